Source: an optimization exercise on an open RTL-to-GDS flow (aim: small area). Production flows keep margins and buffers that such runs may drop. In this exercise RTL edits were held to simulation tests only and were not proved equivalent to the original. Order is by start time. A run may have started before the one above it ended, and the first run may already hold edits. Not every run is shown, and edits may drop behaviour that the tests do not exercise. Power figures rest on the tool's default switching activity, not on a simulated workload.

==> flow/design.v <==
package tdes_pkg;
	localparam int HALF_W  = 64;
	localparam int BLOCK_W = 2 * HALF_W;
	localparam int LANE_W  = 16;
	typedef logic [HALF_W-1:0]  half_t;
	typedef logic [BLOCK_W-1:0] block_t;
	typedef logic [HALF_W-1:0]  key_t;
	typedef logic [LANE_W-1:0]  lane_t;
	localparam int ROUNDS_PER_STAGE = 16;
	localparam int NUM_STAGES       = 3;
	localparam int TOTAL_ROUNDS = NUM_STAGES * ROUNDS_PER_STAGE;
endpackage
package tdes_ctrl_pkg;
	typedef enum logic [1:0] {
		SEQ_LOAD,
		SEQ_RUN,
		SEQ_FINISH,
		SEQ_HOLD
	} seq_state_t;
	typedef enum logic [1:0] {
		STAGE_DEC3,
		STAGE_ENC2,
		STAGE_DEC1
	} stage_t;
	typedef logic [3:0] round_t;
endpackage
`timescale 1ns/1ps
module tdes_sequencer (
	input  logic                  clk,
	input  logic                  rst,
	output logic                  load,
	output logic                  run,
	output logic                  last_round,
	output logic                  finish,
	output tdes_ctrl_pkg::stage_t stage
);
	tdes_ctrl_pkg::seq_state_t state;
	tdes_ctrl_pkg::round_t     cnt;
	localparam tdes_ctrl_pkg::round_t LAST_CNT =
		tdes_ctrl_pkg::round_t'(tdes_pkg::ROUNDS_PER_STAGE - 1);
	always_ff @(posedge clk) begin
		if (rst) begin
			state <= tdes_ctrl_pkg::SEQ_LOAD;
			cnt   <= '0;
			stage <= tdes_ctrl_pkg::STAGE_DEC3;
		end else begin
			case (state)
				tdes_ctrl_pkg::SEQ_LOAD: begin
					state <= tdes_ctrl_pkg::SEQ_RUN;
					cnt   <= '0;
					stage <= tdes_ctrl_pkg::STAGE_DEC3;
				end
				tdes_ctrl_pkg::SEQ_RUN: begin
					cnt <= cnt + 1'b1;
					if (cnt == LAST_CNT) begin
						case (stage)
							tdes_ctrl_pkg::STAGE_DEC3: stage <= tdes_ctrl_pkg::STAGE_ENC2;
							tdes_ctrl_pkg::STAGE_ENC2: stage <= tdes_ctrl_pkg::STAGE_DEC1;
							default: state <= tdes_ctrl_pkg::SEQ_FINISH;
						endcase
					end
				end
				tdes_ctrl_pkg::SEQ_FINISH: begin
					state <= tdes_ctrl_pkg::SEQ_HOLD;
				end
				default: begin
					state <= tdes_ctrl_pkg::SEQ_HOLD;
				end
			endcase
		end
	end
	assign load       = !rst && (state == tdes_ctrl_pkg::SEQ_LOAD);
	assign run        = (state == tdes_ctrl_pkg::SEQ_RUN);
	assign last_round = run && (cnt == LAST_CNT);
	assign finish     = (state == tdes_ctrl_pkg::SEQ_FINISH);
endmodule
`timescale 1ns/1ps
module tdes_key_schedule (
	input  logic                  clk,
	input  logic                  load,
	input  logic                  run,
	input  logic                  last_round,
	input  tdes_ctrl_pkg::stage_t stage,
	input  tdes_pkg::key_t        ek1,
	input  tdes_pkg::key_t        ek2,
	input  tdes_pkg::key_t        ek3,
	output tdes_pkg::key_t        round_key
);
	function automatic tdes_pkg::key_t step_key(input tdes_pkg::key_t a);
		tdes_pkg::lane_t a0;
		tdes_pkg::lane_t a1;
		tdes_pkg::lane_t a2;
		tdes_pkg::lane_t a3;
		a0 = a[0*tdes_pkg::LANE_W +: tdes_pkg::LANE_W];
		a1 = a[1*tdes_pkg::LANE_W +: tdes_pkg::LANE_W];
		a2 = a[2*tdes_pkg::LANE_W +: tdes_pkg::LANE_W];
		a3 = a[3*tdes_pkg::LANE_W +: tdes_pkg::LANE_W];
		step_key = {a1 ^ a0 ^ a3, a2 ^ a3, a1 ^ a2, a1 ^ a0};
	endfunction
	always_ff @(posedge clk) begin
		if (load) begin
			round_key <= ek3;
		end else if (run) begin
			if (last_round) begin
				case (stage)
					tdes_ctrl_pkg::STAGE_DEC3: round_key <= ek2;
					tdes_ctrl_pkg::STAGE_ENC2: round_key <= ek1;
					default: round_key <= round_key;
				endcase
			end else begin
				round_key <= step_key(round_key);
			end
		end
	end
endmodule
`timescale 1ns/1ps
module tdes_feistel_round (
	input  logic                  clk,
	input  logic                  load,
	input  logic                  run,
	input  tdes_ctrl_pkg::stage_t stage,
	input  tdes_pkg::block_t      ct,
	input  tdes_pkg::key_t        round_key,
	output tdes_pkg::block_t      block
);
	tdes_pkg::half_t l;
	tdes_pkg::half_t r;
	tdes_pkg::half_t l_next;
	tdes_pkg::half_t r_next;
	always_comb begin
		if (stage == tdes_ctrl_pkg::STAGE_ENC2) begin
			l_next = r;
			r_next = l ^ r ^ round_key;
		end else begin
			l_next = r ^ round_key ^ l;
			r_next = l;
		end
	end
	always_ff @(posedge clk) begin
		if (load) begin
			l <= ct[tdes_pkg::BLOCK_W-1 -: tdes_pkg::HALF_W];
			r <= ct[tdes_pkg::HALF_W-1:0];
		end else if (run) begin
			l <= l_next;
			r <= r_next;
		end
	end
	assign block = {l, r};
endmodule
`timescale 1ns/1ps
module tdes_result_capture (
	input  logic                  clk,
	input  logic                  rst,
	input  logic                  last_round,
	input  logic                  finish,
	input  tdes_ctrl_pkg::stage_t stage,
	input  tdes_pkg::key_t        round_key,
	input  tdes_pkg::block_t      block,
	output tdes_pkg::block_t      pt,
	output tdes_pkg::key_t        k1,
	output tdes_pkg::key_t        k2,
	output tdes_pkg::key_t        k3
);
	always_ff @(posedge clk) begin
		if (rst) begin
			pt <= '0;
			k1 <= '0;
			k2 <= '0;
			k3 <= '0;
		end else begin
			if (last_round) begin
				case (stage)
					tdes_ctrl_pkg::STAGE_DEC3: k3 <= round_key;
					tdes_ctrl_pkg::STAGE_ENC2: k2 <= round_key;
					default: k1 <= round_key;
				endcase
			end
			if (finish) begin
				pt <= block;
			end
		end
	end
endmodule
`timescale 1ns/1ps
module tdes_dec (
	input  logic             clk,
	input  logic             rst,
	input  tdes_pkg::key_t   ek1,
	input  tdes_pkg::key_t   ek2,
	input  tdes_pkg::key_t   ek3,
	input  tdes_pkg::block_t ct,
	output tdes_pkg::block_t pt,
	output tdes_pkg::key_t   k1,
	output tdes_pkg::key_t   k2,
	output tdes_pkg::key_t   k3
);
	logic                  load;
	logic                  run;
	logic                  last_round;
	logic                  finish;
	tdes_ctrl_pkg::stage_t stage;
	tdes_pkg::key_t        round_key;
	tdes_pkg::block_t      block;
	tdes_sequencer seq0 (
		.clk        (clk),
		.rst        (rst),
		.load       (load),
		.run        (run),
		.last_round (last_round),
		.finish     (finish),
		.stage      (stage)
	);
	tdes_key_schedule keys0 (
		.clk        (clk),
		.load       (load),
		.run        (run),
		.last_round (last_round),
		.stage      (stage),
		.ek1        (ek1),
		.ek2        (ek2),
		.ek3        (ek3),
		.round_key  (round_key)
	);
	tdes_feistel_round round0 (
		.clk        (clk),
		.load       (load),
		.run        (run),
		.stage      (stage),
		.ct         (ct),
		.round_key  (round_key),
		.block      (block)
	);
	tdes_result_capture cap0 (
		.clk        (clk),
		.rst        (rst),
		.last_round (last_round),
		.finish     (finish),
		.stage      (stage),
		.round_key  (round_key),
		.block      (block),
		.pt         (pt),
		.k1         (k1),
		.k2         (k2),
		.k3         (k3)
	);
endmodule
==> flow/run.sh <==
#!/bin/bash
# synth_recipe.tcl (not shown) runs the flow's synth.tcl, then flattens the netlist and writes it again
# the make line also repeats each setting of config.mk as NAME=value (left out here)
make -C /OpenROAD-flow-scripts/flow DESIGN_CONFIG=/design/flow/config.mk WORK_HOME=/design/flow/orfs CLKGATE_MAP_FILE= SYNTH_SCRIPT=/design/flow/synth_recipe.tcl finish
==> flow/config.mk <==
export PLATFORM = sky130hd
export DESIGN_NAME = tdes_dec
export DESIGN_NICKNAME = tdes_dec
export VERILOG_FILES = /design/flow/design.v
export SDC_FILE = /design/flow/constraint.sdc
export NUM_CORES = 4
export LEC_CHECK = 0
export CAP_MARGIN = 20
export CORE_MARGIN = 2
export CORE_UTILIZATION = 40
export SLEW_MARGIN = 20
==> flow/constraint.sdc <==
create_clock -name core_clock -period 4.0 [get_ports {clk}]
set_input_delay 0.8000 -clock core_clock [delete_from_list [all_inputs] [get_ports {clk}]]
set_output_delay 0.8000 -clock core_clock [all_outputs]
set_load 0.01 [all_outputs]
==> results_dict.tcl, run 1 <==
set metrics [dict create \
    wl_um 96000 \
    cp_cell_sequence "nor2b_1 -> nand3_4 -> nand2_1 -> a21oi_1" \
    hold_ws_ns 0.453 \
    fin_ws_ns 1.29 \
    htree_num_levels 2 \
    pwr-share-clk_pct 27.6 \
    ctsHoldBuffers 0 \
    start_util_pct 40.5 \
    worst_pin_slew_ns 1.03 \
    reg2reg_to "cap0.k3[31]" \
    slowest_stage "nand3_4" \
    syn_area_um2 24000 \
    yosys_register_bits 520 \
    multi_input_area_um2 10600 \
    ir_drop_uv 365 \
    grt_setup_unrepaired "no" \
    syn-num-nets 3177 \
    cp_data_arrival_time_ns 3.16 \
    seq_area_frac_synth_pct 51.4 \
    power.switching_w 0.00659 \
    cts_resized 0 \
    critical_path_class "reg2reg" \
    drc 0 \
    io_buffers 641 \
    rows 89 \
    worstSetupPathDepth 4 \
    area_delta_synth_final_pct 35.6 \
    drt_iter0_markers 1922 \
    cts_tree "built" \
    synth_edf_count 192 \
    seqPwrFrac_pct 46.3 \
    slew_headroom_pct 31.0 \
    core_um2 59100 \
    nFillCells 5397 \
    syn_avg_cell_area_um2 8.40 \
    hold_path_class "reg2reg" \
    critPathLaunchType "register" \
    grt_pass1_vias 21225 \
    clk_pin_slew_ns 0.06 \
    synth.top_cell.area_share_pct 27.4 \
    dieArea_um2 61900 \
    yosysTopAreaCell "dfxtp_1" \
    avgViaCountPerCell 5.27 \
    clockRootBuffer "clkbuf_16" \
    drv_slew 0 \
    async_reset_ff_share_pct 0 \
    startpoint "seq0.state[0]" \
    reg2reg_from "seq0.state[0]" \
    finalHoldViolations 0 \
    slowest_delay_ns 0.87 \
    crit_family "simple AND/OR/NAND/NOR gates" \
    clock_tree.buffer_depth 3 \
    die_w_um 249 \
    rrSetupSlack_ns 1.29 \
    leakage_nw 11.1 \
    ys_types 31 \
    r2r_cells 4 \
    ys_top_cells_by_count "962 x nand2_1, 328 x dfxtp_1, 326 x a21oi_1" \
    crit_end "cap0.k3[31]" \
    dpl.hpwl_um 65500 \
    cts_buffers 57 \
    path_buf_inv 0 \
    p_int_w 0.0128 \
    synth_cells 2854 \
    finalCritPeriodShare_pct 67.8 \
    finalNetCount 3645 \
    detail_route.wl_per_cell_um 23.1 \
    finalSetupViolCount 0 \
    yosysWarnings 4 \
    postCtsSetupBuffers 0 \
    pre_cts_slack_ns 1.31 \
    fin_util_pct 55.0 \
    status "timing/DRC/antenna clean" \
    required_ns 4.45 \
    yosysMostFrequentCell "nand2_1" \
    postRouteAntennaNets 0 \
    die_height_um 249 \
    grt_pass1_wl_um 140000 \
    antenna_found_initial 22 \
    p_per_area_nw_per_um2 597 \
    track_usage_pct 29.9 \
    cp-end-kind "register" \
    grt_max_degree 197 \
    drive_above_1_share_pct 3.71 \
    fin_skew_ns 0.0178 \
    clock.fmax_mhz 369 \
    pwr-share-comb_pct 26.2 \
    yosys_most_used_dff "dfxtp_1" \
    drtPass1Iterations 5 \
    vias 21921 \
    clk_latency_ns 0.61 \
    place.gp.congestion 0.883 \
    grt_overflow 0 \
    num_io_pins 642 \
    power.share.switching_pct 33.9 \
    critical_path.max_fanout 64 \
    cap_violations 0 \
    cts.sinks 520 \
    synth_area_leaders "dfxtp_1 27%, edfxtp_1 24%, nand2_1 15%, xnor2_1 9.9%, a21oi_1 6.8%" \
    regArea_um2 12300 \
    post-route-min-period_ns 2.71 \
]
cells in the final DEF, fill, tap and decap left out, types with 3 or more instances in the layout:
cell type,n
nand2_1,961
clkdlybuf4s50_1,640
dfxtp_1,328
a21oi_1,325
xnor2_1,272
edfxtp_1,192
nor2_1,184
o21ai_0,112
clkbuf_16,60
and3_1,49
xor2_1,48
o31ai_1,48
clkbuf_1,19
diode_2,17
o21ai_1,17
a31oi_1,17
a22o_1,16
buf_4,14
clkbuf_8,11
clkinv_2,10
buf_12,9
nand3_1,4
inv_1,3
nand3_4,3
bufinv_16,3
worst reg2reg max path: stages, from the launching register on:
cell and delay [ns]:
dfxtp_1 0.57, nor2b_1 0.68, nand3_4 0.87, nand2_1 0.34, a21oi_1 0.09
metal layers:
layer	wire, um	share of wire (%)	vias to the layer above	global-route usage (%)
met5	68	0.071	-	0
met4	2850	3.0	10	10.6
met3	7300	7.6	148	5.75
met2	46800	49	894	50.2
met1	39000	41	10640	38.2
li1	-	-	10229	-
state kept, by name, summed over array words and instances (netlist names):
| signal | count |
|---|---|
| cap0.pt | 128 |
| round0.l | 64 |
| round0.r | 64 |
| seq0.stage | 2 |
| seq0.cnt | 4 |
| cap0.k1 | 64 |
| cap0.k2 | 64 |
| cap0.k3 | 64 |
| keys0.round_key | 64 |
| seq0.state | 2 |
cell type report:
type / count / area share [%]
multi-input cells: 2076 / 32.5
inverters: 3 / 0.0346
clock buffers: 90 / 5.30
repair buffers: 664 / 20.6
well taps: 773 / 2.98
diodes: 17 / 0.131
clock inverters: 15 / 0.462
flip-flops and latches: 520 / 37.9
metrics by stage:
stage,TNS [ns],cell area (um^2),cells,total power (W)
floorplan,-42.16,24000,2854,0.0121
global placement,0,30600,4036,0.0139
detailed placement,0,30600,4036,0.0141
CTS,0,32500,4141,0.0195
global route,0,32500,4156,0.0204
finish,0,32500,4158,0.0194
worst min path at each step:
| stage | start | end | depth (start not counted) |
|---|---|---|---|
| after floorplan | cap0.k1[0] | cap0.k1[0] | 2 |
| after global placement | cap0.k3[26] | cap0.k3[26] | 2 |
| after detailed placement | cap0.pt[25] | cap0.pt[25] | 2 |
| after CTS | cap0.pt[25] | cap0.pt[25] | 2 |
| after global routing | cap0.k1[15] | cap0.k1[15] | 2 |
| final | cap0.pt[45] | cap0.pt[45] | 2 |
power by group through the flow:
stage	combinational [W]	sequential (W)	clock [W]
2_1_floorplan	0.00461	0.00752	0
3_3_place_gp	0.00486	0.00901	0
3_5_place_dp	0.00501	0.00908	0
4_1_cts	0.00507	0.00898	0.00540
5_1_grt	0.00564	0.00910	0.00562
6_report	0.00508	0.00898	0.00535
cell families (layout without fill, tap and decap cells):
logic type / count (synthesis) / in the layout / synth area share [%]
and+or+nand+nor: 1214 / 1214 / 19.8
AOI/OAI and AO/OA: 540 / 540 / 12.2
DFF: 520 / 520 / 51.4
xor gates and xnor gates: 320 / 320 / 11.7
buffers and inverters: 258 / 772 / 4.81
adders and majority gates: 1 / 1 / 0.0522
muxes: 1 / 1 / 0.0470
other: 0 / 17 / 0
==> inputs of run 2 (changes only) <==
==> flow/design.v (replaced) <==
package tdes_pkg;
	localparam int HALF_W  = 64;
	localparam int BLOCK_W = 2 * HALF_W;
	localparam int LANE_W  = 16;
	typedef logic [HALF_W-1:0]  half_t;
	typedef logic [BLOCK_W-1:0] block_t;
	typedef logic [HALF_W-1:0]  key_t;
	typedef logic [LANE_W-1:0]  lane_t;
	localparam int ROUNDS_PER_STAGE = 16;
	localparam int NUM_STAGES       = 3;
	localparam int TOTAL_ROUNDS = NUM_STAGES * ROUNDS_PER_STAGE;
endpackage
package tdes_ctrl_pkg;
	typedef enum logic [1:0] {
		SEQ_LOAD,
		SEQ_RUN,
		SEQ_FINISH,
		SEQ_HOLD
	} seq_state_t;
	typedef enum logic [1:0] {
		STAGE_DEC3,
		STAGE_ENC2,
		STAGE_DEC1
	} stage_t;
	typedef logic [3:0] round_t;
endpackage
`timescale 1ns/1ps
module tdes_dec (
	input  logic             clk,
	input  logic             rst,
	input  tdes_pkg::key_t   ek1,
	input  tdes_pkg::key_t   ek2,
	input  tdes_pkg::key_t   ek3,
	input  tdes_pkg::block_t ct,
	output tdes_pkg::block_t pt,
	output tdes_pkg::key_t   k1,
	output tdes_pkg::key_t   k2,
	output tdes_pkg::key_t   k3
);
	function automatic tdes_pkg::key_t step_key(input tdes_pkg::key_t a);
		tdes_pkg::lane_t a0;
		tdes_pkg::lane_t a1;
		tdes_pkg::lane_t a2;
		tdes_pkg::lane_t a3;
		a0 = a[15:0];
		a1 = a[31:16];
		a2 = a[47:32];
		a3 = a[63:48];
		step_key = {a1 ^ a0 ^ a3, a2 ^ a3, a1 ^ a2, a1 ^ a0};
	endfunction
	logic [5:0]     n;
	tdes_pkg::half_t a;
	tdes_pkg::half_t b;
	tdes_pkg::half_t t;
	tdes_pkg::key_t  rk;
	tdes_pkg::key_t  k2_q;
	tdes_pkg::key_t  k3_q;
	logic            sw;
	logic            done;
	always_ff @(posedge clk) begin
		if (rst) n <= '0;
		else if (n != 6'd50) n <= n + 6'd1;
	end
	assign done = (n == 6'd50);
	assign sw   = (n == 6'd17) || (n == 6'd33) || done;
	always_comb begin
		if (n == 6'd0) t = ct[63:0];
		else if (n == 6'd1) t = ct[127:64];
		else if (done) t = b;
		else t = a ^ b ^ rk;
	end
	always_ff @(posedge clk) begin
		a <= sw ? a : t;
		b <= sw ? t : a;
	end
	always_ff @(posedge clk) begin
		if (n <= 6'd1) rk <= ek3;
		else if (n == 6'd17) rk <= ek2;
		else if (n == 6'd33) rk <= ek1;
		else if (n < 6'd49) rk <= step_key(rk);
	end
	always_ff @(posedge clk) begin
		if (rst) begin
			k2_q <= '0;
			k3_q <= '0;
		end else begin
			if (n == 6'd16) k3_q <= ek3;
			if (n == 6'd32) k2_q <= ek2;
		end
	end
	assign pt = done ? {a, b} : '0;
	assign k1 = (n >= 6'd49) ? rk : '0;
	assign k2 = k2_q;
	assign k3 = k3_q;
endmodule
==> results_dict.tcl, run 2 <==
set metrics [dict create \
    synth_cells 1924 \
    grt_pass1_wl_um 110000 \
    rrSetupSlack_ns 0.83 \
    cap_violations 0 \
    synth_edf_count 128 \
    syn-num-nets 2250 \
    seqPwrFrac_pct 42.9 \
    power.share.switching_pct 36.6 \
    io_buffers 641 \
    ir_drop_uv 294 \
    finalNetCount 2787 \
    startpoint "n[5]" \
    crit_family "simple AND/OR/NAND/NOR gates" \
    postRouteAntennaNets 0 \
    clk_latency_ns 0.55 \
    yosysTopAreaCell "dfxtp_1" \
    cp_cell_sequence "and3_4 -> buf_12 -> and3_1 -> clkdlybuf4s50_1" \
    crit_end "pt[31]" \
    clock_tree.buffer_depth 3 \
    syn_avg_cell_area_um2 8.90 \
    hold_ws_ns 0.453 \
    layout_common_cells "640 x clkdlybuf4s50_1, 417 x a21oi_1, 258 x nand2_1" \
    worstSetupPathDepth 4 \
    reg2reg_to "rk[41]" \
    finalNonFillerCells 3037 \
    ys_types 38 \
    finalCritPeriodShare_pct 96.2 \
    critPathLaunchType "register" \
    fin_skew_ns 0.0235 \
    core_um2 42100 \
    async_reset_ff_share_pct 0 \
    area_delta_synth_final_pct 46.5 \
    detail_route.wl_per_cell_um 25.7 \
    power.switching_w 0.00515 \
    drive_above_1_share_pct 6.95 \
    dpl.hpwl_um 58600 \
    cp-end-kind "output pin" \
    start_util_pct 40.6 \
    yosys_register_bits 326 \
    drv_slew 0 \
    yosys_most_used_dff "dfxtp_1" \
    wl_um 78000 \
    fin_util_pct 59.5 \
    synth.top_cell.area_share_pct 23.2 \
    slowest_stage "dfxtp_1" \
    clock.fmax_mhz 260 \
    clockRootBuffer "clkbuf_16" \
    cts.sinks 326 \
    rows 75 \
    layout.cells.most_common "clkdlybuf4s50_1" \
    critical_path_class "reg2out" \
    yosysMostFrequentCell "a21oi_1" \
    die_w_um 211 \
    finalHoldViolations 0 \
    cts_tree "built" \
    p_per_area_nw_per_um2 561 \
    hold_path_class "reg2reg" \
    pwr-share-comb_pct 33.4 \
    path_buf_inv 2 \
    p_int_w 0.00893 \
    yosysWarnings 1 \
    antenna_found_initial 15 \
    leakage_nw 8.91 \
    finalSetupViolCount 0 \
    vias 17085 \
    cp_data_arrival_time_ns 3.05 \
    avgViaCountPerCell 5.63 \
    num_io_pins 642 \
    track_usage_pct 33.8 \
    place.gp.congestion 0.865 \
    place_inst 2960 \
    critical_path.max_fanout 51 \
    drc 0 \
    postCtsSetupBuffers 0 \
    dieArea_um2 44500 \
    r2r_cells 7 \
    seq_area_frac_synth_pct 45.6 \
    grt_pass1_vias 16598 \
    grt_overflow 0 \
    grt_max_degree 179 \
    tns_ns 0 \
    drtPass1Iterations 7 \
    cts_buffers 38 \
    grt_setup_unrepaired "no" \
    die_height_um 211 \
    worst_pin_slew_ns 1.01 \
    slew_headroom_pct 32.6 \
    ys_top_cells_by_count "417 x a21oi_1, 259 x nand2_1, 198 x dfxtp_1" \
    required_ns 3.20 \
    post-route-min-period_ns 3.85 \
    htree_num_levels 2 \
    synth_area_leaders "dfxtp_1 23%, edfxtp_1 22%, a21oi_1 12%, xnor2_1 9.2%, nand2_1 5.7%" \
    reg2reg_from "n[1]" \
    status "timing/DRC/antenna clean" \
    clk_pin_slew_ns 0.06 \
    slowest_delay_ns 0.70 \
    pwr-share-clk_pct 23.8 \
    syn_area_um2 17100 \
    drt_iter0_markers 1523 \
]
[run 2: layout make-up]
class	instances	area, um^2
antenna	8	20.0
clock buffer	55	1070
clock inverter	14	96.3
fill	3735	17100
inverter	2	7.51
multi-input combinational	1412	8600
sequential	326	7810
tap	539	674
timing repair buffer	681	6790
[run 2: kinds of logic (layout without fill, tap and decap cells)]
logic type	Yosys count	count (layout)	share of synthesized area (%)
compound gates	660	660	23.7
simple gates	549	549	15.5
flops	326	326	45.6
xor+xnor	197	197	10.1
buf+inv	186	752	4.71
fa+ha+maj	4	4	0.292
mux	2	2	0.124
other cells	0	8	0
[run 2: through the flow]
step / total power [W] / instance area, um^2 / worst slack, ns
floorplan: 0.00880 / 17100 / 0.655
global placement: 0.0105 / 23900 / 0.742
detailed placement: 0.0107 / 23900 / 0.722
CTS: 0.0141 / 25000 / 0.135
global route: 0.0148 / 25100 / 0.00696
finish: 0.0141 / 25100 / 0.153
[run 2: worst min-delay path by stage]
| stage | startpoint | to | depth (start not counted) |
|---|---|---|---|
| floorplan | k2_q[0] | k2_q[0] | 2 |
| global placement | k2_q[2] | k2_q[2] | 2 |
| detailed placement | k2_q[41] | k2_q[41] | 2 |
| CTS | k2_q[41] | k2_q[41] | 2 |
| global route | k2_q[29] | k2_q[29] | 2 |
| finish | k3_q[38] | k3_q[38] | 2 |
[run 2: repair_timing]
action,4_1_cts,5_1_grt
setup endpoints to repair,0,7
gates resized for setup,0,1
hold buffers,0,0
[run 2: power groups by stage]
stage	clock [W]	combinational (W)	sequential, W
floorplan	0	0.00347	0.00533
global placement	0	0.00450	0.00603
detailed placement	0	0.00463	0.00605
CTS	0.00339	0.00468	0.00599
global route	0.00350	0.00519	0.00610
finish	0.00334	0.00470	0.00603
[run 2: worst register-to-register path, stage by stage (launching register included)]
cell,delay [ns]
dfxtp_1,0.35
inv_1,0.09
ha_1,0.36
or3b_4,0.53
buf_4,0.28
nor2b_4,0.82
a21oi_1,0.25
a21oi_1,0.31
[run 2: routing by layer]
layer | global-route usage, % | share of wire, %
met2 | 55.1 | 47
met1 | 40.3 | 38
met4 | 16.1 | 4.5
met5 | 0 | 0.062
met3 | 11.0 | 11
==> inputs of run 3 (changes only) <==
==> flow/flow/run.sh (new file) <==
#!/bin/bash
# Standard ORFS layout, but with the smallest buffer on every input and
# output port instead of the default port buffer.
set -euo pipefail
export BUFFER_PORTS_ARGS="-buffer_cell sky130_fd_sc_hd__buf_1"
bash standard.sh > standard.log 2>&1
==> flow/standard.sh (new file) <==
#!/bin/bash
# synth_recipe.tcl (not shown) runs the flow's synth.tcl, then flattens the netlist and writes it again
# the make line also repeats each setting of config.mk as NAME=value (left out here)
make -C /OpenROAD-flow-scripts/flow DESIGN_CONFIG=/design/flow/config.mk WORK_HOME=/design/flow/orfs CLKGATE_MAP_FILE= SYNTH_SCRIPT=/design/flow/synth_recipe.tcl "${@:-finish}"
removed: flow/run.sh
==> results_dict.tcl, run 3 <==
set metrics [dict create \
    status "timing/DRC/antenna clean" \
    drive_above_1_share_pct 6.62 \
    cts_resized 0 \
    cap_violations 0 \
    clock_tree.buffer_depth 3 \
    clk_pin_slew_ns 0.06 \
    hold_path_class "reg2reg" \
    p_per_area_nw_per_um2 664 \
    wl_um 74000 \
    syn_area_um2 17100 \
    io_buffers 641 \
    syn_avg_cell_area_um2 8.90 \
    synth_cells 1924 \
    cts.sinks 326 \
    post-route-min-period_ns 3.51 \
    ys_top_cells_by_count "417 x a21oi_1, 259 x nand2_1, 198 x dfxtp_1" \
    design_area_um2 21000 \
    finalNetCount 2776 \
    area_delta_synth_final_pct 22.9 \
    grt_overflow 0 \
    yosysMostFrequentCell "a21oi_1" \
    synth_edf_count 128 \
    use_met3_pct 5.89 \
    grt.busiest_layer "met2" \
    track_usage_pct 31.9 \
    vias 17155 \
    finalNonFillerCells 3021 \
    worst_pin_slew_ns 1.00 \
    drt_iter0_markers 1845 \
    drc 0 \
    slowest_stage "buf_4" \
    finalHoldViolations 0 \
    start_util_pct 40.6 \
    placed_cell_area_um2 19800 \
    cts_buffers 39 \
    critPathLaunchType "register" \
    tns_ns 0 \
    synth_area_leaders "dfxtp_1 23%, edfxtp_1 22%, a21oi_1 12%, xnor2_1 9.2%, nand2_1 5.7%" \
    place.gp.congestion 0.906 \
    dieArea_um2 44500 \
    core_um2 42100 \
    async_reset_ff_share_pct 0 \
    grt_max_degree 168 \
    met1_usage_pct 42.3 \
    synth.top_cell.area_share_pct 23.2 \
    finalCritPeriodShare_pct 87.7 \
    grt_setup_unrepaired "no" \
    postCtsSetupBuffers 0 \
    layout_common_cells "640 x buf_1, 417 x a21oi_1, 258 x nand2_1" \
    clockRootBuffer "clkbuf_16" \
    die_w_um 211 \
    yosysTopAreaCell "dfxtp_1" \
    seq_area_frac_synth_pct 45.6 \
    slowest_delay_ns 0.47 \
    power.share.switching_pct 37.4 \
    dpl.hpwl_um 53700 \
    cp-end-kind "output pin" \
    nFillCells 4197 \
    avgViaCountPerCell 5.68 \
    grt_pass1_vias 16492 \
    drv_slew 0 \
    drtPass1Iterations 6 \
    rrSetupSlack_ns 0.87 \
    die_height_um 211 \
    crit_family "buffers and inverters" \
    required_ns 3.20 \
    ctsHoldBuffers 0 \
    power.switching_w 0.00522 \
    fin_skew_ns 0.0210 \
    num_io_pins 642 \
    yosys_most_used_dff "dfxtp_1" \
    postRouteAntennaNets 0 \
    finalSetupViolCount 0 \
    path_buf_inv 3 \
    seqPwrFrac_pct 43.5 \
    antenna_found_initial 4 \
    critical_path_class "reg2out" \
    syn-num-nets 2250 \
    grtUsageMet2_pct 52.2 \
    clock.fmax_mhz 285 \
    cp_cell_sequence "inv_1 -> ha_1 -> nand2_1 -> o211a_2 -> buf_4 -> and2_1 -> buf_1" \
    fin_util_pct 49.9 \
    grt_pass1_wl_um 106000 \
    yosysWarnings 1 \
    critical_path.max_fanout 64 \
    yosys_register_bits 326 \
    clk_latency_ns 0.57 \
    ys_types 38 \
    rows 75 \
    cts_tree "built" \
    htree_num_levels 2 \
    pwr-share-clk_pct 24.5 \
    ir_drop_uv 352 \
    leakage_nw 7.29 \
    slew_headroom_pct 33.2 \
    p_int_w 0.00873 \
    place_inst 2948 \
    pwr-share-comb_pct 32.0 \
    power_w 0.0140 \
    cp_data_arrival_time_ns 2.71 \
    detail_route.wl_per_cell_um 24.5 \
    layout.cells.most_common "buf_1" \
]
run 3: worst register-to-register path, stage by stage, from the launching register on:
cell and delay [ns]:
dfxtp_1 0.35, inv_1 0.09, ha_1 0.34, or3b_4 0.68, or4_4 0.78, buf_12 0.36
o22ai_1 0.19, a21oi_1 0.06
run 3: kinds of logic (layout without fill, tap and decap cells):
kind of cell	count (synthesis)	in the layout	share of synthesized area, %
AO/OA/AOI/OAI	660	660	23.7
XOR/XNOR	197	197	10.1
adder cells (fa/ha/maj)	4	4	0.292
buffers and inverters	186	741	4.71
flip-flops	326	326	45.6
multiplexers	2	2	0.124
other	0	3	0
AND/OR/NAND/NOR	549	549	15.5
run 3: final cells by class:
cell class | count | area, um^2 | share of cell area (%)
tap | 539 | 674 | 3.21
clock buffer | 59 | 1120 | 5.33
sequential | 326 | 7810 | 37.1
clock inverter | 11 | 82.6 | 0.393
antenna | 3 | 7.51 | 0.0357
inverter | 2 | 7.51 | 0.0357
multi-input combinational | 1412 | 8600 | 40.9
timing repair buffer | 669 | 2730 | 13.0
run 3: metal layers:
| metal | vias up | part of all wire [%] |
|---|---|---|
| met2 | 809 | 47 |
| met4 | 2 | 3.0 |
| met3 | 113 | 7.8 |
| met5 | - | 0.014 |
| li1 | 7895 | - |
| met1 | 8336 | 42 |
run 3: stage by stage:
step / hold WS [ns] / setup WS (ns)
detailed placement: 0.446 / 0.923
global placement: 0.442 / 0.995
finish: 0.454 / 0.491
global route: 0.463 / 0.341
CTS: 0.447 / 0.439
floorplan: 0.481 / 0.655
run 3: power by group through the flow:
stage | sequential (W) | combinational [W] | clock, W
after global routing | 0.00613 | 0.00495 | 0.00358
after floorplan | 0.00533 | 0.00347 | 0
after detailed placement | 0.00609 | 0.00440 | 0
after global placement | 0.00605 | 0.00426 | 0
after CTS | 0.00603 | 0.00445 | 0.00346
final | 0.00606 | 0.00447 | 0.00342
run 3: final timing paths:
check	cells after the start	start	to
max reg2reg	7	n[1]	a[0]
max	7	n[0]	k1[2]
min reg2reg	2	k2_q[39]	k2_q[39]
min	2	k2_q[39]	k2_q[39]
==> inputs of run 4 (changes only) <==
==> flow/design.v (replaced) <==
package tdes_pkg;
	localparam int HALF_W  = 64;
	localparam int BLOCK_W = 2 * HALF_W;
	localparam int LANE_W  = 16;
	typedef logic [HALF_W-1:0]  half_t;
	typedef logic [BLOCK_W-1:0] block_t;
	typedef logic [HALF_W-1:0]  key_t;
	typedef logic [LANE_W-1:0]  lane_t;
	localparam int ROUNDS_PER_STAGE = 16;
	localparam int NUM_STAGES       = 3;
	localparam int TOTAL_ROUNDS = NUM_STAGES * ROUNDS_PER_STAGE;
endpackage
package tdes_ctrl_pkg;
	typedef enum logic [1:0] {
		SEQ_LOAD,
		SEQ_RUN,
		SEQ_FINISH,
		SEQ_HOLD
	} seq_state_t;
	typedef enum logic [1:0] {
		STAGE_DEC3,
		STAGE_ENC2,
		STAGE_DEC1
	} stage_t;
	typedef logic [3:0] round_t;
endpackage
`timescale 1ns/1ps
module tdes_sequencer (
	input  logic clk,
	input  logic rst,
	output logic ld_lo,     
	output logic ld_hi,     
	output logic rnd,       
	output logic sw,        
	output logic hold,      
	output logic key_e3,    
	output logic key_e2,    
	output logic key_e1,    
	output logic key_step,  
	output logic key_hold,  
	output logic cap3,      
	output logic cap2,      
	output logic k1_valid,
	output logic pt_valid
);
	logic [5:0] n;
	always_ff @(posedge clk) begin
		if (rst) n <= '0;
		else if (n != 6'd50) n <= n + 6'd1;
	end
	assign ld_lo    = (n == 6'd0);
	assign ld_hi    = (n == 6'd1);
	assign sw       = (n == 6'd17) || (n == 6'd33);
	assign hold     = (n == 6'd50);
	assign rnd      = (n >= 6'd2) && (n <= 6'd49) && !sw;
	assign key_e3   = (n <= 6'd1);
	assign key_e2   = (n == 6'd17);
	assign key_e1   = (n == 6'd33);
	assign key_step = (n >= 6'd2) && (n <= 6'd48) && !sw;
	assign key_hold = (n >= 6'd49) && (n <= 6'd50);
	assign cap3     = (n == 6'd16);
	assign cap2     = (n == 6'd32);
	assign k1_valid = (n >= 6'd49);
	assign pt_valid = hold;
endmodule
`timescale 1ns/1ps
module tdes_key_schedule (
	input  logic       clk,
	input  logic       key_e3,
	input  logic       key_e2,
	input  logic       key_e1,
	input  logic       key_step,
	input  logic       key_hold,
	input  logic       k1_valid,
	input  logic [3:0] ek1,
	input  logic [3:0] ek2,
	input  logic [3:0] ek3,
	output logic [3:0] round_key,
	output logic [3:0] k1
);
	logic [3:0] rk;
	logic [3:0] s;
	assign s = {rk[1] ^ rk[0] ^ rk[3], rk[2] ^ rk[3], rk[1] ^ rk[2], rk[1] ^ rk[0]};
	always_ff @(posedge clk) begin
		rk <= ({4{key_e3}} & ek3) | ({4{key_e2}} & ek2) | ({4{key_e1}} & ek1)
			| ({4{key_step}} & s) | ({4{key_hold}} & rk);
	end
	assign round_key = rk;
	assign k1 = {4{k1_valid}} & rk;
endmodule
`timescale 1ns/1ps
module tdes_feistel_round (
	input  logic clk,
	input  logic ld_lo,
	input  logic ld_hi,
	input  logic rnd,
	input  logic sw,
	input  logic hold,
	input  logic pt_valid,
	input  logic ct_lo,
	input  logic ct_hi,
	input  logic key,
	output logic pt_a,
	output logic pt_b
);
	logic a;
	logic b;
	logic t;
	logic keep_a;
	assign t      = a ^ b ^ key;
	assign keep_a = sw || hold;
	always_ff @(posedge clk) begin
		a <= (ld_lo && ct_lo) || (ld_hi && ct_hi) || (rnd && t) || (keep_a && a);
		b <= (!keep_a && a) || (sw && t) || (hold && b);
	end
	assign pt_a = pt_valid && a;
	assign pt_b = pt_valid && b;
endmodule
`timescale 1ns/1ps
module tdes_result_capture (
	input  logic clk,
	input  logic rst,
	input  logic cap,
	input  logic ek,
	output logic k
);
	always_ff @(posedge clk) begin
		k <= !rst && (k || (cap && ek));
	end
endmodule
`timescale 1ns/1ps
module tdes_dec (
	input  logic             clk,
	input  logic             rst,
	input  tdes_pkg::key_t   ek1,
	input  tdes_pkg::key_t   ek2,
	input  tdes_pkg::key_t   ek3,
	input  tdes_pkg::block_t ct,
	output tdes_pkg::block_t pt,
	output tdes_pkg::key_t   k1,
	output tdes_pkg::key_t   k2,
	output tdes_pkg::key_t   k3
);
	logic ld_lo;
	logic ld_hi;
	logic hold;
	logic rnd;
	logic key_hold;
	logic sw;
	logic key_e3;
	logic key_e2;
	logic key_e1;
	logic key_step;
	logic cap3;
	logic cap2;
	logic k1_valid;
	logic pt_valid;
	tdes_pkg::key_t round_key;
	tdes_sequencer seq0 (
		.clk      (clk),
		.rst      (rst),
		.ld_lo    (ld_lo),
		.ld_hi    (ld_hi),
		.rnd      (rnd),
		.sw       (sw),
		.hold     (hold),
		.key_e3   (key_e3),
		.key_e2   (key_e2),
		.key_e1   (key_e1),
		.key_step (key_step),
		.key_hold (key_hold),
		.cap3     (cap3),
		.cap2     (cap2),
		.k1_valid (k1_valid),
		.pt_valid (pt_valid)
	);
	for (genvar j = 0; j < 16; j++) begin : g_key
		tdes_key_schedule keys (
			.clk       (clk),
			.key_e3    (key_e3),
			.key_e2    (key_e2),
			.key_e1    (key_e1),
			.key_step  (key_step),
			.key_hold  (key_hold),
			.k1_valid  (k1_valid),
			.ek1       ({ek1[48 + j], ek1[32 + j], ek1[16 + j], ek1[j]}),
			.ek2       ({ek2[48 + j], ek2[32 + j], ek2[16 + j], ek2[j]}),
			.ek3       ({ek3[48 + j], ek3[32 + j], ek3[16 + j], ek3[j]}),
			.round_key ({round_key[48 + j], round_key[32 + j], round_key[16 + j], round_key[j]}),
			.k1        ({k1[48 + j], k1[32 + j], k1[16 + j], k1[j]})
		);
	end
	for (genvar i = 0; i < 64; i++) begin : g_blk
		tdes_feistel_round blk (
			.clk      (clk),
			.ld_lo    (ld_lo),
			.ld_hi    (ld_hi),
			.rnd      (rnd),
			.sw       (sw),
			.hold     (hold),
			.pt_valid (pt_valid),
			.ct_lo    (ct[i]),
			.ct_hi    (ct[64 + i]),
			.key      (round_key[i]),
			.pt_a     (pt[64 + i]),
			.pt_b     (pt[i])
		);
		tdes_result_capture cap_k3 (
			.clk (clk),
			.rst (rst),
			.cap (cap3),
			.ek  (ek3[i]),
			.k   (k3[i])
		);
		tdes_result_capture cap_k2 (
			.clk (clk),
			.rst (rst),
			.cap (cap2),
			.ek  (ek2[i]),
			.k   (k2[i])
		);
	end
endmodule
==> flow/flow/run.sh (replaced) <==
#!/bin/bash
# Layout flow: the standard ORFS flow (standard.sh) with two changes.
#  1. Synthesis maps the logic with an area-oriented ABC script
#     (flow/abc_area.script) in place of ORFS's speed script. The rest of
#     synthesis is the standard one, so the registers are the same.
#  2. Every port gets the smallest buffer (buf_1) in place of the default.
# Each tool's output goes to ORFS's own logs under orfs/logs; the make
# output goes to area_standard.log.
set -euo pipefail
here=$(pwd)
fl=$here/flow

# ORFS's synthesis script with only its abc call changed
sed 's|log_cmd abc {\*}\$abc_args|log_cmd abc -script '"$fl"'/abc_area.script {*}$lib_args {*}$lib_dont_use_args|' \
	"$FLOW_HOME/scripts/synth.tcl" > "$here/orfs_synth_area.tcl"
grep -q 'abc_area.script' "$here/orfs_synth_area.tcl"

# The standard flow's synthesis wrapper, sourcing that script
sed "s|\$::env(SCRIPTS_DIR)/synth.tcl|$here/orfs_synth_area.tcl|" synth_recipe.tcl > "$here/area_synth.tcl"
grep -q 'orfs_synth_area.tcl' "$here/area_synth.tcl"

# standard.sh, using that wrapper
sed "s|$here/synth_recipe.tcl|$here/area_synth.tcl|g" standard.sh > "$here/area_standard.sh"
grep -q 'area_synth.tcl' "$here/area_standard.sh"

export BUFFER_PORTS_ARGS="-buffer_cell sky130_fd_sc_hd__buf_1"
bash "$here/area_standard.sh" > "$here/area_standard.log" 2>&1
==> flow/flow/abc_area.script (new file) <==
strash
&get -n
&dch
&nf
&put
&get -n
&dch
&nf -R 1000
&put
==> results_dict.tcl, run 4 <==
set metrics [dict create \
    status "timing/DRC/antenna clean" \
    synth_cells 1716 \
    drc 0 \
    avgViaCountPerCell 5.51 \
    r2r_cells 7 \
    wl_um 59100 \
    synth.top_cell.area_share_pct 41.2 \
    grt_max_degree 65 \
    cap_violations 0 \
    drtPass1Iterations 10 \
    finalHoldViolations 0 \
    grt_pass1_vias 14515 \
    postCtsSetupBuffers 0 \
    antenna_cells 0 \
    start_util_pct 40.7 \
    dieArea_um2 41200 \
    critPathLaunchType "register" \
    cp_data_arrival_time_ns 2.88 \
    die_height_um 203 \
    layout_common_cells "640 x buf_1, 326 x dfxtp_1, 195 x nand2_1" \
    vias 14942 \
    cp-end-kind "output pin" \
    syn_area_um2 15800 \
    drv_slew 0 \
    layout.cells.most_common "buf_1" \
    yosysTopAreaCell "dfxtp_1" \
    io_buffers 641 \
    syn_avg_cell_area_um2 9.23 \
    required_ns 3.20 \
    synth_area_leaders "dfxtp_1 41%, buf_4 12%, a222oi_1 8.1%, xnor2_1 7.1%, and2_0 5.1%" \
    reg2reg_to "g_blk[45].blk.a" \
    fin_util_pct 48.1 \
    yosys_register_bits 326 \
    power_w 0.0111 \
    finalCritPeriodShare_pct 92.1 \
    drt_iter0_markers 1667 \
    fin_skew_ns 0.0183 \
    clk_latency_ns 0.55 \
    async_reset_ff_share_pct 0 \
    ir_drop_uv 365 \
    synth_edf_count 0 \
    finalSetupViolCount 0 \
    leakage_nw 6.88 \
    grt_setup_unrepaired "no" \
    rrSetupSlack_ns 0.96 \
    track_usage_pct 27.3 \
    reg2reg_from "seq0.n[4]" \
    area_delta_synth_final_pct 18.1 \
    dpl.hpwl_um 41700 \
    grt_pass1_wl_um 86600 \
    worstHoldStart "g_blk[24].cap_k2.k" \
    ys_top_cells_by_count "326 x dfxtp_1, 256 x buf_4, 195 x nand2_1" \
    core_um2 38900 \
    nFillCells 3885 \
    yosysWarnings 4 \
    syn-num-nets 2042 \
    rows 72 \
    postRouteAntennaNets 0 \
    hold_path_class "reg2reg" \
    htree_num_levels 2 \
    grt_overflow 0 \
    p_per_area_nw_per_um2 594 \
    ys_types 25 \
    yosys_most_used_dff "dfxtp_1" \
    cts.sinks 326 \
    slew_headroom_pct 26.3 \
    critical_path_class "reg2out" \
    num_io_pins 642 \
    cts_tree "built" \
    whs_path_depth 2 \
    cts_resized 0 \
    finalNetCount 2492 \
    clk_pin_slew_ns 0.06 \
    clockRootBuffer "clkbuf_16" \
    worst_pin_slew_ns 1.10 \
    yosysMostFrequentCell "dfxtp_1" \
    clock.fmax_mhz 272 \
    place.gp.congestion 0.906 \
    hold_end "g_blk[24].cap_k2.k" \
    antenna_found_initial 0 \
    drive_above_1_share_pct 4.56 \
    seq_area_frac_synth_pct 41.2 \
    cts_buffers 38 \
    tns_ns 0 \
    clock_tree.buffer_depth 3 \
    die_w_um 203 \
    detail_route.wl_per_cell_um 21.8 \
    ctsHoldBuffers 0 \
    post-route-min-period_ns 3.68 \
    critical_path.max_fanout 62 \
]
run 4: cell count changes after synthesis, moves of 128 or more:
cell      before  now
edfxtp_1     128    0
dfxtp_1      198  326
and2_0         0  129
and3_1       131    1
buf_4          1  256
a21oi_1      417  131
run 4: routing by layer:
layer	wire, um	vias to the layer above	track usage (%)
met4	2060	0	11.7
li1	-	6859	-
met2	28400	850	46.1
met5	0	-	0
met1	23300	7117	33.7
met3	5390	116	5.68
run 4: critical path, stage by stage, from the launching register on:
cell and delay [ns]:
dfxtp_1 0.53, and2_0 0.46, and3_4 0.52, buf_12 0.31
and2_0 0.22, buf_1 0.24
run 4: layout make-up:
type | instances | area [um^2] | share of cell area, %
flip-flops and latches | 326 | 6530 | 34.9
well taps | 518 | 648 | 3.46
inverters | 2 | 7.51 | 0.0401
repair buffers | 666 | 2680 | 14.3
clock inverters | 9 | 149 | 0.796
multi-input cells | 1132 | 7520 | 40.2
clock buffers | 58 | 1180 | 6.31
run 4: cells by family (layout without fill, tap and decap cells):
logic type,count (synthesis),count (layout),synth area share [%]
adder cells (fa/ha/maj),4,4,0.316
buffers and inverters,258,735,12.2
AO/OA/AOI/OAI,395,395,19.6
AND/OR/NAND/NOR,539,539,16.0
flip-flops,326,326,41.2
XOR/XNOR,194,194,10.7
run 4: per-stage QoR:
step | setup slack [ns] | cell area, um^2 | std cells | hold slack, ns
floorplan | 0.118 | 15900 | 1716 | 0.438
global placement | 0.814 | 17400 | 2643 | 0.447
detailed placement | 0.679 | 17400 | 2643 | 0.454
CTS | 0.261 | 18700 | 2710 | 0.445
global route | 0.196 | 18700 | 2711 | 0.485
finish | 0.317 | 18700 | 2711 | 0.465
run 4: power breakdown:
| part | internal [W] | total, W | switching (W) |
|---|---|---|---|
| clock | 0.00229 | 0.00369 | 0.00140 |
| combinational | 0.00142 | 0.00273 | 0.00130 |
| sequential | 0.00391 | 0.00470 | 0.000791 |
| total | 0.00763 | 0.0111 | 0.00349 |
run 4: worst max path at each step:
stage          startpoint               to  slack, ns
2_1_floorplan   seq0.n[0]  g_blk[10].blk.b       0.12
3_3_place_gp    seq0.n[1]  g_blk[49].blk.a       0.81
3_5_place_dp    seq0.n[1]  g_blk[21].blk.a       0.68
4_1_cts         seq0.n[4]           pt[37]       0.26
5_1_grt         seq0.n[4]           pt[29]       0.20
6_report        seq0.n[4]           pt[51]       0.32
==> inputs of run 5 (changes only) <==
--- a/flow/design.v
+++ b/flow/design.v
@@ -78,15 +78,17 @@
 	output logic [3:0] round_key,
 	output logic [3:0] k1
 );
+	logic [3:0] rk_n;
 	logic [3:0] rk;
 	logic [3:0] s;
+	assign rk = ~rk_n;
 	assign s = {rk[1] ^ rk[0] ^ rk[3], rk[2] ^ rk[3], rk[1] ^ rk[2], rk[1] ^ rk[0]};
 	always_ff @(posedge clk) begin
-		rk <= ({4{key_e3}} & ek3) | ({4{key_e2}} & ek2) | ({4{key_e1}} & ek1)
-			| ({4{key_step}} & s) | ({4{key_hold}} & rk);
+		rk_n <= ~(({4{key_e3}} & ek3) | ({4{key_e2}} & ek2) | ({4{key_e1}} & ek1)
+			| ({4{key_step}} & s) | ({4{key_hold}} & rk));
 	end
 	assign round_key = rk;
-	assign k1 = {4{k1_valid}} & rk;
+	assign k1 = ~(rk_n | {4{!k1_valid}});
 endmodule
 `timescale 1ns/1ps
 module tdes_feistel_round (
@@ -103,18 +105,18 @@
 	output logic pt_a,
 	output logic pt_b
 );
-	logic a;
-	logic b;
+	logic a_n;
+	logic b_n;
 	logic t;
 	logic keep_a;
-	assign t      = a ^ b ^ key;
+	assign t      = a_n ^ b_n ^ key;
 	assign keep_a = sw || hold;
 	always_ff @(posedge clk) begin
-		a <= (ld_lo && ct_lo) || (ld_hi && ct_hi) || (rnd && t) || (keep_a && a);
-		b <= (!keep_a && a) || (sw && t) || (hold && b);
-	end
-	assign pt_a = pt_valid && a;
-	assign pt_b = pt_valid && b;
+		a_n <= !((ld_lo && ct_lo) || (ld_hi && ct_hi) || (rnd && t) || (keep_a && !a_n));
+		b_n <= !((!keep_a && !a_n) || (sw && t) || (hold && !b_n));
+	end
+	assign pt_a = !(a_n || !pt_valid);
+	assign pt_b = !(b_n || !pt_valid);
 endmodule
 `timescale 1ns/1ps
 module tdes_result_capture (
==> flow/flow/abc_area.script (replaced) <==
strash
dc2
&get -n
&dch -f
&nf -R 1000
&put
==> results_dict.tcl, run 5 <==
set metrics [dict create \
    status "timing/DRC/antenna clean" \
    avgViaCountPerCell 5.52 \
    synth_comb_area_leader "compound AO/OA/AOI/OAI gates" \
    io_buffers 641 \
    ctsHoldBuffers 0 \
    clock.fmax_mhz 300 \
    yosys_register_bits 326 \
    detail_route.wl_per_cell_um 21.0 \
    vias 15442 \
    yosys_most_used_dff "dfxtp_1" \
    die_height_um 200 \
    slowest_delay_ns 0.69 \
    finalNetCount 2582 \
    cts_resized 0 \
    num_io_pins 642 \
    slowest_stage "dfxtp_1" \
    grt_setup_unrepaired "no" \
    grt_pass1_vias 14841 \
    area_delta_synth_final_pct 19.2 \
    cp_cell_sequence "nand4_1 -> buf_12 -> nor2_1 -> buf_1" \
    postCtsSetupBuffers 0 \
    dpl.hpwl_um 40900 \
    synth.top_cell.area_share_pct 42.4 \
    fin_skew_ns 0.0242 \
    synth_area_leaders "dfxtp_1 42%, buf_4 12%, a21oi_1 10%, nor2_1 8.7%, xor2_1 4.8%" \
    finalCritPeriodShare_pct 83.3 \
    yosys.area_share.xor_xnor_pct 9.32 \
    postRouteAntennaNets 0 \
    die_w_um 200 \
    cts.sinks 326 \
    hold_path_class "in2reg" \
    path_buf_inv 2 \
    synth_cells 1808 \
    finalHoldViolations 0 \
    fin_ws_ns 0.670 \
    nFillCells 3830 \
    layout.cells.most_common "buf_1" \
    finalNonFillerCells 2799 \
    whs_path_depth 2 \
    cts_tree "built" \
    pre_cts_slack_ns 0.974 \
    yosysTopAreaCell "dfxtp_1" \
    worstSetupPathDepth 4 \
    crit_family "flip-flops" \
    antenna_found_initial 3 \
    cp_data_arrival_time_ns 2.53 \
    syn_area_um2 15400 \
    rows 71 \
    critical_path.max_fanout 127 \
    wl_um 58800 \
    required_ns 3.20 \
    worst_pin_slew_ns 0.975 \
    drive_above_1_share_pct 4.99 \
    ys_types 32 \
    synth_edf_count 0 \
    cap_violations 0 \
    slew_headroom_pct 35.0 \
    cp-end-kind "output pin" \
    post-route-min-period_ns 3.33 \
    drv_slew 0 \
    synth_compound_area_share_pct 25.8 \
    drc 0 \
    critical_path_class "reg2out" \
    htree_num_levels 2 \
    finalSetupViolCount 0 \
    grt_max_degree 128 \
    clock_tree.buffer_depth 3 \
    synthMuxAreaShare_pct 0 \
    ir_drop_uv 260 \
    cts_buffers 39 \
    yosysMostFrequentCell "nor2_1" \
    clk_pin_slew_ns 0.06 \
    track_usage_pct 27.9 \
    async_reset_ff_share_pct 0 \
    leakage_nw 6.61 \
    drt_iter0_markers 1440 \
    place_inst 2726 \
    drtPass1Iterations 8 \
    yosysWarnings 4 \
    ys_top_cells_by_count "356 x nor2_1, 326 x dfxtp_1, 320 x a21oi_1" \
    synthSimpleGateAreaFrac_pct 9.50 \
    dieArea_um2 40100 \
    critPathLaunchType "register" \
    clk_latency_ns 0.54 \
    seq_area_frac_synth_pct 42.4 \
    syn_avg_cell_area_um2 8.52 \
    syn-num-nets 2134 \
    r2r_cells 11 \
    grt_pass1_wl_um 88300 \
    start_util_pct 40.7 \
    core_um2 37800 \
    clockRootBuffer "clkbuf_16" \
    p_per_area_nw_per_um2 603 \
    synthAdderAreaFrac_pct 0.325 \
    place.gp.congestion 0.938 \
    grt_overflow 0 \
    layout_common_cells "640 x buf_1, 349 x nor2_1, 321 x dfxtp_1" \
]
## run 5: final timing paths
kind                           start                endpoint  slack (ns)
hold reg to reg   g_blk[45].cap_k2.k      g_blk[45].cap_k2.k        0.47
hold / removal               ek1[15]  g_key[15].keys.rk_n[0]        0.45
setup / recovery           seq0.n[5]                  pt[87]        0.67
setup reg to reg           seq0.n[1]   g_key[1].keys.rk_n[1]        0.92
## run 5: cell type report
type                    count  area (um^2)  share of cell area [%]
diodes                      2         5.00                  0.0272
clock buffers              58         1220                    6.64
clock inverters            13          185                    1.01
inverters                  10         42.5                   0.232
multi-input cells        1216         7080                    38.5
flip-flops and latches    326         6540                    35.6
well taps                 511          639                    3.48
repair buffers            663         2660                    14.5
## run 5: per-layer routing
layer	GRT usage (%)	vias to the layer above	share of wire, %
li1	-	7214	-
met1	35.3	7292	41
met2	47.0	800	48
met3	5.78	132	8.4
met4	10.3	4	3.3
met5	0	-	0.051
## run 5: kinds of logic (layout without fill, tap and decap cells)
family          count (synthesis)  count (layout)
simple gates                  382             382
flops                         326             326
xor+xnor                      164             164
compound gates                666             666
other cells                     0               2
fa+ha+maj                       4               4
buf+inv                       266             744
## run 5: power by group
| part | internal [W] | total, W | switching, W |
|---|---|---|---|
| Clock | 0.00238 | 0.00383 | 0.00146 |
| Sequential | 0.00392 | 0.00477 | 0.000852 |
| Combinational | 0.00115 | 0.00248 | 0.00132 |
| Total | 0.00744 | 0.0111 | 0.00363 |
## run 5: through the flow
step                      utilization, %  setup TNS [ns]  area [um^2]  hold WS [ns]  power (W)
after floorplan                        -         -762.25        15500         0.438    0.00646
after global placement              44.8               0        17000         0.446    0.00714
after detailed placement            44.8               0        17000         0.453    0.00727
after CTS                           48.5               0        18400         0.425     0.0111
after global routing                48.5               0        18400         0.434     0.0117
final                               48.5               0        18400         0.448     0.0111
==> inputs of run 6 (changes only) <==
--- a/flow/config.mk
+++ b/flow/config.mk
@@ -7,5 +7,5 @@
 export LEC_CHECK = 0
 export CAP_MARGIN = 20
 export CORE_MARGIN = 2
-export CORE_UTILIZATION = 40
+export CORE_UTILIZATION = 60
 export SLEW_MARGIN = 20
==> results_dict.tcl, run 6 <==
set metrics [dict create \
    die_height_um 164 \
    yosys_register_bits 326 \
    syn-num-nets 2134 \
    rows 58 \
    synth_edf_count 0 \
    start_util_pct 61.2 \
    stop_stage "3_2_place_iop" \
    synth_cells 1808 \
    yosys_most_used_dff "dfxtp_1" \
    die_w_um 164 \
    synth.top_cell.area_share_pct 42.4 \
    error "[ERROR PPL-0024] Number of IO pins (642) exceeds maximum number of available positions (588). Increase the die perimeter from 657.04um to 873.12um." \
    synth_area_leaders "dfxtp_1 42%, buf_4 12%, a21oi_1 10%, nor2_1 8.7%, xor2_1 4.8%" \
    ys_types 32 \
    yosysTopAreaCell "dfxtp_1" \
    async_reset_ff_share_pct 0 \
    yosysMostFrequentCell "nor2_1" \
    ys_top_cells_by_count "356 x nor2_1, 326 x dfxtp_1, 320 x a21oi_1" \
    syn_area_um2 15400 \
    yosysWarnings 4 \
    status "did not finish" \
    syn_avg_cell_area_um2 8.52 \
    seq_area_frac_synth_pct 42.4 \
]
==> run 6: cell counts after synthesis <==
No cell type changed its count.
==> run 6: cells by family after synthesis <==
logic type / synth area share, %
fa+ha+maj: 0.325
buf+inv: 12.7
simple gates: 9.50
compound gates: 25.8
xor+xnor: 9.32
flops: 42.4
==> inputs of run 7 (changes only) <==
--- a/flow/flow/run.sh
+++ b/flow/flow/run.sh
@@ -4,6 +4,8 @@
 #     (flow/abc_area.script) in place of ORFS's speed script. The rest of
 #     synthesis is the standard one, so the registers are the same.
 #  2. Every port gets the smallest buffer (buf_1) in place of the default.
+#  3. Clock tree: clkbuf_8 buffers, up to 30 registers per leaf buffer, no
+#     dummy loads.
 # Each tool's output goes to ORFS's own logs under orfs/logs; the make
 # output goes to area_standard.log.
 set -euo pipefail
@@ -24,4 +26,5 @@
 grep -q 'area_synth.tcl' "$here/area_standard.sh"
 
 export BUFFER_PORTS_ARGS="-buffer_cell sky130_fd_sc_hd__buf_1"
+export CTS_ARGS="-sink_clustering_enable -repair_clock_nets -buf_list sky130_fd_sc_hd__clkbuf_16 -sink_clustering_size 30 -sink_clustering_max_diameter 100 -dont_use_dummy_load"
 bash "$here/area_standard.sh" > "$here/area_standard.log" 2>&1
--- a/flow/config.mk
+++ b/flow/config.mk
@@ -7,5 +7,5 @@
 export LEC_CHECK = 0
 export CAP_MARGIN = 20
 export CORE_MARGIN = 2
-export CORE_UTILIZATION = 60
+export CORE_UTILIZATION = 40
 export SLEW_MARGIN = 20
==> results_dict.tcl, run 7 <==
set metrics [dict create \
    status "timing/DRC/antenna clean" \
    cap_violations 0 \
    hold_ws_ns 0.431 \
    dieArea_um2 40100 \
    cp-end-kind "output pin" \
    cp_data_arrival_time_ns 2.49 \
    rows 71 \
    die_w_um 200 \
    grt_pass1_wl_um 86900 \
    dpl.hpwl_um 40900 \
    drt_iter0_markers 1383 \
    finalHoldViolations 0 \
    syn_area_um2 15400 \
    critical_path.max_fanout 127 \
    hold_path_class "in2reg" \
    io_buffers 641 \
    clk_pin_slew_ns 0.12 \
    async_reset_ff_share_pct 0 \
    pre_cts_slack_ns 0.974 \
    power_w 0.00899 \
    clockRootBuffer "clkbuf_16" \
    synth.top_cell.area_share_pct 42.4 \
    layout_common_cells "640 x buf_1, 349 x nor2_1, 321 x dfxtp_1" \
    reg2reg_from "seq0.n[1]" \
    yosys_register_bits 326 \
    regArea_um2 6540 \
    grt_max_degree 128 \
    finalNetCount 2558 \
    critical_path_class "reg2out" \
    synth_area_leaders "dfxtp_1 42%, buf_4 12%, a21oi_1 10%, nor2_1 8.7%, xor2_1 4.8%" \
    yosys_most_used_dff "dfxtp_1" \
    core_um2 37800 \
    start_util_pct 40.7 \
    area_delta_synth_final_pct 12.5 \
    vias 15187 \
    drv_slew 0 \
    yosysTopAreaCell "dfxtp_1" \
    finalSetupViolCount 0 \
    cts_tree "built" \
    ctsHoldBuffers 0 \
    seq_area_frac_synth_pct 42.4 \
    whs_path_depth 2 \
    grt_setup_unrepaired "no" \
    slew_headroom_pct 34.7 \
    multi_input_area_um2 7080 \
    fin_ws_ns 0.715 \
    wl_um 58200 \
    grt_pass1_vias 14598 \
    drc 0 \
    clock_tree.buffer_depth 3 \
    critPathLaunchType "register" \
    cts.sinks 326 \
    cts_resized 0 \
    post-route-min-period_ns 3.29 \
    required_ns 3.20 \
    clock.fmax_mhz 304 \
    track_usage_pct 27.4 \
    r2r_cells 11 \
    yosysWarnings 4 \
    clk_latency_ns 0.53 \
    reg2reg_to "g_key[2].keys.rk_n[2]" \
    avgViaCountPerCell 5.54 \
    syn_avg_cell_area_um2 8.52 \
    grt_overflow 0 \
    yosysMostFrequentCell "nor2_1" \
    place.gp.congestion 0.938 \
    synth_cells 1808 \
    ys_types 32 \
    rrSetupSlack_ns 0.97 \
    layout.cells.most_common "buf_1" \
    antenna_found_initial 3 \
    finalCritPeriodShare_pct 82.1 \
    fin_skew_ns 0.0473 \
    cts_buffers 15 \
    fin_util_pct 45.8 \
    synth_edf_count 0 \
    die_height_um 200 \
    drtPass1Iterations 10 \
    num_io_pins 642 \
    ir_drop_uv 328 \
    nFillCells 3914 \
    leakage_nw 6.11 \
    p_per_area_nw_per_um2 518 \
    worstHoldStart "ek1[15]" \
    syn-num-nets 2134 \
    detail_route.wl_per_cell_um 21.2 \
    drive_above_1_share_pct 2.78 \
    worst_pin_slew_ns 0.980 \
    ys_top_cells_by_count "356 x nor2_1, 326 x dfxtp_1, 320 x a21oi_1" \
    postRouteAntennaNets 0 \
    hold_end "g_key[15].keys.rk_n[0]" \
    postCtsSetupBuffers 0 \
    htree_num_levels 1 \
]
==> run 7: cell counts after synthesis <==
No cell type changed its count.
==> run 7: power by group <==
part	internal (W)	total, W	switching, W
Combinational	0.00115	0.00247	0.00132
Clock	0.000683	0.00175	0.00107
Sequential	0.00391	0.00477	0.000857
Total	0.00574	0.00899	0.00324
==> run 7: area by class of cell <==
class | instances | share of cell area, %
Antenna cell | 1 | 0.0144
Clock buffer | 15 | 2.17
Inverter | 10 | 0.245
Multi-Input combinational cell | 1216 | 40.8
Sequential cell | 326 | 37.7
Tap cell | 511 | 3.69
Timing Repair Buffer | 663 | 15.4
==> run 7: how the worst max path moves through the flow <==
stage                     startpoint                     end  slack (ns)  cells after the start
after floorplan            seq0.n[3]        g_blk[0].blk.b_n       -3.98                      5
after CTS                  seq0.n[1]                  k1[21]        0.71                      7
after global routing       seq0.n[1]                   k1[5]        0.59                      7
after global placement     seq0.n[1]  g_key[11].keys.rk_n[1]        1.07                     11
final                      seq0.n[5]                  pt[87]        0.71                      4
after detailed placement   seq0.n[1]   g_key[2].keys.rk_n[2]        0.97                     11
==> run 7: through the flow <==
step | area (um^2) | std cells | setup TNS (ns)
6_report | 17300 | 2742 | 0
3_3_place_gp | 17000 | 2726 | 0
3_5_place_dp | 17000 | 2726 | 0
2_1_floorplan | 15500 | 1808 | -762.25
5_1_grt | 17300 | 2742 | 0
4_1_cts | 17300 | 2741 | 0
==> run 7: cells by family after synthesis <==
family | synth area share [%]
flip-flops | 42.4
AO/OA/AOI/OAI | 25.8
XOR/XNOR | 9.32
AND/OR/NAND/NOR | 9.50
adder cells (fa/ha/maj) | 0.325
buffers and inverters | 12.7
==> run 7: routing by layer <==
layer | wire length [um] | vias up | GRT usage (%)
li1 | - | 7124 | -
met1 | 23400 | 7172 | 34.7
met2 | 28200 | 794 | 47.1
met3 | 4980 | 93 | 4.83
met4 | 1600 | 4 | 8.70
met5 | 30 | - | 0
==> run 7: worst max-delay path, cell delays in order (launching register included) <==
cell	delay [ns]
dfxtp_1	0.70
nand4_1	0.36
buf_12	0.34
nor2_1	0.28
buf_1	0.20
==> inputs of run 8 (changes only) <==
--- a/flow/flow/run.sh
+++ b/flow/flow/run.sh
@@ -26,5 +26,5 @@
 grep -q 'area_synth.tcl' "$here/area_standard.sh"
 
 export BUFFER_PORTS_ARGS="-buffer_cell sky130_fd_sc_hd__buf_1"
-export CTS_ARGS="-sink_clustering_enable -repair_clock_nets -buf_list sky130_fd_sc_hd__clkbuf_16 -sink_clustering_size 30 -sink_clustering_max_diameter 100 -dont_use_dummy_load"
+export CTS_ARGS="-sink_clustering_enable -repair_clock_nets -buf_list sky130_fd_sc_hd__clkbuf_8 -sink_clustering_size 16 -sink_clustering_max_diameter 60 -dont_use_dummy_load"
 bash "$here/area_standard.sh" > "$here/area_standard.log" 2>&1
==> results_dict.tcl, run 8 <==
set metrics [dict create \
    status "timing/DRC/antenna clean" \
    clock_tree.buffer_depth 3 \
    drtPass1Iterations 9 \
    synth_cells 1808 \
    slowest_stage "dfxtp_1" \
    ys_top_cells_by_count "356 x nor2_1, 326 x dfxtp_1, 320 x a21oi_1" \
    syn-num-nets 2134 \
    synth_comb_area_leader "compound AO/OA/AOI/OAI gates" \
    layout_common_cells "640 x buf_1, 349 x nor2_1, 321 x dfxtp_1" \
    synth.top_cell.area_share_pct 42.4 \
    post-route-min-period_ns 3.37 \
    path_buf_inv 2 \
    clk_pin_slew_ns 0.08 \
    grt_overflow 0 \
    cp_cell_sequence "nand4_1 -> buf_12 -> nor2_1 -> buf_1" \
    cts.sinks 326 \
    die_height_um 200 \
    die_w_um 200 \
    yosysTopAreaCell "dfxtp_1" \
    drive_above_1_share_pct 3.69 \
    yosys.area_share.xor_xnor_pct 9.32 \
    start_util_pct 40.7 \
    cts_buffers 36 \
    placed_cell_area_um2 17000 \
    synthSimpleGateAreaFrac_pct 9.50 \
    hold_path_class "in2reg" \
    async_reset_ff_share_pct 0 \
    ys_types 32 \
    ir_drop_uv 250 \
    critical_path.max_fanout 127 \
    antenna_found_initial 3 \
    cap_violations 0 \
    grt_max_degree 128 \
    avgViaCountPerCell 5.53 \
    synth_compound_area_share_pct 25.8 \
    io_buffers 641 \
    drv_slew 0 \
    yosys_most_used_dff "dfxtp_1" \
    synthAdderAreaFrac_pct 0.325 \
    drt_iter0_markers 1418 \
    place.gp.congestion 0.938 \
    clock.fmax_mhz 296 \
    design_area_um2 17500 \
    grt_setup_unrepaired "no" \
    grt_pass1_wl_um 87400 \
    yosysMostFrequentCell "nor2_1" \
    finalSetupViolCount 0 \
    postRouteAntennaNets 0 \
    crit_family "flip-flops" \
    finalHoldViolations 0 \
    yosys_register_bits 326 \
    leakage_nw 6.18 \
    core_um2 37800 \
    num_io_pins 642 \
    track_usage_pct 27.8 \
    slew_headroom_pct 33.3 \
    postCtsSetupBuffers 0 \
    fin_skew_ns 0.0641 \
    dpl.hpwl_um 40900 \
    cp_data_arrival_time_ns 2.57 \
    ctsHoldBuffers 0 \
    detail_route.wl_per_cell_um 21.1 \
    cts_resized 0 \
    cts_tree "built" \
    nFillCells 3916 \
    grt_pass1_vias 14659 \
    p_per_area_nw_per_um2 526 \
    yosysWarnings 4 \
    finalNetCount 2579 \
    synth_edf_count 0 \
    fin_util_pct 46.1 \
    slowest_delay_ns 0.69 \
    vias 15290 \
    syn_avg_cell_area_um2 8.52 \
    area_delta_synth_final_pct 13.3 \
    finalCritPeriodShare_pct 84.4 \
    critical_path_class "reg2out" \
    layout.cells.most_common "buf_1" \
    cp-end-kind "output pin" \
    wl_um 58400 \
    synth_area_leaders "dfxtp_1 42%, buf_4 12%, a21oi_1 10%, nor2_1 8.7%, xor2_1 4.8%" \
    critPathLaunchType "register" \
    required_ns 3.20 \
    htree_num_levels 2 \
    syn_area_um2 15400 \
    clockRootBuffer "clkbuf_8" \
    finalNonFillerCells 2763 \
    drc 0 \
    dieArea_um2 40100 \
    clk_latency_ns 0.61 \
    place_inst 2726 \
    seq_area_frac_synth_pct 42.4 \
    rows 71 \
    synthMuxAreaShare_pct 0 \
    worst_pin_slew_ns 1.00 \
]
[run 8: cell counts after synthesis]
Identical to the previous run, type by type.
[run 8: per-layer routing]
| metal | track usage (%) | wire (um) |
|---|---|---|
| met1 | 34.9 | 23700 |
| met2 | 46.8 | 27900 |
| met3 | 5.73 | 4910 |
| met4 | 11.0 | 1920 |
| met5 | 0 | 30 |
[run 8: power by group]
| part | switching [W] | total, W | internal (W) |
|---|---|---|---|
| registers | 0.000855 | 0.00477 | 0.00391 |
| logic | 0.00132 | 0.00247 | 0.00115 |
| clock network | 0.00115 | 0.00195 | 0.000801 |
[run 8: final cells by class]
class,count,area (um^2),area share (%)
repair buffers,663,2660,15.3
diodes,1,2.50,0.0143
flip-flops and latches,326,6540,37.4
multi-input cells,1216,7080,40.5
inverters,10,42.5,0.244
clock buffers,36,495,2.84
well taps,511,639,3.66
[run 8: worst paths after layout]
| path | from | endpoint | slack, ns | cells after the start |
|---|---|---|---|---|
| setup / recovery | seq0.n[5] | pt[87] | 0.63 | 4 |
| hold / removal | ek1[15] | g_key[15].keys.rk_n[0] | 0.39 | 2 |
| hold reg to reg | g_blk[56].cap_k2.k | g_blk[56].cap_k2.k | 0.46 | 2 |
| setup reg to reg | seq0.n[1] | g_key[11].keys.rk_n[1] | 1.01 | 11 |
[run 8: worst register-to-register path: cells and delay by family (launching register included)]
kind | cells | cell delay, ns
AO/OA/AOI/OAI | 4 | 0.62
buffers and inverters | 2 | 0.56
AND/OR/NAND/NOR | 4 | 1.09
flip-flops | 1 | 0.37
adder cells (fa/ha/maj) | 1 | 0.27
[run 8: kinds of logic after synthesis]
group           after synthesis
compound gates              666
fa+ha+maj                     4
simple gates                382
buf+inv                     266
flops                       326
xor+xnor                    164
[run 8: through the flow]
stage | hold WS [ns] | setup WS (ns) | TNS [ns] | power [W]
3_5_place_dp | 0.453 | 0.974 | 0 | 0.00727
5_1_grt | 0.377 | 0.555 | 0 | 0.00976
6_report | 0.394 | 0.626 | 0 | 0.00919
3_3_place_gp | 0.446 | 1.07 | 0 | 0.00714
2_1_floorplan | 0.438 | -3.98 | -762.25 | 0.00646
4_1_cts | 0.350 | 0.662 | 0 | 0.00924
==> inputs of run 9 (changes only) <==
--- a/flow/config.mk
+++ b/flow/config.mk
@@ -8,4 +8,5 @@
 export CAP_MARGIN = 20
 export CORE_MARGIN = 2
 export CORE_UTILIZATION = 40
+export PLACE_DENSITY = 0.75
 export SLEW_MARGIN = 20
==> results_dict.tcl, run 9 <==
set metrics [dict create \
    cts.sinks 326 \
    die_w_um 200 \
    yosys_most_used_dff "dfxtp_1" \
    die_height_um 200 \
    yosysTopAreaCell "dfxtp_1" \
    antenna_found_initial 6 \
    status "timing/DRC/antenna clean" \
    htree_num_levels 1 \
    cp_data_arrival_time_ns 2.74 \
    fin_util_pct 46.0 \
    clock_tree.buffer_depth 3 \
    track_usage_pct 27.1 \
    tns_ns 0 \
    grt_pass1_wl_um 86600 \
    grt_max_degree 70 \
    drc 0 \
    rows 71 \
    critical_path_class "reg2out" \
    drive_above_1_share_pct 3.82 \
    core_um2 37800 \
    layout_common_cells "640 x buf_1, 349 x nor2_1, 321 x dfxtp_1" \
    finalCritPeriodShare_pct 88.4 \
    postRouteAntennaNets 0 \
    ir_drop_uv 294 \
    num_io_pins 642 \
    finalNetCount 2582 \
    ctsHoldBuffers 0 \
    required_ns 3.20 \
    dieArea_um2 40100 \
    worst_pin_slew_ns 0.954 \
    grt_setup_unrepaired "no" \
    fin_skew_ns 0.0786 \
    worstHoldStart "ek1[5]" \
    grt_overflow 0 \
    ys_types 32 \
    io_buffers 641 \
    start_util_pct 40.7 \
    seq_area_frac_synth_pct 42.4 \
    synth.top_cell.area_share_pct 42.4 \
    leakage_nw 6.16 \
    wl_um 57900 \
    slew_headroom_pct 36.4 \
    avgViaCountPerCell 5.67 \
    yosysMostFrequentCell "nor2_1" \
    critPathLaunchType "register" \
    cts_buffers 29 \
    finalHoldViolations 0 \
    drt_iter0_markers 1863 \
    async_reset_ff_share_pct 0 \
    clk_pin_slew_ns 0.10 \
    regArea_um2 6540 \
    dpl.hpwl_um 40900 \
    nFillCells 3851 \
    drv_slew 0 \
    clockRootBuffer "clkbuf_8" \
    power_w 0.00900 \
    cts_tree "built" \
    syn_area_um2 15400 \
    drtPass1Iterations 9 \
    startpoint "seq0.n[1]" \
    layout.cells.most_common "buf_1" \
    grt_pass1_vias 15143 \
    clock.fmax_mhz 283 \
    detail_route.wl_per_cell_um 20.9 \
    synth_area_leaders "dfxtp_1 42%, buf_4 12%, a21oi_1 10%, nor2_1 8.7%, xor2_1 4.8%" \
    cts_resized 0 \
    clk_latency_ns 0.63 \
    hold_path_class "in2reg" \
    synth_edf_count 0 \
    ys_top_cells_by_count "356 x nor2_1, 326 x dfxtp_1, 320 x a21oi_1" \
    cp-end-kind "output pin" \
    cap_violations 0 \
    yosys_register_bits 326 \
    place.gp.congestion 0.971 \
    hold_ws_ns 0.338 \
    syn_avg_cell_area_um2 8.52 \
    critical_path.max_fanout 51 \
    reg2reg_from "seq0.n[1]" \
    synth_cells 1808 \
    multi_input_area_um2 7080 \
    area_delta_synth_final_pct 12.9 \
    p_per_area_nw_per_um2 517 \
    vias 15703 \
    postCtsSetupBuffers 0 \
    syn-num-nets 2134 \
    post-route-min-period_ns 3.54 \
    yosysWarnings 4 \
    finalSetupViolCount 0 \
]
## run 9: cell counts after synthesis
No cell type changed its count.
## run 9: cell families after synthesis
group / Yosys count / synth area share (%)
AO/OA/AOI/OAI: 666 / 25.8
XOR/XNOR: 164 / 9.32
adder cells (fa/ha/maj): 4 / 0.325
buffers and inverters: 266 / 12.7
flip-flops: 326 / 42.4
AND/OR/NAND/NOR: 382 / 9.50
## run 9: per-layer routing
layer	vias to the layer above	GRT usage (%)	routed length [um]
met2	949	48.5	28800
met3	135	4.08	5000
met4	0	10.9	2180
li1	7149	-	-
met1	7470	32.6	21900
met5	-	0	0
## run 9: worst paths after layout
kind / to / depth (start not counted) / slack [ns]
max: k1[15] / 7 / 0.46
max reg2reg: g_key[14].keys.rk_n[3] / 12 / 0.94
min reg2reg: g_blk[54].cap_k3.k / 2 / 0.47
min: g_key[5].keys.rk_n[0] / 2 / 0.34
## run 9: power by group
| part | switching, W | internal (W) |
|---|---|---|
| Clock | 0.00107 | 0.000643 |
| Combinational | 0.00133 | 0.00115 |
| Sequential | 0.000894 | 0.00391 |
## run 9: area by class of cell
class	instances	share of cell area, %
antenna	4	0.0575
clock buffer	29	2.29
inverter	10	0.244
multi-input combinational	1216	40.7
sequential	326	37.6
tap	511	3.67
timing repair buffer	673	15.5
## run 9: through the flow
step / area, um^2 / std cells / setup WS [ns]
2_1_floorplan: 15500 / 1808 / -3.98
3_3_place_gp: 17000 / 2732 / 0.813
3_5_place_dp: 17000 / 2732 / 0.706
4_1_cts: 17400 / 2761 / 0.0583
5_1_grt: 17400 / 2768 / 0.285
6_report: 17400 / 2769 / 0.464
## run 9: worst max-delay path, cell delays in order, from the launching register on
cell      delay (ns)
dfxtp_2         0.35
clkinv_1        0.10
ha_1            0.16
nand2_1         0.26
o21bai_4        0.59
buf_12          0.35
nor2_1          0.11
buf_1           0.15
==> inputs of run 10 (changes only) <==
==> flow/config.mk (replaced) <==
export PLATFORM = sky130hd
export DESIGN_NAME = tdes_dec
export DESIGN_NICKNAME = tdes_dec
export VERILOG_FILES = /design/flow/design.v
export SDC_FILE = /design/flow/constraint.sdc
export NUM_CORES = 4
export LEC_CHECK = 0
export CAP_MARGIN = 0
export CORE_MARGIN = 2
export CORE_UTILIZATION = 40
export SLEW_MARGIN = 0
==> results_dict.tcl, run 10 <==
set metrics [dict create \
    clk_pin_slew_ns 0.08 \
    grt_pass1_wl_um 87400 \
    cap_violations 0 \
    status "timing/DRC/antenna clean" \
    drv_slew 0 \
    worst_pin_slew_ns 1.00 \
    postCtsSetupBuffers 0 \
    drtPass1Iterations 9 \
    detail_route.wl_per_cell_um 21.1 \
    wl_um 58400 \
    hold_ws_ns 0.394 \
    yosys_register_bits 326 \
    cts_tree "built" \
    ys_types 32 \
    finalNetCount 2579 \
    cts_buffers 36 \
    regArea_um2 6540 \
    slowest_delay_ns 0.69 \
    hold_path_class "in2reg" \
    critical_path.max_fanout 127 \
    clk_latency_ns 0.61 \
    seq_area_frac_synth_pct 42.4 \
    clock_tree.buffer_depth 3 \
    syn_area_um2 15400 \
    layout_common_cells "640 x buf_1, 349 x nor2_1, 321 x dfxtp_1" \
    area_delta_synth_final_pct 13.3 \
    finalHoldViolations 0 \
    clock.fmax_mhz 296 \
    synth.top_cell.area_share_pct 42.4 \
    fin_util_pct 46.1 \
    track_usage_pct 27.8 \
    core_um2 37800 \
    grt_overflow 0 \
    critPathLaunchType "register" \
    yosys_most_used_dff "dfxtp_1" \
    rows 71 \
    syn-num-nets 2134 \
    nFillCells 3916 \
    ctsHoldBuffers 0 \
    synth_area_leaders "dfxtp_1 42%, buf_4 12%, a21oi_1 10%, nor2_1 8.7%, xor2_1 4.8%" \
    yosysTopAreaCell "dfxtp_1" \
    post-route-min-period_ns 3.37 \
    dpl.hpwl_um 40900 \
    avgViaCountPerCell 5.53 \
    place.gp.congestion 0.938 \
    htree_num_levels 2 \
    die_height_um 200 \
    io_buffers 641 \
    finalSetupViolCount 0 \
    synth_cells 1808 \
    layout.cells.most_common "buf_1" \
    drt_iter0_markers 1418 \
    critical_path_class "reg2out" \
    finalCritPeriodShare_pct 84.4 \
    cts.sinks 326 \
    p_per_area_nw_per_um2 526 \
    yosysMostFrequentCell "nor2_1" \
    cp_cell_sequence "nand4_1 -> buf_12 -> nor2_1 -> buf_1" \
    async_reset_ff_share_pct 0 \
    drc 0 \
    clockRootBuffer "clkbuf_8" \
    vias 15290 \
    slew_headroom_pct 33.3 \
    die_w_um 200 \
    syn_avg_cell_area_um2 8.52 \
    grt_setup_unrepaired "no" \
    fin_skew_ns 0.0641 \
    cp-end-kind "output pin" \
    grt_pass1_vias 14659 \
    num_io_pins 642 \
    antenna_found_initial 3 \
    grt_max_degree 128 \
    postRouteAntennaNets 0 \
    leakage_nw 6.18 \
    yosysWarnings 4 \
    cp_data_arrival_time_ns 2.57 \
    required_ns 3.20 \
    cts_resized 0 \
    start_util_pct 40.7 \
    drive_above_1_share_pct 3.69 \
    slowest_stage "dfxtp_1" \
    ir_drop_uv 250 \
    multi_input_area_um2 7080 \
    synth_edf_count 0 \
    dieArea_um2 40100 \
    ys_top_cells_by_count "356 x nor2_1, 326 x dfxtp_1, 320 x a21oi_1" \
]
run 10: cell counts after synthesis:
No cell type changed its count.
run 10: through the flow:
| step | total power [W] | setup slack [ns] | instance area (um^2) | setup TNS, ns | instances |
|---|---|---|---|---|---|
| 2_1_floorplan | 0.00646 | -3.98 | 15500 | -762.25 | 1808 |
| 3_3_place_gp | 0.00714 | 1.07 | 17000 | 0 | 2726 |
| 3_5_place_dp | 0.00727 | 0.974 | 17000 | 0 | 2726 |
| 4_1_cts | 0.00924 | 0.662 | 17500 | 0 | 2762 |
| 5_1_grt | 0.00976 | 0.555 | 17500 | 0 | 2763 |
| 6_report | 0.00919 | 0.626 | 17500 | 0 | 2763 |
run 10: cell type report:
cell class	instances	area share [%]
multi-input combinational	1216	40.5
sequential	326	37.4
timing repair buffer	663	15.3
tap	511	3.66
clock buffer	36	2.84
inverter	10	0.244
antenna	1	0.0143
run 10: worst max-delay path: cells and delay by family (launching register included):
family	cells	cell delay, ns
buf+inv	2	0.54
flops	1	0.69
simple gates	2	0.66
run 10: path summary, 6_finish.rpt:
kind | slack, ns | end | cells after the start | start
max | 0.63 | pt[87] | 4 | seq0.n[5]
min | 0.39 | g_key[15].keys.rk_n[0] | 2 | ek1[15]
max reg2reg | 1.01 | g_key[11].keys.rk_n[1] | 11 | seq0.n[1]
min reg2reg | 0.46 | g_blk[56].cap_k2.k | 2 | g_blk[56].cap_k2.k
run 10: kinds of logic (layout without fill, tap and decap cells):
family                   Yosys count  count (layout)  share of synthesized area, %
AO/OA/AOI/OAI                    666             666                          25.8
other                              0               1                             0
XOR/XNOR                         164             164                          9.32
flip-flops                       326             326                          42.4
buffers and inverters            266             709                          12.7
AND/OR/NAND/NOR                  382             382                          9.50
adder cells (fa/ha/maj)            4               4                         0.325
run 10: layer usage:
metal / vias up / share of wire (%) / GRT usage, %
li1: 7150 / - / -
met1: 7247 / 40 / 34.9
met2: 767 / 48 / 46.8
met3: 122 / 8.4 / 5.73
met4: 4 / 3.3 / 11.0
met5: - / 0.051 / 0
run 10: power breakdown:
part,switching [W],internal (W),leakage (nW)
registers,0.000855,0.00391,2.70
clock network,0.00115,0.000801,0.259
logic,0.00132,0.00115,3.22
total,0.00333,0.00586,6.18
==> inputs of run 11 (changes only) <==
--- a/flow/flow/run.sh
+++ b/flow/flow/run.sh
@@ -1,11 +1,11 @@
 #!/bin/bash
-# Layout flow: the standard ORFS flow (standard.sh) with two changes.
+# Layout flow: the standard ORFS flow (standard.sh) with three changes.
 #  1. Synthesis maps the logic with an area-oriented ABC script
 #     (flow/abc_area.script) in place of ORFS's speed script. The rest of
 #     synthesis is the standard one, so the registers are the same.
 #  2. Every port gets the smallest buffer (buf_1) in place of the default.
-#  3. Clock tree: clkbuf_8 buffers, up to 30 registers per leaf buffer, no
-#     dummy loads.
+#  3. Clock tree: clkbuf_8 buffers, up to 16 registers per leaf buffer
+#     within 60 um, no dummy loads.
 # Each tool's output goes to ORFS's own logs under orfs/logs; the make
 # output goes to area_standard.log.
 set -euo pipefail
--- a/flow/config.mk
+++ b/flow/config.mk
@@ -5,7 +5,8 @@
 export SDC_FILE = /design/flow/constraint.sdc
 export NUM_CORES = 4
 export LEC_CHECK = 0
-export CAP_MARGIN = 0
+export CAP_MARGIN = 20
 export CORE_MARGIN = 2
 export CORE_UTILIZATION = 40
-export SLEW_MARGIN = 0
+export PLACE_DENSITY = 0.75
+export SLEW_MARGIN = 20
==> results_dict.tcl, run 11 <==
set metrics [dict create \
    finalSetupViolCount 0 \
    cp-end-kind "output pin" \
    fin_ws_ns 0.464 \
    num_io_pins 642 \
    fin_skew_ns 0.0786 \
    postRouteAntennaNets 0 \
    syn_avg_cell_area_um2 8.52 \
    slowest_delay_ns 0.59 \
    tns_ns 0 \
    ys_top_cells_by_count "356 x nor2_1, 326 x dfxtp_1, 320 x a21oi_1" \
    layout_common_cells "640 x buf_1, 349 x nor2_1, 321 x dfxtp_1" \
    critical_path.max_fanout 51 \
    cts_buffers 29 \
    nFillCells 3851 \
    required_ns 3.20 \
    cts_tree "built" \
    rows 71 \
    ctsHoldBuffers 0 \
    synth.top_cell.area_share_pct 42.4 \
    finalHoldViolations 0 \
    track_usage_pct 27.1 \
    power.switching_w 0.00330 \
    wl_um 57900 \
    place.gp.congestion 0.971 \
    yosysTopAreaCell "dfxtp_1" \
    p_per_area_nw_per_um2 517 \
    grt_pass1_vias 15143 \
    cp_data_arrival_time_ns 2.74 \
    finalCritPeriodShare_pct 88.4 \
    dpl.hpwl_um 40900 \
    slowest_stage "o21bai_4" \
    pwr-share-comb_pct 27.6 \
    postCtsSetupBuffers 0 \
    htree_num_levels 1 \
    drive_above_1_share_pct 3.82 \
    drv_slew 0 \
    cts.sinks 326 \
    post-route-min-period_ns 3.54 \
    p_int_w 0.00571 \
    leakage_nw 6.16 \
    core_um2 37800 \
    detail_route.wl_per_cell_um 20.9 \
    grt_pass1_wl_um 86600 \
    worst_pin_slew_ns 0.954 \
    hold_ws_ns 0.338 \
    synth_cells 1808 \
    seqPwrFrac_pct 53.4 \
    layout.cells.most_common "buf_1" \
    pwr-share-clk_pct 19.0 \
    dieArea_um2 40100 \
    avgViaCountPerCell 5.67 \
    start_util_pct 40.7 \
    ir_drop_uv 294 \
    status "timing/DRC/antenna clean" \
    async_reset_ff_share_pct 0 \
    seq_area_frac_synth_pct 42.4 \
    critPathLaunchType "register" \
    clock_tree.buffer_depth 3 \
    drc 0 \
    hold_path_class "in2reg" \
    grt_setup_unrepaired "no" \
    grt_max_degree 70 \
    yosys_most_used_dff "dfxtp_1" \
    syn-num-nets 2134 \
    yosysWarnings 4 \
    drtPass1Iterations 9 \
    syn_area_um2 15400 \
    grt_overflow 0 \
    synth_edf_count 0 \
    cap_violations 0 \
    yosysMostFrequentCell "nor2_1" \
    cts_resized 0 \
    pre_cts_slack_ns 0.706 \
    clk_pin_slew_ns 0.10 \
    antenna_found_initial 6 \
    vias 15703 \
    finalNetCount 2582 \
    critical_path_class "reg2out" \
    synth_area_leaders "dfxtp_1 42%, buf_4 12%, a21oi_1 10%, nor2_1 8.7%, xor2_1 4.8%" \
    slew_headroom_pct 36.4 \
    clockRootBuffer "clkbuf_8" \
    io_buffers 641 \
    drt_iter0_markers 1863 \
    die_w_um 200 \
    power.share.switching_pct 36.6 \
    clk_latency_ns 0.63 \
    cp_cell_sequence "clkinv_1 -> ha_1 -> nand2_1 -> o21bai_4 -> buf_12 -> nor2_1 -> buf_1" \
    die_height_um 200 \
    yosys_register_bits 326 \
    area_delta_synth_final_pct 12.9 \
    clock.fmax_mhz 283 \
    ys_types 32 \
]
[run 11: layout make-up]
cell class                      count  area (um^2)  area share, %
Multi-Input combinational cell   1216         7080           40.7
Sequential cell                   326         6540           37.6
Timing Repair Buffer              673         2700           15.5
Tap cell                          511          639           3.67
Clock buffer                       29          399           2.29
Inverter                           10         42.5          0.244
Antenna cell                        4         10.0         0.0575
[run 11: kinds of logic after synthesis]
kind of cell | after synthesis | share of synthesized area, %
buffers and inverters | 266 | 12.7
XOR/XNOR | 164 | 9.32
AO/OA/AOI/OAI | 666 | 25.8
flip-flops | 326 | 42.4
adder cells (fa/ha/maj) | 4 | 0.325
AND/OR/NAND/NOR | 382 | 9.50
[run 11: path summary, 6_finish.rpt]
kind,depth (start not counted),start,slack (ns),endpoint
hold / removal,2,ek1[5],0.34,g_key[5].keys.rk_n[0]
setup reg to reg,12,seq0.n[1],0.94,g_key[14].keys.rk_n[3]
setup / recovery,7,seq0.n[1],0.46,k1[15]
hold reg to reg,2,g_blk[54].cap_k3.k,0.47,g_blk[54].cap_k3.k
[run 11: power by group through the flow]
stage	logic (W)	clock network, W	registers, W
after floorplan	0.00187	0	0.00459
after global placement	0.00234	0	0.00484
after detailed placement	0.00244	0	0.00487
after CTS	0.00247	0.00175	0.00479
after global routing	0.00276	0.00189	0.00490
final	0.00249	0.00171	0.00480
[run 11: critical path: cells and delay by family (launching register included)]
kind | cells | cell delay, ns
compound gates | 1 | 0.59
buf+inv | 3 | 0.60
simple gates | 2 | 0.37
fa+ha+maj | 1 | 0.16
flops | 1 | 0.35
[run 11: per-layer routing]
metal | share of wire, % | track usage, % | wire [um]
met2 | 50 | 48.5 | 28800
met1 | 38 | 32.6 | 21900
met4 | 3.8 | 10.9 | 2180
met5 | 0 | 0 | 0
met3 | 8.6 | 4.08 | 5000
[run 11: stage by stage]
step / utilization [%] / instance area (um^2) / total power [W] / cells
5_1_grt: 46.0 / 17400 / 0.00955 / 2768
3_5_place_dp: 44.8 / 17000 / 0.00731 / 2732
4_1_cts: 45.9 / 17400 / 0.00901 / 2761
3_3_place_gp: 44.8 / 17000 / 0.00718 / 2732
6_report: 46.0 / 17400 / 0.00900 / 2769
2_1_floorplan: - / 15500 / 0.00646 / 1808
==> inputs of run 12 (changes only) <==
--- a/flow/flow/run.sh
+++ b/flow/flow/run.sh
@@ -26,5 +26,5 @@
 grep -q 'area_synth.tcl' "$here/area_standard.sh"
 
 export BUFFER_PORTS_ARGS="-buffer_cell sky130_fd_sc_hd__buf_1"
-export CTS_ARGS="-sink_clustering_enable -repair_clock_nets -buf_list sky130_fd_sc_hd__clkbuf_8 -sink_clustering_size 16 -sink_clustering_max_diameter 60 -dont_use_dummy_load"
+export CTS_ARGS="-sink_clustering_enable -repair_clock_nets -buf_list sky130_fd_sc_hd__clkbuf_16 -sink_clustering_size 24 -sink_clustering_max_diameter 80 -dont_use_dummy_load"
 bash "$here/area_standard.sh" > "$here/area_standard.log" 2>&1
==> results_dict.tcl, run 12 <==
set metrics [dict create \
    finalSetupViolCount 0 \
    yosysMostFrequentCell "nor2_1" \
    post-route-min-period_ns 3.48 \
    track_usage_pct 27.0 \
    clk_pin_slew_ns 0.09 \
    layout.cells.most_common "buf_1" \
    rrSetupSlack_ns 0.91 \
    hold_path_class "in2reg" \
    dpl.hpwl_um 40900 \
    design_area_um2 17600 \
    postRouteAntennaNets 0 \
    drive_above_1_share_pct 3.52 \
    syn_area_um2 15400 \
    io_buffers 641 \
    antenna_found_initial 5 \
    status "timing/DRC/antenna clean" \
    htree_num_levels 1 \
    syn-num-nets 2134 \
    grt_overflow 0 \
    cp-end-kind "output pin" \
    met1_usage_pct 32.6 \
    layout_common_cells "640 x buf_1, 349 x nor2_1, 321 x dfxtp_1" \
    nFillCells 3835 \
    drc 0 \
    grtUsageMet2_pct 48.4 \
    num_io_pins 642 \
    grt_pass1_wl_um 86200 \
    clock.fmax_mhz 287 \
    use_met3_pct 3.87 \
    yosysWarnings 4 \
    required_ns 3.20 \
    area_delta_synth_final_pct 13.9 \
    synth_cells 1808 \
    vias 15699 \
    p_per_area_nw_per_um2 532 \
    cts_resized 0 \
    finalCritPeriodShare_pct 87.0 \
    grt_pass1_vias 15112 \
    async_reset_ff_share_pct 0 \
    yosys_most_used_dff "dfxtp_1" \
    die_w_um 200 \
    grt_max_degree 70 \
    ctsHoldBuffers 0 \
    cp_data_arrival_time_ns 2.68 \
    syn_avg_cell_area_um2 8.52 \
    die_height_um 200 \
    start_util_pct 40.7 \
    cts_tree "built" \
    place.gp.congestion 0.971 \
    drv_slew 0 \
    grt_setup_unrepaired "no" \
    ir_drop_uv 311 \
    clk_latency_ns 0.54 \
    synth.top_cell.area_share_pct 42.4 \
    yosysTopAreaCell "dfxtp_1" \
    yosys_register_bits 326 \
    leakage_nw 6.23 \
    clockRootBuffer "clkbuf_16" \
    r2r_cells 12 \
    cts.sinks 326 \
    cap_violations 0 \
    finalNonFillerCells 2761 \
    dieArea_um2 40100 \
    core_um2 37800 \
    drtPass1Iterations 13 \
    whs_path_depth 2 \
    grt.busiest_layer "met2" \
    critical_path.max_fanout 51 \
    clock_tree.buffer_depth 3 \
    slew_headroom_pct 35.3 \
    postCtsSetupBuffers 0 \
    drt_iter0_markers 1873 \
    placed_cell_area_um2 17000 \
    cts_buffers 22 \
    wl_um 57800 \
    synth_area_leaders "dfxtp_1 42%, buf_4 12%, a21oi_1 10%, nor2_1 8.7%, xor2_1 4.8%" \
    tns_ns 0 \
    rows 71 \
    ys_types 32 \
    place_inst 2732 \
    critPathLaunchType "register" \
    avgViaCountPerCell 5.69 \
    detail_route.wl_per_cell_um 20.9 \
    seq_area_frac_synth_pct 42.4 \
    fin_skew_ns 0.0553 \
    finalNetCount 2575 \
    worst_pin_slew_ns 0.971 \
    synth_edf_count 0 \
    critical_path_class "reg2out" \
    ys_top_cells_by_count "356 x nor2_1, 326 x dfxtp_1, 320 x a21oi_1" \
    finalHoldViolations 0 \
]
-- run 12: layout make-up --
cell class	count	area, um^2	share of cell area, %
tap	511	639	3.64
sequential	326	6540	37.2
timing repair buffer	673	2700	15.4
inverter	10	42.5	0.242
clock buffer	22	551	3.14
multi-input combinational	1216	7080	40.3
antenna	3	7.51	0.0428
-- run 12: stage by stage --
stage | hold WS, ns | power (W) | utilization, % | setup WS (ns)
3_3_place_gp | 0.446 | 0.00718 | 44.8 | 0.813
4_1_cts | 0.396 | 0.00939 | 46.3 | 0.149
2_1_floorplan | 0.438 | 0.00646 | - | -3.98
3_5_place_dp | 0.455 | 0.00731 | 44.8 | 0.706
5_1_grt | 0.400 | 0.00991 | 46.4 | 0.349
6_report | 0.432 | 0.00935 | 46.4 | 0.521
-- run 12: path summary, 6_finish.rpt --
check | from | to
max | seq0.n[1] | k1[15]
max reg2reg | seq0.n[1] | g_key[14].keys.rk_n[3]
min reg2reg | g_blk[54].cap_k3.k | g_blk[54].cap_k3.k
min | ek1[5] | g_key[5].keys.rk_n[0]
-- run 12: worst max-delay path: stages (launching register included) --
cell      delay (ns)
dfxtp_2         0.36
clkinv_1        0.10
ha_1            0.16
nand2_1         0.26
o21bai_4        0.59
buf_12          0.36
nor2_1          0.12
buf_1           0.15
-- run 12: power by group --
part	total, W	switching, W	internal (W)
combinational	0.00249	0.00133	0.00115
clock	0.00206	0.00108	0.000973
sequential	0.00480	0.000893	0.00391
total	0.00935	0.00331	0.00604
-- run 12: cells by family (layout without fill, tap and decap cells) --
group	count (synthesis)	in the layout	synth area share [%]
buffers and inverters	266	705	12.7
flip-flops	326	326	42.4
other	0	3	0
AND/OR/NAND/NOR	382	382	9.50
AO/OA/AOI/OAI	666	666	25.8
XOR/XNOR	164	164	9.32
adder cells (fa/ha/maj)	4	4	0.325
-- run 12: layer usage --
metal,up-vias,wire length (um)
li1,7146,-
met1,7495,21900
met2,915,28700
met3,143,4800
met4,0,2400
met5,-,0
==> inputs of run 13 (changes only) <==
--- a/flow/flow/run.sh
+++ b/flow/flow/run.sh
@@ -26,5 +26,5 @@
 grep -q 'area_synth.tcl' "$here/area_standard.sh"
 
 export BUFFER_PORTS_ARGS="-buffer_cell sky130_fd_sc_hd__buf_1"
-export CTS_ARGS="-sink_clustering_enable -repair_clock_nets -buf_list sky130_fd_sc_hd__clkbuf_16 -sink_clustering_size 24 -sink_clustering_max_diameter 80 -dont_use_dummy_load"
+export CTS_ARGS="-sink_clustering_enable -repair_clock_nets -buf_list sky130_fd_sc_hd__clkbuf_8 -sink_clustering_size 16 -sink_clustering_max_diameter 60 -dont_use_dummy_load"
 bash "$here/area_standard.sh" > "$here/area_standard.log" 2>&1
--- a/flow/config.mk
+++ b/flow/config.mk
@@ -7,6 +7,6 @@
 export LEC_CHECK = 0
 export CAP_MARGIN = 20
 export CORE_MARGIN = 2
-export CORE_UTILIZATION = 40
+export CORE_UTILIZATION = 48
 export PLACE_DENSITY = 0.75
 export SLEW_MARGIN = 20
==> results_dict.tcl, run 13 <==
set metrics [dict create \
    status "timing/DRC/antenna clean" \
    drv_slew 0 \
    finalCritPeriodShare_pct 81.5 \
    whs_path_depth 2 \
    required_ns 3.20 \
    synth_area_leaders "dfxtp_1 42%, buf_4 12%, a21oi_1 10%, nor2_1 8.7%, xor2_1 4.8%" \
    critPathLaunchType "register" \
    layout.cells.most_common "buf_1" \
    io_buffers 641 \
    finalSetupViolCount 0 \
    tns_ns 0 \
    grt_pass1_vias 15335 \
    ys_types 32 \
    die_w_um 183 \
    layout_common_cells "640 x buf_1, 349 x nor2_1, 321 x dfxtp_1" \
    clk_pin_slew_ns 0.10 \
    grt_max_degree 130 \
    drtPass1Iterations 9 \
    fin_skew_ns 0.0597 \
    reg2reg_from "seq0.n[1]" \
    hold_path_class "in2reg" \
    antenna_found_initial 7 \
    track_usage_pct 32.5 \
    avgViaCountPerCell 5.99 \
    grt_pass1_wl_um 85200 \
    grt_setup_unrepaired "no" \
    syn_area_um2 15400 \
    reg2reg_to "g_key[14].keys.rk_n[3]" \
    power_w 0.00914 \
    cp-end-kind "output pin" \
    cts_resized 0 \
    fin_util_pct 54.7 \
    design_area_um2 17300 \
    drc 0 \
    num_io_pins 642 \
    r2r_cells 11 \
    yosysTopAreaCell "dfxtp_1" \
    clk_latency_ns 0.53 \
    worst_pin_slew_ns 0.992 \
    cts_tree "built" \
    yosys_most_used_dff "dfxtp_1" \
    postCtsSetupBuffers 0 \
    dpl.hpwl_um 39500 \
    start_util_pct 48.8 \
    worstHoldStart "ek1[5]" \
    placed_cell_area_um2 16800 \
    finalHoldViolations 0 \
    yosys_register_bits 326 \
    post-route-min-period_ns 3.26 \
    nFillCells 3014 \
    htree_num_levels 2 \
    critical_path.max_fanout 129 \
    syn-num-nets 2134 \
    cap_violations 0 \
    synth.top_cell.area_share_pct 42.4 \
    clock.fmax_mhz 307 \
    cts.sinks 326 \
    yosysMostFrequentCell "nor2_1" \
    slew_headroom_pct 33.8 \
    cp_data_arrival_time_ns 2.46 \
    clock_tree.buffer_depth 3 \
    yosysWarnings 4 \
    ir_drop_uv 305 \
    grt_overflow 0 \
    vias 15913 \
    area_delta_synth_final_pct 12.0 \
    p_per_area_nw_per_um2 530 \
    async_reset_ff_share_pct 0 \
    rrSetupSlack_ns 0.98 \
    synth_cells 1808 \
    clockRootBuffer "clkbuf_8" \
    wl_um 57700 \
    seq_area_frac_synth_pct 42.4 \
    rows 65 \
    finalNetCount 2573 \
    leakage_nw 6.14 \
    hold_end "g_key[5].keys.rk_n[0]" \
    place.gp.congestion 0.923 \
    synth_edf_count 0 \
    dieArea_um2 33600 \
    critical_path_class "reg2out" \
    postRouteAntennaNets 0 \
    syn_avg_cell_area_um2 8.52 \
    ys_top_cells_by_count "356 x nor2_1, 326 x dfxtp_1, 320 x a21oi_1" \
    cts_buffers 34 \
    drive_above_1_share_pct 3.43 \
    die_height_um 183 \
    ctsHoldBuffers 0 \
    detail_route.wl_per_cell_um 21.7 \
    core_um2 31600 \
    drt_iter0_markers 1865 \
]
run 13: worst max-delay path by stage:
stage	start	end	slack (ns)	cells after the start
finish	seq0.n[5]	pt[83]	0.74	4
global route	seq0.n[5]	pt[68]	0.62	4
CTS	seq0.n[5]	pt[21]	0.76	4
detailed placement	seq0.n[1]	g_key[14].keys.rk_n[3]	1.03	11
global placement	seq0.n[1]	g_key[14].keys.rk_n[3]	1.16	11
floorplan	seq0.n[3]	g_blk[0].blk.b_n	-3.98	5
run 13: metal layers:
layer  global-route usage [%]  wire (um)  vias to the layer above
met5                        0          0                        -
met4                     16.8       2730                        0
met3                     6.06       5230                      191
met2                     55.2      27900                     1021
met1                     39.1      21900                     7562
li1                         -          -                     7139
run 13: area by class of cell:
| cell class | count | area (um^2) | share of cell area (%) |
|---|---|---|---|
| Multi-Input combinational cell | 1216 | 7080 | 41.0 |
| Sequential cell | 326 | 6540 | 37.9 |
| Timing Repair Buffer | 659 | 2610 | 15.1 |
| Tap cell | 402 | 503 | 2.91 |
| Clock buffer | 34 | 468 | 2.71 |
| Inverter | 10 | 42.5 | 0.247 |
| Antenna cell | 9 | 22.5 | 0.131 |
run 13: worst max-delay path, stage by stage (launching register included):
cell,delay (ns)
dfxtp_1,0.69
nand4_1,0.30
buf_12,0.36
nor2_1,0.34
buf_1,0.20
run 13: power by group:
| group | switching [W] | leakage (nW) | total, W | internal, W |
|---|---|---|---|---|
| sequential | 0.000893 | 2.70 | 0.00480 | 0.00391 |
| combinational | 0.00132 | 3.19 | 0.00247 | 0.00115 |
| clock | 0.00110 | 0.245 | 0.00186 | 0.000761 |
| total | 0.00332 | 6.14 | 0.00914 | 0.00582 |
run 13: through the flow:
stage / hold WS, ns / cells / worst slack [ns]
floorplan: 0.438 / 1808 / -3.98
global placement: 0.445 / 2613 / 1.16
detailed placement: 0.452 / 2613 / 1.03
CTS: 0.405 / 2647 / 0.758
global route: 0.405 / 2654 / 0.617
finish: 0.434 / 2656 / 0.740
run 13: logic make-up (layout without fill, tap and decap cells):
family	count (synthesis)	in the layout	synth area share, %
AND/OR/NAND/NOR	382	382	9.50
flip-flops	326	326	42.4
buffers and inverters	266	703	12.7
XOR/XNOR	164	164	9.32
other	0	9	0
AO/OA/AOI/OAI	666	666	25.8
adder cells (fa/ha/maj)	4	4	0.325
==> inputs of run 14 (changes only) <==
--- a/flow/flow/run.sh
+++ b/flow/flow/run.sh
@@ -26,5 +26,5 @@
 grep -q 'area_synth.tcl' "$here/area_standard.sh"
 
 export BUFFER_PORTS_ARGS="-buffer_cell sky130_fd_sc_hd__buf_1"
-export CTS_ARGS="-sink_clustering_enable -repair_clock_nets -buf_list sky130_fd_sc_hd__clkbuf_8 -sink_clustering_size 16 -sink_clustering_max_diameter 60 -dont_use_dummy_load"
+export CTS_ARGS="-sink_clustering_enable -repair_clock_nets -buf_list sky130_fd_sc_hd__clkbuf_4 -sink_clustering_size 10 -sink_clustering_max_diameter 40 -dont_use_dummy_load"
 bash "$here/area_standard.sh" > "$here/area_standard.log" 2>&1
==> results_dict.tcl, run 14 <==
set metrics [dict create \
    design_area_um2 17100 \
    yosysWarnings 4 \
    placed_cell_area_um2 16800 \
    rows 65 \
    pwr-share-clk_pct 18.6 \
    critPathLaunchType "register" \
    syn_area_um2 15400 \
    fin_skew_ns 0.0710 \
    drt_iter0_markers 1948 \
    power.share.switching_pct 37.2 \
    yosys_most_used_dff "dfxtp_1" \
    seqPwrFrac_pct 53.7 \
    yosys_register_bits 326 \
    finalNonFillerCells 2669 \
    grt_pass1_vias 15368 \
    ctsHoldBuffers 0 \
    r2r_cells 11 \
    drc 0 \
    ir_drop_uv 264 \
    cap_violations 0 \
    cp_cell_sequence "nand4_1 -> buf_12 -> nor2_1 -> buf_1" \
    hold_path_class "in2reg" \
    grt_setup_unrepaired "no" \
    grt_overflow 0 \
    pwr-share-comb_pct 27.7 \
    critical_path_class "reg2out" \
    slowest_delay_ns 0.69 \
    synth_cells 1808 \
    p_int_w 0.00561 \
    leakage_nw 6.11 \
    avgViaCountPerCell 5.99 \
    core_um2 31600 \
    cts.sinks 326 \
    antenna_found_initial 7 \
    status "timing/DRC/antenna clean" \
    finalSetupViolCount 0 \
    syn-num-nets 2134 \
    finalNetCount 2587 \
    drv_slew 0 \
    slowest_stage "dfxtp_1" \
    place_inst 2613 \
    whs_path_depth 2 \
    clk_latency_ns 0.73 \
    finalCritPeriodShare_pct 86.3 \
    grt_max_degree 130 \
    die_height_um 183 \
    htree_num_levels 2 \
    reg2reg_to "g_key[14].keys.rk_n[3]" \
    yosysTopAreaCell "dfxtp_1" \
    post-route-min-period_ns 3.45 \
    grt_pass1_wl_um 85400 \
    place.gp.congestion 0.923 \
    ys_top_cells_by_count "356 x nor2_1, 326 x dfxtp_1, 320 x a21oi_1" \
    critical_path.max_fanout 129 \
    worst_pin_slew_ns 0.987 \
    wl_um 57900 \
    synth_area_leaders "dfxtp_1 42%, buf_4 12%, a21oi_1 10%, nor2_1 8.7%, xor2_1 4.8%" \
    cp_data_arrival_time_ns 2.65 \
    layout_common_cells "640 x buf_1, 349 x nor2_1, 321 x dfxtp_1" \
    yosysMostFrequentCell "nor2_1" \
    cts_tree "built" \
    postRouteAntennaNets 0 \
    syn_avg_cell_area_um2 8.52 \
    drive_above_1_share_pct 4.03 \
    required_ns 3.20 \
    clk_pin_slew_ns 0.11 \
    die_w_um 183 \
    clock.fmax_mhz 290 \
    reg2reg_from "seq0.n[1]" \
    regArea_um2 6540 \
    detail_route.wl_per_cell_um 21.7 \
    start_util_pct 48.8 \
    cts_buffers 48 \
    synth_edf_count 0 \
    nFillCells 3012 \
    layout.cells.most_common "buf_1" \
    num_io_pins 642 \
    ys_types 32 \
    multi_input_area_um2 7080 \
    finalHoldViolations 0 \
    worstHoldStart "ek1[5]" \
    hold_end "g_key[5].keys.rk_n[0]" \
    seq_area_frac_synth_pct 42.4 \
    dieArea_um2 33600 \
    cts_resized 0 \
    io_buffers 641 \
    track_usage_pct 32.6 \
    vias 15981 \
    async_reset_ff_share_pct 0 \
    power.switching_w 0.00333 \
    area_delta_synth_final_pct 11.3 \
    drtPass1Iterations 8 \
    clockRootBuffer "clkbuf_4" \
    cp-end-kind "output pin" \
    slew_headroom_pct 34.2 \
    rrSetupSlack_ns 1.05 \
    synth.top_cell.area_share_pct 42.4 \
    dpl.hpwl_um 39500 \
    postCtsSetupBuffers 0 \
    p_per_area_nw_per_um2 521 \
    clock_tree.buffer_depth 3 \
]
## run 14: final cells by class
class                      count  area share (%)
tap                          402            2.93
multi-input combinational   1216            41.3
clock buffer                  48            2.10
inverter                      10           0.248
timing repair buffer         659            15.2
sequential                   326            38.1
antenna                        8           0.117
## run 14: worst max-delay path: cells and delay by family, from the launching register on
family	cells	cell delay, ns
flip-flops	1	0.69
AND/OR/NAND/NOR	2	0.64
buffers and inverters	2	0.55
## run 14: power by group through the flow
stage	combinational [W]	sequential, W	clock [W]
after floorplan	0.00187	0.00459	0
after global placement	0.00230	0.00482	0
after detailed placement	0.00242	0.00485	0
after CTS	0.00244	0.00478	0.00169
after global routing	0.00274	0.00489	0.00181
final	0.00247	0.00480	0.00166
## run 14: worst max-delay path by stage
stage / slack (ns) / start / end / depth (start not counted)
final: 0.55 / seq0.n[5] / pt[83] / 4
after global placement: 1.16 / seq0.n[1] / g_key[14].keys.rk_n[3] / 11
after CTS: 0.54 / seq0.n[5] / pt[21] / 4
after global routing: 0.42 / seq0.n[5] / pt[68] / 4
after floorplan: -3.98 / seq0.n[3] / g_blk[0].blk.b_n / 5
after detailed placement: 1.03 / seq0.n[1] / g_key[14].keys.rk_n[3] / 11
## run 14: layer usage
metal / track usage, % / vias to the layer above / share of wire [%]
li1: - / 7192 / -
met4: 17.2 / 0 / 4.7
met2: 55.4 / 1040 / 48
met1: 38.9 / 7555 / 38
met3: 6.69 / 194 / 9.3
met5: 0 / - / 0
## run 14: per-stage QoR
step / setup slack, ns / hold slack [ns] / util, % / power, W / TNS, ns
floorplan: -3.98 / 0.438 / - / 0.00646 / -762.25
global placement: 1.16 / 0.445 / 53.1 / 0.00712 / 0
detailed placement: 1.03 / 0.452 / 53.1 / 0.00727 / 0
CTS: 0.538 / 0.189 / 54.3 / 0.00891 / 0
global route: 0.419 / 0.207 / 54.3 / 0.00943 / 0
finish: 0.549 / 0.244 / 54.3 / 0.00894 / 0
## run 14: cells by family (layout without fill, tap and decap cells)
group / count (synthesis) / count (layout) / share of synthesized area [%]
buf+inv: 266 / 717 / 12.7
compound gates: 666 / 666 / 25.8
fa+ha+maj: 4 / 4 / 0.325
xor+xnor: 164 / 164 / 9.32
simple gates: 382 / 382 / 9.50
flops: 326 / 326 / 42.4
other cells: 0 / 8 / 0
==> inputs of run 15 (changes only) <==
--- a/flow/flow/run.sh
+++ b/flow/flow/run.sh
@@ -26,5 +26,5 @@
 grep -q 'area_synth.tcl' "$here/area_standard.sh"
 
 export BUFFER_PORTS_ARGS="-buffer_cell sky130_fd_sc_hd__buf_1"
-export CTS_ARGS="-sink_clustering_enable -repair_clock_nets -buf_list sky130_fd_sc_hd__clkbuf_4 -sink_clustering_size 10 -sink_clustering_max_diameter 40 -dont_use_dummy_load"
+export CTS_ARGS="-sink_clustering_enable -repair_clock_nets -buf_list sky130_fd_sc_hd__clkbuf_8 -sink_clustering_size 14 -sink_clustering_max_diameter 50 -dont_use_dummy_load"
 bash "$here/area_standard.sh" > "$here/area_standard.log" 2>&1
==> results_dict.tcl, run 15 <==
set metrics [dict create \
    dpl.hpwl_um 39500 \
    critPathLaunchType "register" \
    area_delta_synth_final_pct 12.5 \
    p_int_w 0.00595 \
    finalSetupViolCount 0 \
    drc 0 \
    yosysMostFrequentCell "nor2_1" \
    layout_common_cells "640 x buf_1, 349 x nor2_1, 321 x dfxtp_1" \
    detail_route.wl_per_cell_um 21.7 \
    slew_headroom_pct 35.6 \
    htree_num_levels 2 \
    r2r_cells 11 \
    grt_max_degree 130 \
    clk_latency_ns 0.56 \
    fin_skew_ns 0.0481 \
    placed_cell_area_um2 16800 \
    clock.fmax_mhz 306 \
    syn_avg_cell_area_um2 8.52 \
    ys_top_cells_by_count "356 x nor2_1, 326 x dfxtp_1, 320 x a21oi_1" \
    tns_ns 0 \
    multi_input_area_um2 7080 \
    ys_types 32 \
    cts.sinks 326 \
    syn-num-nets 2134 \
    start_util_pct 48.8 \
    seq_area_frac_synth_pct 42.4 \
    yosysTopAreaCell "dfxtp_1" \
    drv_slew 0 \
    cap_violations 0 \
    layout.cells.most_common "buf_1" \
    post-route-min-period_ns 3.27 \
    antenna_found_initial 5 \
    clock_tree.buffer_depth 3 \
    required_ns 3.20 \
    synth_edf_count 0 \
    ir_drop_uv 300 \
    ctsHoldBuffers 0 \
    clk_pin_slew_ns 0.09 \
    cp_data_arrival_time_ns 2.47 \
    hold_path_class "in2reg" \
    status "timing/DRC/antenna clean" \
    synth.top_cell.area_share_pct 42.4 \
    power.share.switching_pct 36.0 \
    cts_tree "built" \
    io_buffers 641 \
    finalCritPeriodShare_pct 81.7 \
    async_reset_ff_share_pct 0 \
    track_usage_pct 32.7 \
    clockRootBuffer "clkbuf_8" \
    vias 15788 \
    dieArea_um2 33600 \
    synth_area_leaders "dfxtp_1 42%, buf_4 12%, a21oi_1 10%, nor2_1 8.7%, xor2_1 4.8%" \
    whs_path_depth 2 \
    drt_iter0_markers 1878 \
    drive_above_1_share_pct 3.69 \
    nFillCells 2998 \
    yosys_register_bits 326 \
    critical_path.max_fanout 67 \
    yosys_most_used_dff "dfxtp_1" \
    worst_pin_slew_ns 0.966 \
    syn_area_um2 15400 \
    grt_overflow 0 \
    grt_pass1_vias 15378 \
    design_area_um2 17300 \
    pwr-share-clk_pct 21.8 \
    die_height_um 183 \
    power_w 0.00931 \
    grt_pass1_wl_um 85600 \
    power.switching_w 0.00335 \
    die_w_um 183 \
    num_io_pins 642 \
    core_um2 31600 \
    drtPass1Iterations 10 \
    postCtsSetupBuffers 0 \
    wl_um 57800 \
    rows 65 \
    grt_setup_unrepaired "no" \
    avgViaCountPerCell 5.94 \
    regArea_um2 6540 \
    p_per_area_nw_per_um2 537 \
    postRouteAntennaNets 0 \
    seqPwrFrac_pct 51.6 \
    cts_resized 0 \
    finalNetCount 2579 \
    critical_path_class "reg2out" \
    finalHoldViolations 0 \
    cts_buffers 40 \
    place.gp.congestion 0.923 \
    leakage_nw 6.18 \
    cp-end-kind "output pin" \
    synth_cells 1808 \
    yosysWarnings 4 \
    pwr-share-comb_pct 26.6 \
]
==> run 15: cell types whose count changed in the layout (fill, tap and decap cells not counted), sizes merged <==
cell / previous run / this run
diode: 8 / 6
clkbuf: 49 / 41
==> run 15: logic make-up after synthesis <==
| group | synth area share (%) |
|---|---|
| AND/OR/NAND/NOR | 9.50 |
| buffers and inverters | 12.7 |
| flip-flops | 42.4 |
| adder cells (fa/ha/maj) | 0.325 |
| AO/OA/AOI/OAI | 25.8 |
| XOR/XNOR | 9.32 |
==> run 15: critical path: stages, from the launching register on <==
cell	delay, ns
dfxtp_1	0.68
nand4_1	0.30
buf_4	0.42
nor2_1	0.30
buf_1	0.18
==> run 15: path summary, 6_finish.rpt <==
path	from	end	slack, ns
worst max-delay path	seq0.n[5]	pt[21]	0.73
worst min-delay path	ek1[5]	g_key[5].keys.rk_n[0]	0.42
worst max register to register	seq0.n[1]	g_key[14].keys.rk_n[3]	0.98
worst min register to register	g_blk[56].cap_k3.k	g_blk[56].cap_k3.k	0.47
==> run 15: area by class of cell <==
type,count,area share [%]
Inverter,10,0.245
Multi-Input combinational cell,1216,40.8
Sequential cell,326,37.7
Tap cell,402,2.90
Antenna cell,6,0.0866
Clock buffer,40,3.18
Timing Repair Buffer,659,15.0
==> run 15: stage by stage <==
| stage | instances | hold WS, ns | setup WS (ns) | util, % |
|---|---|---|---|---|
| after detailed placement | 2613 | 0.452 | 1.03 | 53.1 |
| after global placement | 2613 | 0.445 | 1.16 | 53.1 |
| after floorplan | 1808 | 0.438 | -3.98 | - |
| final | 2659 | 0.418 | 0.731 | 54.9 |
| after global routing | 2658 | 0.393 | 0.599 | 54.9 |
| after CTS | 2653 | 0.386 | 0.739 | 54.9 |
==> run 15: layer usage <==
layer  GRT usage (%)  part of all wire, %
met1            39.1                   37
met2            55.5                   48
met3            6.39                  9.6
met4            17.4                  4.9
met5               0                    0
==> run 15: power groups by stage <==
| stage | combinational [W] | clock (W) | sequential (W) |
|---|---|---|---|
| 2_1_floorplan | 0.00187 | 0 | 0.00459 |
| 3_3_place_gp | 0.00230 | 0 | 0.00482 |
| 3_5_place_dp | 0.00242 | 0 | 0.00485 |
| 4_1_cts | 0.00245 | 0.00207 | 0.00478 |
| 5_1_grt | 0.00274 | 0.00219 | 0.00490 |
| 6_report | 0.00247 | 0.00203 | 0.00481 |
==> inputs of run 16 (changes only) <==
--- a/flow/flow/run.sh
+++ b/flow/flow/run.sh
@@ -26,5 +26,5 @@
 grep -q 'area_synth.tcl' "$here/area_standard.sh"
 
 export BUFFER_PORTS_ARGS="-buffer_cell sky130_fd_sc_hd__buf_1"
-export CTS_ARGS="-sink_clustering_enable -repair_clock_nets -buf_list sky130_fd_sc_hd__clkbuf_8 -sink_clustering_size 14 -sink_clustering_max_diameter 50 -dont_use_dummy_load"
+export CTS_ARGS="-sink_clustering_enable -repair_clock_nets -buf_list sky130_fd_sc_hd__clkbuf_4 -sink_clustering_size 8 -sink_clustering_max_diameter 35 -dont_use_dummy_load"
 bash "$here/area_standard.sh" > "$here/area_standard.log" 2>&1
==> results_dict.tcl, run 16 <==
set metrics [dict create \
    grt_overflow 0 \
    antenna_found_initial 9 \
    synth.top_cell.area_share_pct 42.4 \
    reg2reg_from "seq0.n[1]" \
    htree_num_levels 2 \
    vias 16049 \
    yosys_most_used_dff "dfxtp_1" \
    cts_resized 0 \
    yosysWarnings 4 \
    core_um2 31600 \
    worstHoldStart "ek1[5]" \
    leakage_nw 6.17 \
    dpl.hpwl_um 39500 \
    cap_violations 0 \
    num_io_pins 642 \
    finalCritPeriodShare_pct 85.7 \
    slew_headroom_pct 34.2 \
    grt_pass1_wl_um 85500 \
    synth_area_leaders "dfxtp_1 42%, buf_4 12%, a21oi_1 10%, nor2_1 8.7%, xor2_1 4.8%" \
    postCtsSetupBuffers 0 \
    postRouteAntennaNets 0 \
    area_delta_synth_final_pct 11.8 \
    grt_pass1_vias 15511 \
    hold_ws_ns 0.287 \
    path_buf_inv 2 \
    syn_avg_cell_area_um2 8.52 \
    hold_path_class "in2reg" \
    syn-num-nets 2134 \
    finalHoldViolations 0 \
    cts.sinks 326 \
    grt_max_degree 130 \
    track_usage_pct 32.6 \
    finalNonFillerCells 2681 \
    cp_cell_sequence "nand4_1 -> buf_12 -> nor2_1 -> buf_1" \
    ctsHoldBuffers 0 \
    cp_data_arrival_time_ns 2.63 \
    worst_pin_slew_ns 0.987 \
    layout.cells.most_common "buf_1" \
    ir_drop_uv 288 \
    async_reset_ff_share_pct 0 \
    nFillCells 3012 \
    place_inst 2613 \
    detail_route.wl_per_cell_um 21.6 \
    drive_above_1_share_pct 4.49 \
    cp-end-kind "output pin" \
    die_height_um 183 \
    drt_iter0_markers 1683 \
    clock_tree.buffer_depth 3 \
    place.gp.congestion 0.923 \
    finalNetCount 2598 \
    finalSetupViolCount 0 \
    start_util_pct 48.8 \
    drv_slew 0 \
    layout_common_cells "640 x buf_1, 349 x nor2_1, 321 x dfxtp_1" \
    ys_types 32 \
    yosysMostFrequentCell "nor2_1" \
    clk_latency_ns 0.70 \
    critical_path_class "reg2out" \
    startpoint "seq0.n[5]" \
    cts_buffers 59 \
    dieArea_um2 33600 \
    avgViaCountPerCell 5.99 \
    slowest_stage "dfxtp_1" \
    drtPass1Iterations 9 \
    crit_family "flip-flops" \
    required_ns 3.20 \
    critical_path.max_fanout 129 \
    die_w_um 183 \
    rows 65 \
    clockRootBuffer "clkbuf_4" \
    synth_edf_count 0 \
    p_per_area_nw_per_um2 526 \
    post-route-min-period_ns 3.43 \
    synth_cells 1808 \
    clock.fmax_mhz 292 \
    seq_area_frac_synth_pct 42.4 \
    fin_skew_ns 0.0467 \
    critPathLaunchType "register" \
    cts_tree "built" \
    slowest_delay_ns 0.69 \
    ys_top_cells_by_count "356 x nor2_1, 326 x dfxtp_1, 320 x a21oi_1" \
    yosysTopAreaCell "dfxtp_1" \
    syn_area_um2 15400 \
    drc 0 \
    grt_setup_unrepaired "no" \
    yosys_register_bits 326 \
    clk_pin_slew_ns 0.09 \
    wl_um 58000 \
    status "timing/DRC/antenna clean" \
    io_buffers 641 \
]
run 16: per-stage QoR:
stage / setup TNS (ns) / cell area [um^2] / total power, W / util (%) / setup slack (ns)
2_1_floorplan: -762.25 / 15500 / 0.00646 / - / -3.98
3_3_place_gp: 0 / 16800 / 0.00712 / 53.1 / 1.16
3_5_place_dp: 0 / 16800 / 0.00727 / 53.1 / 1.03
4_1_cts: 0 / 17200 / 0.00905 / 54.5 / 0.551
5_1_grt: 0 / 17200 / 0.00958 / 54.6 / 0.399
6_report: 0 / 17200 / 0.00907 / 54.6 / 0.573
run 16: layout make-up:
class / count / area, um^2 / area share (%)
multi-input cells: 1216 / 7080 / 41.1
well taps: 402 / 503 / 2.92
clock buffers: 59 / 443 / 2.57
flip-flops and latches: 326 / 6540 / 37.9
repair buffers: 659 / 2610 / 15.1
inverters: 10 / 42.5 / 0.247
diodes: 9 / 22.5 / 0.131
run 16: power by group:
part	total [W]	internal, W	switching, W
clock	0.00178	0.000669	0.00111
combinational	0.00248	0.00115	0.00133
sequential	0.00481	0.00391	0.000896
total	0.00907	0.00573	0.00334
run 16: metal layers:
metal,GRT usage [%],vias to the layer above,wire [um]
met3,6.91,194,5530
met1,38.6,7623,21900
met5,0,-,0
met2,55.3,1020,27900
met4,17.5,0,2740
li1,-,7212,-
run 16: worst paths after layout:
check / to / slack, ns / depth (start not counted)
min reg2reg: g_blk[17].cap_k2.k / 0.47 / 2
max reg2reg: g_key[14].keys.rk_n[3] / 1.00 / 11
min: g_key[5].keys.rk_n[0] / 0.29 / 2
max: pt[83] / 0.57 / 4
run 16: worst register-to-register path, stage by stage (launching register included):
cell	delay, ns
dfxtp_2	0.39
clkinv_1	0.16
ha_1	0.26
nand2_1	0.37
nor2_4	0.08
nor2_1	0.27
o31ai_1	0.24
or2_2	0.64
nor2_1	0.24
nand2_1	0.07
o211ai_1	0.10
a21oi_1	0.07
run 16: logic make-up after synthesis:
logic type | Yosys count | synth area share, %
XOR/XNOR | 164 | 9.32
AO/OA/AOI/OAI | 666 | 25.8
flip-flops | 326 | 42.4
AND/OR/NAND/NOR | 382 | 9.50
buffers and inverters | 266 | 12.7
adder cells (fa/ha/maj) | 4 | 0.325
==> inputs of run 17 (changes only) <==
--- a/flow/flow/run.sh
+++ b/flow/flow/run.sh
@@ -4,8 +4,8 @@
 #     (flow/abc_area.script) in place of ORFS's speed script. The rest of
 #     synthesis is the standard one, so the registers are the same.
 #  2. Every port gets the smallest buffer (buf_1) in place of the default.
-#  3. Clock tree: clkbuf_8 buffers, up to 16 registers per leaf buffer
-#     within 60 um, no dummy loads.
+#  3. Clock tree: clkbuf_4 buffers, up to 8 registers per leaf buffer
+#     within 35 um, no dummy loads.
 # Each tool's output goes to ORFS's own logs under orfs/logs; the make
 # output goes to area_standard.log.
 set -euo pipefail
==> results_dict.tcl, run 17 <==
set metrics [dict create \
    grt_max_degree 130 \
    synth_cells 1808 \
    rows 65 \
    syn_area_um2 15400 \
    area_delta_synth_final_pct 11.8 \
    status "timing/DRC/antenna clean" \
    placed_cell_area_um2 16800 \
    track_usage_pct 32.6 \
    fin_ws_ns 0.573 \
    place.gp.congestion 0.923 \
    start_util_pct 48.8 \
    detail_route.wl_per_cell_um 21.6 \
    use_met3_pct 6.91 \
    ys_top_cells_by_count "356 x nor2_1, 326 x dfxtp_1, 320 x a21oi_1" \
    hold_path_class "in2reg" \
    nFillCells 3012 \
    finalCritPeriodShare_pct 85.7 \
    yosysMostFrequentCell "nor2_1" \
    dpl.hpwl_um 39500 \
    finalNetCount 2598 \
    postRouteAntennaNets 0 \
    met1_usage_pct 38.6 \
    syn_avg_cell_area_um2 8.52 \
    p_per_area_nw_per_um2 526 \
    drv_slew 0 \
    seq_area_frac_synth_pct 42.4 \
    critPathLaunchType "register" \
    startpoint "seq0.n[5]" \
    worst_pin_slew_ns 0.987 \
    grt_pass1_vias 15511 \
    fin_skew_ns 0.0467 \
    yosys_most_used_dff "dfxtp_1" \
    finalSetupViolCount 0 \
    power_w 0.00907 \
    grt_setup_unrepaired "no" \
    synth_area_leaders "dfxtp_1 42%, buf_4 12%, a21oi_1 10%, nor2_1 8.7%, xor2_1 4.8%" \
    cts.sinks 326 \
    layout.cells.most_common "buf_1" \
    io_buffers 641 \
    finalNonFillerCells 2681 \
    cp-end-kind "output pin" \
    synth_edf_count 0 \
    reg2reg_from "seq0.n[1]" \
    cp_cell_sequence "nand4_1 -> buf_12 -> nor2_1 -> buf_1" \
    post-route-min-period_ns 3.43 \
    ir_drop_uv 288 \
    required_ns 3.20 \
    cap_violations 0 \
    critical_path_class "reg2out" \
    async_reset_ff_share_pct 0 \
    layout_common_cells "640 x buf_1, 349 x nor2_1, 321 x dfxtp_1" \
    antenna_found_initial 9 \
    clock.fmax_mhz 292 \
    cts_tree "built" \
    fin_util_pct 54.6 \
    core_um2 31600 \
    synth.top_cell.area_share_pct 42.4 \
    drc 0 \
    clock_tree.buffer_depth 3 \
    syn-num-nets 2134 \
    drtPass1Iterations 9 \
    num_io_pins 642 \
    cp_data_arrival_time_ns 2.63 \
    critical_path.max_fanout 129 \
    leakage_nw 6.17 \
    design_area_um2 17200 \
    vias 16049 \
    clockRootBuffer "clkbuf_4" \
    dieArea_um2 33600 \
    grt.busiest_layer "met2" \
    place_inst 2613 \
    avgViaCountPerCell 5.99 \
    yosysTopAreaCell "dfxtp_1" \
    grtUsageMet2_pct 55.3 \
    die_w_um 183 \
    grt_pass1_wl_um 85500 \
    slowest_stage "dfxtp_1" \
    crit_family "flip-flops" \
    die_height_um 183 \
    clk_pin_slew_ns 0.09 \
    cts_buffers 59 \
    slowest_delay_ns 0.69 \
    htree_num_levels 2 \
    yosys_register_bits 326 \
    cts_resized 0 \
    postCtsSetupBuffers 0 \
    drt_iter0_markers 1683 \
    ys_types 32 \
    path_buf_inv 2 \
    slew_headroom_pct 34.2 \
    yosysWarnings 4 \
    wl_um 58000 \
    pre_cts_slack_ns 1.03 \
    ctsHoldBuffers 0 \
    finalHoldViolations 0 \
    worstHoldStart "ek1[5]" \
    grt_overflow 0 \
    clk_latency_ns 0.70 \
    drive_above_1_share_pct 4.49 \
]
==> run 17: worst paths after layout <==
path | endpoint | depth (start not counted) | slack, ns
min reg2reg | g_blk[17].cap_k2.k | 2 | 0.47
min | g_key[5].keys.rk_n[0] | 2 | 0.29
max reg2reg | g_key[14].keys.rk_n[3] | 11 | 1.00
max | pt[83] | 4 | 0.57
==> run 17: worst reg2reg max path, delay by kind of cell (launching register included) <==
kind                     cells  cell delay [ns]
AND/OR/NAND/NOR              6             1.67
flip-flops                   1             0.39
AO/OA/AOI/OAI                3             0.41
adder cells (fa/ha/maj)      1             0.26
buffers and inverters        1             0.16
==> run 17: metrics by stage <==
stage | hold WS (ns) | setup TNS [ns]
2_1_floorplan | 0.438 | -762.25
3_3_place_gp | 0.445 | 0
3_5_place_dp | 0.452 | 0
4_1_cts | 0.224 | 0
5_1_grt | 0.230 | 0
6_report | 0.287 | 0
==> run 17: where the power goes <==
part           internal (W)  total [W]  leakage, nW  switching, W
clock              0.000669    0.00178        0.272       0.00111
combinational       0.00115    0.00248         3.19       0.00133
sequential          0.00391    0.00481         2.70      0.000896
total               0.00573    0.00907         6.17       0.00334
==> run 17: logic make-up (layout without fill, tap and decap cells) <==
kind of cell             count (synthesis)  in the layout  share of synthesized area (%)
other                                    0              9                              0
XOR/XNOR                               164            164                           9.32
adder cells (fa/ha/maj)                  4              4                          0.325
AND/OR/NAND/NOR                        382            382                           9.50
AO/OA/AOI/OAI                          666            666                           25.8
flip-flops                             326            326                           42.4
buffers and inverters                  266            728                           12.7
==> run 17: layer usage <==
layer / up-vias / share of wire (%)
met5: - / 0
li1: 7212 / -
met3: 194 / 9.5
met1: 7623 / 38
met2: 1020 / 48
met4: 0 / 4.7
==> run 17: layout make-up <==
class,instances,area [um^2],share of cell area (%)
Multi-Input combinational cell,1216,7080,41.1
Timing Repair Buffer,659,2610,15.1
Antenna cell,9,22.5,0.131
Inverter,10,42.5,0.247
Sequential cell,326,6540,37.9
Clock buffer,59,443,2.57
Tap cell,402,503,2.92

afterwards: timing with drivers on the ports:
How much do the figures lean on ideal ports? The routed layouts below were timed once more, with nothing changed but the port constraints. Step 1, drivers: a clkbuf_16 drives clk and a buf_2 each remaining input, both assumed. Step 2, shift: input delay + t, output delay - t, t = (earliest + latest rising clock arrival at the registers) / 2. This alone moves slack from input paths to output paths. Slacks: ideal / step 1 / step 2; pairs: ideal / step 1.
| run | t, ns | slack for setup (ns) | hold slack, ns | clock arrival spread, ns |
|---|---|---|---|---|
| run 1 | 0.665 | 1.289 / 1.289 / 1.289 | 0.453 / 0.453 / 0.453 | 0.022 / 0.022 |
| run 2 | 0.595 | 0.153 / 0.098 / 0.693 | 0.453 / 0.453 / 0.453 | 0.025 / 0.025 |
| run 3 | 0.614 | 0.491 / 0.433 / 0.870 | 0.454 / 0.440 / 0.454 | 0.022 / 0.022 |
| run 4 | 0.591 | 0.317 / 0.263 / 0.854 | 0.465 / 0.458 / 0.465 | 0.020 / 0.020 |
| run 5 | 0.581 | 0.670 / 0.615 / 0.924 | 0.448 / 0.436 / 0.466 | 0.025 / 0.025 |
| run 7 | 0.554 | 0.715 / 0.665 / 0.966 | 0.431 / 0.423 / 0.474 | 0.048 / 0.048 |
| run 8 | 0.619 | 0.626 / 0.576 / 1.013 | 0.394 / 0.385 / 0.463 | 0.081 / 0.081 |
| run 9 | 0.643 | 0.464 / 0.414 / 0.942 | 0.338 / 0.336 / 0.474 | 0.083 / 0.083 |
| run 10 | 0.619 | 0.626 / 0.576 / 1.013 | 0.394 / 0.385 / 0.463 | 0.081 / 0.081 |
| run 11 | 0.643 | 0.464 / 0.414 / 0.942 | 0.338 / 0.336 / 0.474 | 0.083 / 0.083 |
| run 12 | 0.556 | 0.521 / 0.471 / 0.911 | 0.432 / 0.425 / 0.460 | 0.062 / 0.062 |
| run 13 | 0.555 | 0.740 / 0.692 / 0.977 | 0.434 / 0.464 / 0.472 | 0.071 / 0.072 |
| run 14 | 0.744 | 0.549 / 0.502 / 1.049 | 0.244 / 0.275 / 0.470 | 0.073 / 0.073 |
| run 15 | 0.584 | 0.731 / 0.683 / 0.977 | 0.418 / 0.448 / 0.468 | 0.055 / 0.056 |
| run 16 | 0.716 | 0.573 / 0.526 / 1.001 | 0.287 / 0.317 / 0.470 | 0.066 / 0.065 |
| run 17 | 0.716 | 0.573 / 0.526 / 1.001 | 0.287 / 0.317 / 0.470 | 0.066 / 0.065 |
After both steps every run listed still meets setup and hold.
